This is an optimization exercise on Yosys and OpenROAD, whose aim is small area, not a production implementation.
Function was checked by simulation only, so behaviour that the tests miss may differ from the original.
The runs stand in the order in which they began. Some may have run side by side, so a run need not build on the results above it, and the first need not be the original design.
The series may have gaps, and a smaller design here may also do less where the tests do not look.
The flow treats the clock pin as an ideal source, which a real chip does not have.
Power and IR drop assume default switching activity.

<file path="flow/run.sh">
#!/bin/bash
# synth_recipe.tcl (not shown) runs the flow's synth.tcl, then flattens the netlist and writes it again
# the make line also repeats each setting of config.mk as NAME=value (left out here)
make -C /OpenROAD-flow-scripts/flow DESIGN_CONFIG=/design/flow/config.mk WORK_HOME=/design/flow/orfs CLKGATE_MAP_FILE= SYNTH_SCRIPT=/design/flow/synth_recipe.tcl finish
</file>
<file path="flow/config.mk">
export PLATFORM = sky130hd
export DESIGN_NAME = linear_probe_hash_table
export DESIGN_NICKNAME = linear_probe_hash_table
export VERILOG_FILES = /design/flow/design.v
export SDC_FILE = /design/flow/constraint.sdc
export NUM_CORES = 4
export LEC_CHECK = 0
export CAP_MARGIN = 20
export CORE_MARGIN = 2
export CORE_UTILIZATION = 40
export PLACE_DENSITY = 0.6
export SLEW_MARGIN = 20
</file>
<file path="flow/constraint.sdc">
create_clock -name core_clock -period 10.0 [get_ports {i_clk}]
set_input_delay 2.0000 -clock core_clock [delete_from_list [all_inputs] [get_ports {i_clk}]]
set_output_delay 2.0000 -clock core_clock [all_outputs]
set_load 0.01 [all_outputs]
</file>
<file path="flow/design.v">
package lpht_pkg;
    localparam int SLOTS_DEF     = 16;
    localparam int KEY_BYTES_DEF = 8;
    localparam int LEN_W     = 5;
    localparam int OP_W      = 2;
    localparam int STATUS_W  = 2;
    localparam int KEY_W     = 64;
    localparam int VALUE_W   = 64;
    localparam int MARK_W    = 2;
    localparam logic [LEN_W-1:0] TLEN_RESET = 5'd16;
    typedef enum logic [OP_W-1:0] {
        OP_INSERT = 2'd0,
        OP_FIND   = 2'd1,
        OP_REMOVE = 2'd2
    } t_op;
    typedef enum logic [STATUS_W-1:0] {
        ST_DONE      = 2'd0,
        ST_NOT_FOUND = 2'd1,
        ST_DUPLICATE = 2'd2,
        ST_FULL      = 2'd3
    } t_status;
    typedef enum logic [MARK_W-1:0] {
        MARK_EMPTY   = 2'd0,
        MARK_USED    = 2'd1,
        MARK_DELETED = 2'd2
    } t_mark;
endpackage
module lpht_ram #(
    parameter int WIDTH = 8,
    parameter int DEPTH = 16
) (
    input  logic             i_clk,
    input  logic             i_we,
    input  logic [WIDTH-1:0] i_wdata,
    output logic [WIDTH-1:0] o_head
);
    logic [WIDTH*DEPTH-1:0] r_ring;
    always_ff @(posedge i_clk) begin
        r_ring <= {(i_we ? i_wdata : r_ring[WIDTH-1:0]), r_ring[WIDTH*DEPTH-1:WIDTH]};
    end
    assign o_head = r_ring[WIDTH-1:0];
endmodule
module linear_probe_hash_table #(
    parameter int SLOTS     = lpht_pkg::SLOTS_DEF,
    parameter int KEY_BYTES = lpht_pkg::KEY_BYTES_DEF
) (
    input  logic                                            i_clk,
    input  logic                                            i_rst_n,
    input  logic                                            s_axis_tvalid,
    output logic                                            s_axis_tready,
    input  logic [lpht_pkg::KEY_W+lpht_pkg::VALUE_W-1:0]    s_axis_tdata,
    input  logic [lpht_pkg::OP_W-1:0]                       s_axis_tuser,
    output logic                                            m_axis_tvalid,
    input  logic                                            m_axis_tready,
    output logic [lpht_pkg::VALUE_W-1:0]                    m_axis_tdata,
    output logic [lpht_pkg::STATUS_W-1:0]                   m_axis_tuser,
    input  logic                                            i_cfg_we,
    input  logic [lpht_pkg::LEN_W-1:0]                      i_cfg_wdata
);
    localparam int IW = $clog2(SLOTS);
    localparam int KW = lpht_pkg::KEY_W;
    localparam int VW = lpht_pkg::VALUE_W;
    localparam int LW = lpht_pkg::LEN_W;
    typedef enum logic [2:0] {
        S_CLEAR = 3'd0,
        S_IDLE  = 3'd1,
        S_HASH  = 3'd2,
        S_SEEK  = 3'd3,
        S_PROBE = 3'd4,
        S_WRITE = 3'd5,
        S_ACK   = 3'd6
    } t_state;
    t_state                    r_state;
    logic [IW-1:0]             r_pos;
    logic [1:0]                r_ext;
    logic [IW-1:0]             r_h;
    logic [IW-1:0]             r_widx;
    logic                      r_free_v;
    logic [LW-1:0]             r_tlen;
    logic                      r_out_valid;
    logic [1:0]                r_out_st;
    logic [VW-1:0]             r_out_val;
    logic [1:0]                op;
    logic [KW-1:0]             key;
    logic [LW-1:0]             len_use;
    logic [lpht_pkg::MARK_W-1:0] hd_mark;
    logic [KW+VW-1:0]          hd_kv;
    logic                      is_empty, is_used, is_match;
    logic                      at_h, probe, exhausted, wr;
    logic [5:0]                bidx;
    logic                      kbit;
    logic [IW:0]               t_sum, t_red;
    assign op  = s_axis_tuser;
    assign key = s_axis_tdata[KW-1:0];
    always_comb begin
        if (r_tlen == '0) begin
            len_use = LW'(1);
        end else if (32'(r_tlen) > 32'(SLOTS)) begin
            len_use = LW'(SLOTS);
        end else begin
            len_use = r_tlen;
        end
    end
    assign bidx  = {r_pos[2:0], ~{r_ext, r_pos[3]}};
    assign kbit  = key[bidx];
    assign t_sum = ((r_pos[2:0] == 3'd0) ? {r_h, 1'b0} : {1'b0, r_h}) + (IW + 1)'(kbit);
    assign t_red = (t_sum >= (IW + 1)'(len_use)) ? (t_sum - (IW + 1)'(len_use)) : t_sum;
    assign is_empty = (hd_mark == lpht_pkg::MARK_EMPTY);
    assign is_used  = (hd_mark == lpht_pkg::MARK_USED);
    assign is_match = is_used && (hd_kv[KW-1:0] == key);
    assign at_h      = (r_pos == r_h);
    assign probe     = ((r_state == S_SEEK) && at_h) ||
                       ((r_state == S_PROBE) && !at_h && ((IW + 1)'(r_pos) < (IW + 1)'(len_use)));
    assign exhausted = (r_state == S_PROBE) && at_h;
    assign wr        = (r_state == S_WRITE) && (r_pos == r_widx);
    assign s_axis_tready = (r_state == S_ACK);
    always_ff @(posedge i_clk) begin
        if (!i_rst_n) begin
            r_state     <= S_CLEAR;
            r_pos       <= '0;
            r_tlen      <= lpht_pkg::TLEN_RESET;
            r_out_valid <= 1'b0;
        end else begin
            r_pos <= r_pos + IW'(1);
            if (i_cfg_we) begin
                r_tlen <= i_cfg_wdata;
            end
            if (m_axis_tready) begin
                r_out_valid <= 1'b0;
            end
            case (r_state)
                S_CLEAR: begin
                    if (r_pos == IW'(SLOTS - 1)) begin
                        r_state <= S_IDLE;
                    end
                end
                S_IDLE: begin
                    if (s_axis_tvalid && !r_out_valid) begin
                        if (op == 2'd3) begin
                            r_state <= S_ACK;
                        end else if (r_pos == IW'(SLOTS - 1)) begin
                            r_state <= S_HASH;
                        end
                    end
                end
                S_HASH: begin
                    if (r_pos == IW'(SLOTS - 1)) begin
                        if (r_ext == 2'd3) begin
                            r_state <= S_SEEK;
                        end
                    end
                end
                S_SEEK, S_PROBE: begin
                    if (probe || exhausted) begin
                        r_state <= S_PROBE;
                    end
                    if (probe && (is_match || is_empty)) begin
                        r_state <= S_ACK;
                        if ((op == lpht_pkg::OP_REMOVE) ? is_match :
                            (op == lpht_pkg::OP_INSERT) && !is_match) begin
                            r_state <= S_WRITE;
                        end
                    end
                    if (exhausted) begin
                        r_state <= S_ACK;
                        if ((op == lpht_pkg::OP_INSERT) && r_free_v) begin
                            r_state <= S_WRITE;
                        end
                    end
                end
                S_WRITE: begin
                    if (wr) begin
                        r_state <= S_ACK;
                    end
                end
                S_ACK: begin
                    r_out_valid <= 1'b1;
                    r_state     <= S_IDLE;
                end
                default: begin
                    r_state <= S_IDLE;
                end
            endcase
        end
    end
    always_ff @(posedge i_clk) begin
        case (r_state)
            S_IDLE: if (!r_out_valid) begin
                r_ext     <= '0;
                r_h       <= '0;
                r_free_v  <= 1'b0;
                r_out_val <= '0;
                r_out_st  <= lpht_pkg::ST_NOT_FOUND;
            end
            S_HASH: begin
                r_h <= t_red[IW-1:0];
                if (r_pos == IW'(SLOTS - 1)) begin
                    r_ext <= r_ext + 2'd1;
                end
            end
            default: begin
            end
        endcase
        if (probe) begin
            if (!r_free_v && !is_used) begin
                r_free_v <= 1'b1;
                r_widx   <= r_pos;
            end
            if (is_match) begin
                r_widx <= r_pos;
                case (op)
                    lpht_pkg::OP_INSERT: r_out_st <= lpht_pkg::ST_DUPLICATE;
                    lpht_pkg::OP_FIND,
                    lpht_pkg::OP_REMOVE: r_out_st <= lpht_pkg::ST_DONE;
                    default:             r_out_st <= lpht_pkg::ST_NOT_FOUND;
                endcase
                if (op == lpht_pkg::OP_FIND) begin
                    r_out_val <= hd_kv[KW +: VW];
                end
            end else if (is_empty && (op == lpht_pkg::OP_INSERT)) begin
                r_out_st <= lpht_pkg::ST_DONE;
            end
        end
        if (exhausted && (op == lpht_pkg::OP_INSERT)) begin
            r_out_st <= r_free_v ? lpht_pkg::ST_DONE : lpht_pkg::ST_FULL;
        end
    end
    lpht_ram #(
        .WIDTH (KW + VW),
        .DEPTH (SLOTS)
    ) u_kv_ring (
        .i_clk   (i_clk),
        .i_we    (wr && (op == lpht_pkg::OP_INSERT)),
        .i_wdata (s_axis_tdata),
        .o_head  (hd_kv)
    );
    lpht_ram #(
        .WIDTH (lpht_pkg::MARK_W),
        .DEPTH (SLOTS)
    ) u_mark_ring (
        .i_clk   (i_clk),
        .i_we    ((r_state == S_CLEAR) || wr),
        .i_wdata ((r_state == S_CLEAR) ? lpht_pkg::MARK_EMPTY :
                  (op == lpht_pkg::OP_INSERT) ? lpht_pkg::MARK_USED : lpht_pkg::MARK_DELETED),
        .o_head  (hd_mark)
    );
    assign m_axis_tvalid = r_out_valid;
    assign m_axis_tuser  = r_out_st;
    assign m_axis_tdata  = r_out_val;
endmodule
</file>
==> notes.md, run 1 <==
- Die Y: 352 µm
- Synth Net Count: 2998
- Core area: 0.120 mm²
- Post-synth top area share: 89.2%
- Post-detailed-placement half-perimeter wirelength: between 40000 and 50000 µm
- Gate count of the mapped netlist: 2844
- Result of the run: finished clean
- Syn avg cell area: approximately 17 µm²
- Post-synth EDFFs: 10
- Core Rows: 127
- Final-report hold violation count: 0
- Number of hold buffers added after cts: 0
- Portion of the clock cycle consumed by the worst path in the final layout: 56.1%
- Final-layout fill cell count: 10040
- Initial core utilization: 40.4%
- Worst Max-Slew Pin Slew: 1030 ps
- Required time of the worst setup path: 10500 ps
- Part of the power in registers: between 50% and 60%
- Drt wl/cell: 15.0 µm
- Vias post-DR: 19714
- Number of standard cells in the final layout excluding fillers: 4991
- Final Max Slew Viols: 0
- Clock insertion delay at the later pin of the skew report: between 700 and 800 ps
- Number of post-CTS setup repair buffers: 0
- Leading area contributor after synthesis: dfxtp_1
- Net total in the final layout: 3360
- Clock transition at the register clock pins on the worst setup and hold paths after CTS: 60 ps
- Total routed wirelength: 74700 µm
- Sw Share: around a fifth
- Power Internal: 0.0133 W
- # DRC: 0
- Comb power frac: 0.9%
- Total net switching power: 0.00325 W
- CTS Root Buffer Type: clkbuf_16
- Max transition margin: 31.6%
- CTS sink count: roughly 2200
- Final cell area excluding filler cells: slightly below 0.06 mm²
- Worst Hold Class: reg2reg
- Maximum operating frequency: 0.178 GHz
- Placer's final routability congestion estimate: 0.796
- Ranking of synthesized cells by instance count: 2160 x dfxtp_1, 150 x nand2_1, 127 x mux2_2
- Resize count post-CTS: 0
- Leftover overflow at the end of global routing: 0
- Largest driver fanout on the critical path: 6
- Worst IR drop on VDD: ~0.00019 V
- Number of warning messages in the yosys log: 3
- Num CTS Buffers: 194
- Synthesized area: 0.0485 mm²
- Prevailing post-synth register cell: dfxtp_1
- Unrepaired setup endpoints after global routing: no
- DIE WIDTH: around 350 µm
- Count of buffers inserted at the top-level ports: 207
- Overall die area: 0.124 mm²
- Via count of the first global-routing pass: between 15000 and 20000
- Static leakage: approximately 24 nW
- Startpoint kind of the worst setup timing path: input pin
- Count leader, synth: dfxtp_1
- Placed insts: 4622
- First-pass GRT wire length: 113000 µm
- CTS tree: built
- Number of library cell types mapped by synthesis: 53
- Sequential-to-total area share from yosys stat: approximately 90%
- Vias per Instance: 3.95
- Buffers from clock root to sink, at most: 3
- Count of H-tree levels built during CTS: 4
- Final total power: 0.0165 W
- Data arrival time of the worst path: 6120 ps
- GRT Total Usage: about 12%
- Worst setup startpoint: s_axis_tdata[60]
- Beginning of the worst hold path: u_kv_ring.r_ring[945]
- Number of max-capacitance violations reported: 0
- Power density over the cells: 279 mW/mm²
- Number of placed I/O pins: approximately 210
- Clock group share of total power: about 47%
- Number of storage elements in the synthesis netlist: 2170
- Final core area utilization: 49.4%
- Remaining number of nets flagged by the antenna check after routing: 0
- Cell area reported after detailed placement: 0.0524 mm²
- Iteration-0 DRC Markers: around 1000
- Layout Skew: 55.9 ps
- Synth-to-Final Area Change: 22.5%
- Share of synthesized registers carrying an async set or reset: 0%
- Share of final-layout standard cells stronger than drive strength 1: 14.5%
- Number of endpoints failing setup at the final stage: 0
- Drt pass-1 iters: 4
- Final sum of negative setup slack: 0 ps
- Area contributors post-synth: dfxtp_1 89%, mux2_2 2.9%, nand2_1 1.2%, xnor2_1 1.0%, mux4_2 0.98%
- Min Tclk post-route: 5610 ps
- Crit Reg-Reg Startpoint: r_pos[3]
- Pin count of the biggest net entering global routing: 107
- Worst Setup Path Type: in2reg
- Type of destination of the critical path: register
- Number of antenna violations at the first check in global routing: 16
## worst paths after layout
kind / slack, ps / depth (start not counted) / endpoint
max reg2reg: 5050 / 13 / r_h[1]
min reg2reg: 280 / 0 / u_kv_ring.r_ring[817]
max: 4390 / 14 / r_h[1]
min: 280 / 0 / u_kv_ring.r_ring[817]
## power by group through the flow
stage	Clock, W	Combinational [W]	Sequential [W]
after detailed placement	0	0.000152	0.00888
after CTS	0.00795	0.000153	0.00868
after floorplan	0	0.0000606	0.00887
final	0.00771	0.000152	0.00868
after global placement	0	0.000151	0.00887
after global routing	0.00831	0.000164	0.00868
## through the flow
stage	hold slack [ps]	setup slack (ps)
finish	279	4390
CTS	277	4420
global placement	310	3550
floorplan	310	4560
detailed placement	312	3590
global route	290	4250
## final cells by class
type / count / area, µm² / share of cell area (%)
flip-flops and latches: 2170 / 43500 / 73.3
clock buffers: 266 / 5540 / 9.32
multi-input cells: 615 / 4690 / 7.89
repair buffers: 213 / 2120 / 3.57
well taps: 1612 / 2020 / 3.40
clock inverters: 94 / 1410 / 2.37
inverters: 12 / 45.0 / 0.0759
diodes: 9 / 22.5 / 0.0379
## worst max-delay path, stage by stage
cell and delay (ps):
clkdlybuf4s50_1 600, mux4_2 570, mux4_2 450, mux4_2 480, ha_1 230, ha_1 350, ha_1 330, nor2b_1 130
o21ai_0 190, nand3b_1 100, a21o_1 180, a21o_1 240, mux2i_1 190, nor2_1 60
## sequential cells by signal, summed over array words and instances, names as in the netlist
register	count
r_out_val	64
r_pos	4
r_free_v	1
u_kv_ring.r_ring	2048
r_tlen	5
r_out_valid	1
r_ext	2
r_widx	4
u_mark_ring.r_ring	32
r_h	4
r_state	3
r_out_st	2
## cells by family after synthesis
kind of cell | Yosys count | synth area share, %
AO/OA/AOI/OAI | 117 | 1.36
XOR/XNOR | 75 | 1.35
adder cells (fa/ha/maj) | 14 | 0.377
buffers and inverters | 59 | 0.593
flip-flops | 2170 | 89.8
multiplexers | 155 | 4.08
AND/OR/NAND/NOR | 254 | 2.44
## routing by layer
| layer | up-vias | wire length, µm | share of wire (%) | track usage (%) |
|---|---|---|---|---|
| li1 | 9904 | - | - | - |
| met1 | 9270 | 37500 | 50 | 17.0 |
| met2 | 357 | 30200 | 40 | 16.8 |
| met3 | 167 | 4570 | 6.1 | 4.18 |
| met4 | 16 | 2300 | 3.1 | 5.40 |
| met5 | - | 94 | 0.13 | 0 |
## placed cells by master, fill, tap and decap left out, drive strengths merged, types with 21 or more instances in the layout
cell type / n
mux4: 21
clkinv: 46
bufinv: 23
inv: 30
xnor2: 57
mux2: 127
clkdlybuf4s50: 207
clkbuf: 266
nand4: 21
o21ai: 81
nand2: 150
dfxtp: 2160
==> run 2: changes to the inputs <==
==> flow/flow/run.sh (new file) <==
#!/bin/bash
set -o pipefail
export BUFFER_PORTS_ARGS="-buffer_cell sky130_fd_sc_hd__buf_1"
export CTS_ARGS="-sink_clustering_enable -repair_clock_nets -dont_use_dummy_load -buf_list sky130_fd_sc_hd__clkbuf_8 -sink_clustering_size 16 -sink_clustering_max_diameter 50"
bash standard.sh > standard.log 2>&1
==> flow/standard.sh (new file) <==
#!/bin/bash
# synth_recipe.tcl (not shown) runs the flow's synth.tcl, then flattens the netlist and writes it again
# the make line also repeats each setting of config.mk as NAME=value (left out here)
make -C /OpenROAD-flow-scripts/flow DESIGN_CONFIG=/design/flow/config.mk WORK_HOME=/design/flow/orfs CLKGATE_MAP_FILE= SYNTH_SCRIPT=/design/flow/synth_recipe.tcl "${@:-finish}"
--- a/flow/config.mk
+++ b/flow/config.mk
@@ -7,6 +7,6 @@
 export LEC_CHECK = 0
 export CAP_MARGIN = 20
 export CORE_MARGIN = 2
-export CORE_UTILIZATION = 40
-export PLACE_DENSITY = 0.6
+export CORE_UTILIZATION = 60
+export PLACE_DENSITY = 0.75
 export SLEW_MARGIN = 20
removed: flow/run.sh
==> notes.md, run 2 <==
- Result of the run: finished clean
- Share of final-layout standard cells stronger than drive strength 1: 10.2% (-4.4 points)
- Post-synth top area share: 89.2% (unchanged)
- Number of library cell types mapped by synthesis: 53 (unchanged)
- Prevailing post-synth register cell: dfxtp_1
- Net total in the final layout: 3326 (-1.0%)
- Buffers from clock root to sink, at most: 3 (unchanged)
- Sequential-to-total area share from yosys stat: 89.8% (unchanged)
- Via count of the first global-routing pass: 19986 (+2.7%)
- Type of destination of the critical path: register
- Final Max Slew Viols: 0 (unchanged)
- Remaining number of nets flagged by the antenna check after routing: 0 (unchanged)
- Syn avg cell area: 17.0 µm² (unchanged)
- Overall die area: 0.0831 mm² (-33%)
- Portion of the clock cycle consumed by the worst path in the final layout: 54.8% (-1.3 points)
- Number of antenna violations at the first check in global routing: 9 (-7)
- DIE WIDTH: 288 µm (-18%)
- Synthesized area: 0.0485 mm² (unchanged)
- Crit path largest cell delay: 580 ps (-20 ps)
- Leading area contributor after synthesis: dfxtp_1
- Cell area reported after detailed placement: 0.0504 mm² (-3.8%)
- Ranking of synthesized cells by instance count: 2160 x dfxtp_1, 150 x nand2_1, 127 x mux2_2
- Fraction of synthesized area in multiplexers: 4.08% (unchanged)
- # DRC: 0 (unchanged)
- Resize count post-CTS: 0 (unchanged)
- Gate count of the mapped netlist: 2844 (unchanged)
- Max transition margin: 30.1% (-1.5 points)
- Clock insertion delay at the later pin of the skew report: 810 ps (+20 ps)
- Placer's final routability congestion estimate: 0.893 (+12%)
- Clock transition at the register clock pins on the worst setup and hold paths after CTS: 90 ps (+30 ps)
- Final cell area excluding filler cells: 0.0527 mm² (-11%)
- Core Rows: 104 (-18%)
- Register name with the most flops: u_kv_ring.r_ring
- Post-detailed-placement half-perimeter wirelength: 46900 µm (-2.0%)
- Die Y: 288 µm (-18%)
- Synthesized-area fraction occupied by xor and xnor cells: 1.35% (unchanged)
- Critical path, cell by cell: buf_1 -> mux4_2 -> mux4_2 -> mux4_2 -> ha_1 -> ha_1 -> ha_1 -> nor2b_1 -> o21ai_0 -> nand3b_1 -> a21o_1 -> a21o_1 -> mux2i_1 -> nor2_1
- Iteration-0 DRC Markers: 926 (-5.3%)
- Leading cell type in the layout, fill and taps excluded: dfxtp_1
- CTS Root Buffer Type: clkbuf_8
- Family with the most delay on the worst path: multiplexers
- Worst Max-Slew Pin Slew: 1050 ps (+22.0 ps)
- Commonest cells after routing, fill and taps aside: 2159 x dfxtp_1, 207 x buf_1, 161 x clkbuf_8
- Required time of the worst setup path: 10460 ps (-40 ps)
- First-pass GRT wire length: 109000 µm (-3.4%)
- Min Tclk post-route: 5480 ps (-129 ps)
- Maximum operating frequency: 0.182 GHz (+2.4%)
- Final sum of negative setup slack: 0 ps (unchanged)
- Vias per Instance: 4.64 (+18%)
- CTS tree: built
- Main combinational cell family by area after synthesis: multiplexers
- Area share of and/or/nand/nor cells after synthesis: 2.44% (unchanged)
- Number of max-capacitance violations reported: 0 (unchanged)
- Final-report hold violation count: 0 (unchanged)
- Unrepaired setup endpoints after global routing: no
- Number of warning messages in the yosys log: 3 (unchanged)
- Leftover overflow at the end of global routing: 0 (unchanged)
- Layout Skew: 133 ps (+77.2 ps)
- Largest driver fanout on the critical path: 6 (unchanged)
- Pin count of the biggest net entering global routing: 105 (-1.9%)
- Count of buffers inserted at the top-level ports: 207 (unchanged)
- Final core area utilization: 65.6% (+16 points)
- Post-synthesis adder-cell area fraction: 0.377% (unchanged)
- Worst Setup Path Type: in2reg
- Fraction of the mapped netlist area in compound gates: 1.36% (unchanged)
- Num CTS Buffers: 161 (-17%)
- Total routed wirelength: 71900 µm (-3.7%)
- Core area: 0.0803 mm² (-33%)
- Synth Net Count: 2998 (unchanged)
- Drt pass-1 iters: 5 (+1)
- Vias post-DR: 19664 (-0.25%)
- Static leakage: 21.0 nW (-12%)
- Worst Hold Class: reg2reg
- Worst IR drop on VDD: 0.000154 V (-19%)
- Count of H-tree levels built during CTS: 4 (unchanged)
- Number of post-CTS setup repair buffers: 0 (unchanged)
- Worst path bufs/invs: 1 (unchanged)
- Number of endpoints failing setup at the final stage: 0 (unchanged)
- CTS sink count: 2170 (unchanged)
- Number of placed I/O pins: 208 (unchanged)
- Number of storage elements in the synthesis netlist: 2170 (unchanged)
- Largest registers in the final layout: u_kv_ring.r_ring: 2048 flops, r_out_val: 64 flops, u_mark_ring.r_ring: 32 flops
- Number of hold buffers added after cts: 0 (unchanged)
- Count leader, synth: dfxtp_1
- GRT Total Usage: 17.4% (+5.2 points)
- Post-synth EDFFs: 10 (unchanged)
- Flip-flop count of the largest register, all copies and words added: 2048 (unchanged)
- Initial core utilization: 60.4% (+20 points)
- Drt wl/cell: 17.0 µm (+14%)
- Share of synthesized registers carrying an async set or reset: 0% (unchanged)
- Startpoint kind of the worst setup timing path: input pin
- Power density over the cells: 238 mW/mm² (-14%)
- Library cell contributing the largest single delay on the critical path: mux4_2
- Area contributors post-synth: dfxtp_1 89%, mux2_2 2.9%, nand2_1 1.2%, xnor2_1 1.0%, mux4_2 0.98%
- Data arrival time of the worst path: 5950 ps (-170 ps)
- Synth-to-Final Area Change: 8.59%
==> run 2: cell counts after synthesis <==
Identical to the previous run, type by type.
==> run 2: layout make-up <==
class                      count  area (µm²)
inverter                      12        45.0
multi-input combinational    615        4690
fill                        5291       27600
tap                         1060        1330
sequential                  2170       43500
timing repair buffer         212         822
antenna                        5        12.5
clock buffer                 161        2220
==> run 2: worst paths after layout <==
check | end | cells past startpoint | start | slack [ps]
worst min-delay path | u_kv_ring.r_ring[331] | 0 | u_kv_ring.r_ring[459] | 230
worst max register to register | r_h[1] | 13 | r_pos[3] | 4820
worst min register to register | u_kv_ring.r_ring[331] | 0 | u_kv_ring.r_ring[459] | 230
worst max-delay path | r_h[1] | 14 | s_axis_tdata[10] | 4520
==> run 2: cell families after synthesis <==
family                   Yosys count
AO/OA/AOI/OAI                    117
XOR/XNOR                          75
adder cells (fa/ha/maj)           14
buffers and inverters             59
flip-flops                      2170
multiplexers                     155
AND/OR/NAND/NOR                  254
==> run 2: layer usage <==
layer / routed length [µm] / vias up / global-route usage (%)
met5: 66 / - / 0
met3: 3910 / 164 / 5.02
met2: 32300 / 431 / 26.6
li1: - / 9652 / -
met4: 2050 / 10 / 6.72
met1: 33600 / 9407 / 23.5
==> run 2: power breakdown <==
group | internal (W) | switching (W) | total, W | leakage, nW
sequential | 0.00866 | 0.0000118 | 0.00867 | 17.5
clock | 0.00144 | 0.00232 | 0.00376 | 1.16
combinational | 0.0000485 | 0.0000664 | 0.000115 | 2.29
total | 0.0102 | 0.00240 | 0.0126 | 21.0
==> run 2: per-stage QoR <==
step	std cells	power [W]	hold slack (ps)	worst slack, ps
after global routing	4233	0.0130	243	4390
after global placement	4068	0.00899	310	3800
after CTS	4229	0.0127	238	4590
after detailed placement	4068	0.00899	312	3770
final	4235	0.0126	235	4520
after floorplan	2844	0.00893	310	4560
==> run 3: changes to the inputs <==
--- a/flow/design.v
+++ b/flow/design.v
@@ -31,12 +31,14 @@
 ) (
     input  logic             i_clk,
     input  logic             i_we,
+    input  logic             i_keep,
     input  logic [WIDTH-1:0] i_wdata,
     output logic [WIDTH-1:0] o_head
 );
     logic [WIDTH*DEPTH-1:0] r_ring;
     always_ff @(posedge i_clk) begin
-        r_ring <= {(i_we ? i_wdata : r_ring[WIDTH-1:0]), r_ring[WIDTH*DEPTH-1:WIDTH]};
+        r_ring <= {(({WIDTH{i_we}} & i_wdata) | ({WIDTH{i_keep}} & r_ring[WIDTH-1:0])),
+                   r_ring[WIDTH*DEPTH-1:WIDTH]};
     end
     assign o_head = r_ring[WIDTH-1:0];
 endmodule
@@ -79,6 +81,7 @@
     logic [LW-1:0]             r_tlen;
     logic                      r_out_valid;
     logic [1:0]                r_out_st;
+    logic                      r_wsel, r_keep;
     logic [VW-1:0]             r_out_val;
     logic [1:0]                op;
     logic [KW-1:0]             key;
@@ -112,7 +115,7 @@
     assign probe     = ((r_state == S_SEEK) && at_h) ||
                        ((r_state == S_PROBE) && !at_h && ((IW + 1)'(r_pos) < (IW + 1)'(len_use)));
     assign exhausted = (r_state == S_PROBE) && at_h;
-    assign wr        = (r_state == S_WRITE) && (r_pos == r_widx);
+    assign wr        = (r_state == S_WRITE) && ((r_pos + IW'(1)) == r_widx);
     assign s_axis_tready = (r_state == S_ACK);
     always_ff @(posedge i_clk) begin
         if (!i_rst_n) begin
@@ -225,12 +228,17 @@
             r_out_st <= r_free_v ? lpht_pkg::ST_DONE : lpht_pkg::ST_FULL;
         end
     end
+    always_ff @(posedge i_clk) begin
+        r_wsel <= wr;
+        r_keep <= !wr;
+    end
     lpht_ram #(
         .WIDTH (KW + VW),
         .DEPTH (SLOTS)
     ) u_kv_ring (
         .i_clk   (i_clk),
-        .i_we    (wr && (op == lpht_pkg::OP_INSERT)),
+        .i_we    (r_wsel),
+        .i_keep  (r_keep),
         .i_wdata (s_axis_tdata),
         .o_head  (hd_kv)
     );
@@ -239,7 +247,8 @@
         .DEPTH (SLOTS)
     ) u_mark_ring (
         .i_clk   (i_clk),
-        .i_we    ((r_state == S_CLEAR) || wr),
+        .i_we    ((r_state == S_CLEAR) || r_wsel),
+        .i_keep  (!((r_state == S_CLEAR) || r_wsel)),
         .i_wdata ((r_state == S_CLEAR) ? lpht_pkg::MARK_EMPTY :
                   (op == lpht_pkg::OP_INSERT) ? lpht_pkg::MARK_USED : lpht_pkg::MARK_DELETED),
         .o_head  (hd_mark)
==> flow/flow/run.sh (replaced) <==
#!/bin/bash
set -o pipefail
export BUFFER_PORTS_ARGS="-buffer_cell sky130_fd_sc_hd__buf_1"
export CTS_ARGS="-sink_clustering_enable -repair_clock_nets -dont_use_dummy_load -buf_list sky130_fd_sc_hd__clkbuf_4 -sink_clustering_size 12 -sink_clustering_max_diameter 40 -sink_buffer_max_cap_derate 1.0"
bash standard.sh > standard.log 2>&1
==> notes.md, run 3 <==
- Result of the run: finished clean
- Met1 Resource Use GR: 23.4% (-0.041 points)
- Final-layout fill cell count: 5634 (+6.5%)
- CTS sink count: 2172 (+0.092%)
- Static leakage: 20.4 nW (-2.8%)
- Type of destination of the critical path: register
- Drt pass-1 iters: 5 (unchanged)
- Via count of the first global-routing pass: 20742 (+3.8%)
- Post-synth EDFFs: 10 (unchanged)
- Worst Hold Class: reg2reg
- Number of storage elements in the synthesis netlist: 2172 (+0.092%)
- Prevailing post-synth register cell: dfxtp_1
- Syn avg cell area: 16.8 µm² (-1.6%)
- Gr busiest metal: met2
- First-pass GRT wire length: 111000 µm (+1.9%)
- Met3 routing resource usage after global routing: 5.79% (+0.77 points)
- Number of endpoints failing setup at the final stage: 0 (unchanged)
- Final-report hold violation count: 0 (unchanged)
- Sequential-to-total area share from yosys stat: 90.1% (+0.33 points)
- Family with the most delay on the worst path: compound AO/OA/AOI/OAI gates
- Core area: 0.0802 mm² (-0.16%)
- CP dominant cell by count: ha_1
- Number of warning messages in the yosys log: 3 (unchanged)
- # DRC: 0 (unchanged)
- Resize count post-CTS: 0 (unchanged)
- GRT Total Usage: 17.7% (+0.31 points)
- Area contributors post-synth: dfxtp_1 90%, a22o_1 2.3%, xnor2_1 1.2%, nand2_1 1.2%, mux4_2 0.84%
- Synthesized area: 0.0484 mm² (-0.28%)
- Initial core utilization: 60.3% (-0.069 points)
- Drt wl/cell: 16.8 µm (-0.91%)
- Ranking of synthesized cells by instance count: 2162 x dfxtp_1, 156 x nand2_1, 128 x a22o_1
- Clock insertion delay at the later pin of the skew report: 1050 ps (+240 ps)
- Leading cell type in the layout, fill and taps excluded: dfxtp_1
- Library cell contributing the largest single delay on the critical path: mux4_2
- Max transition margin: 23.0% (-7.1 points)
- Portion of the clock cycle consumed by the worst path in the final layout: 52.5% (-2.3 points)
- Post-detailed-placement half-perimeter wirelength: 47400 µm (+1.0%)
- Core Rows: 104 (unchanged)
- Cell area reported after detailed placement: 0.0502 mm² (-0.34%)
- Count leader, synth: dfxtp_1
- Required time of the worst setup path: 10650 ps (+190 ps)
- Remaining number of nets flagged by the antenna check after routing: 0 (unchanged)
- Iteration-0 DRC Markers: 939 (+1.4%)
- Number of antenna violations at the first check in global routing: 19 (+10)
- Num CTS Buffers: 207 (+29%)
- Final sum of negative setup slack: 0 ps (unchanged)
- Pin count of the biggest net entering global routing: 113 (+7.6%)
- DIE WIDTH: 288 µm (-0.14%)
- Flip-flop count of the largest register, all copies and words added: 2048 (unchanged)
- Crit path largest cell delay: 520 ps (-60 ps)
- Synth-to-Final Area Change: 7.20%
- Min Tclk post-route: 5250 ps (-233 ps)
- Share of synthesized registers carrying an async set or reset: 0% (unchanged)
- Final Max Slew Viols: 0 (unchanged)
- Number of placed I/O pins: 208 (unchanged)
- Commonest cells after routing, fill and taps aside: 2160 x dfxtp_1, 207 x clkbuf_4, 207 x buf_1
- Number of library cell types mapped by synthesis: 56 (+5.7%)
- Worst path bufs/invs: 2 (+1)
- Net total in the final layout: 3397 (+2.1%)
- Data arrival time of the worst path: 5900 ps (-50 ps)
- Maximum operating frequency: 0.190 GHz (+4.4%)
- Total routed wirelength: 72600 µm (+0.89%)
- Layout Skew: 156 ps (+22.8 ps)
- Overall die area: 0.0829 mm² (-0.27%)
- Number of post-CTS setup repair buffers: 0 (unchanged)
- Critical path, cell by cell: buf_1 -> mux4_2 -> nor2b_1 -> a2111oi_0 -> buf_4 -> a311oi_1 -> a22oi_1 -> nand2_1 -> ha_1 -> ha_1 -> ha_1 -> nor2b_1 -> o21ai_0 -> nand3b_1 -> a21o_1 -> a21o_1 -> mux2i_1 -> nor2_1
- Leftover overflow at the end of global routing: 0 (unchanged)
- Register name with the most flops: u_kv_ring.r_ring
- Vias post-DR: 20446 (+4.0%)
- Die Y: 288 µm (-0.14%)
- Placer's final routability congestion estimate: 0.930 (+4.2%)
- Number of hold buffers added after cts: 0 (unchanged)
- Worst Max-Slew Pin Slew: 1160 ps (+107 ps)
- Startpoint kind of the worst setup timing path: input pin
- Largest driver fanout on the critical path: 6 (unchanged)
- Unrepaired setup endpoints after global routing: no
- Count of H-tree levels built during CTS: 4 (unchanged)
- Sequential standard cell area: 0.0436 mm² (+0.11%)
- Number of max-capacitance violations reported: 0 (unchanged)
- CTS Root Buffer Type: clkbuf_4
- Post-synth top area share: 89.5% (+0.33 points)
- Count of buffers inserted at the top-level ports: 207 (unchanged)
- Min Hold Slack: 239 ps (+4.14 ps)
- Clock transition at the register clock pins on the worst setup and hold paths after CTS: 110 ps (+20 ps)
- Gate count of the mapped netlist: 2882 (+1.3%)
- Final core area utilization: 64.7% (-0.91 points)
- Worst IR drop on VDD: 0.000216 V (+40%)
- Final cell area excluding filler cells: 0.0518 mm² (-1.5%)
- Buffers from clock root to sink, at most: 3 (unchanged)
- Power density over the cells: 236 mW/mm² (-1.1%)
- Worst Setup Path Type: in2reg
- CTS tree: built
- Synth Net Count: 3036 (+1.3%)
- Area occupied by multi-input gates: 0.00444 mm² (-5.3%)
- Share of final-layout standard cells stronger than drive strength 1: 7.50% (-2.7 points)
- Largest registers in the final layout: u_kv_ring.r_ring: 2048 flops, r_out_val: 64 flops, u_mark_ring.r_ring: 32 flops
- Leading area contributor after synthesis: dfxtp_1
- Vias per Instance: 4.74 (+2.1%)
- Met2 capacity usage during global routing: 26.2% (-0.37 points)
run 3: cell types whose count changed after synthesis, moves of 13 or more:
cell / previous run / this run
o21ai_0: 68 / 49
clkbuf_1: 15 / 43
a22o_1: 0 / 128
mux2_2: 127 / 0
o21ai_1: 13 / 26
run 3: power breakdown:
group          internal (W)  leakage, nW  switching [W]
clock              0.000952        0.952        0.00227
sequential          0.00871         17.5      0.0000400
combinational     0.0000921         1.89       0.000149
run 3: routing by layer:
metal,vias to the layer above,part of all wire (%)
li1,10016,-
met1,9639,46
met2,555,43
met3,218,6.2
met4,18,4.0
met5,-,0.15
run 3: layout make-up:
class	count	share of cell area, %
Tap cell	1060	2.56
Clock buffer	207	3.00
Multi-Input combinational cell	634	8.56
Timing Repair Buffer	215	1.64
Inverter	13	0.0941
Sequential cell	2172	84.1
Antenna cell	11	0.0531
run 3: cell families (layout without fill, tap and decap cells):
kind of cell	Yosys count	in the layout	share of synthesized area (%)
and+or+nand+nor	275	275	2.66
muxes	28	28	1.05
other	0	11	0
DFF	2172	2172	90.1
xor gates and xnor gates	77	77	1.42
adders and majority gates	14	14	0.378
AOI/OAI and AO/OA	240	240	3.67
buffers and inverters	76	435	0.693
run 3: worst register-to-register path: cells and delay by family, from the launching register on:
kind,cells,cell delay [ps]
buffers and inverters,1,180
DFF,1,1110
AOI/OAI and AO/OA,6,1310
adders and majority gates,3,920
muxes,2,630
and+or+nand+nor,5,570
run 3: final timing paths:
kind | startpoint | endpoint | slack, ps | depth (start not counted)
setup reg to reg | r_ext[0] | r_h[3] | 5040 | 17
hold / removal | u_kv_ring.r_ring[599] | u_kv_ring.r_ring[471] | 240 | 0
setup / recovery | s_axis_tdata[21] | r_h[3] | 4750 | 18
hold reg to reg | u_kv_ring.r_ring[599] | u_kv_ring.r_ring[471] | 240 | 0
run 3: per-stage QoR:
| step | instances | setup WS [ps] | total power, W |
|---|---|---|---|
| after floorplan | 2882 | 4690 | 0.00907 |
| after global placement | 4093 | 3710 | 0.00918 |
| after detailed placement | 4093 | 3890 | 0.00919 |
| after CTS | 4300 | 4940 | 0.0124 |
| after global routing | 4306 | 4630 | 0.0127 |
| final | 4312 | 4750 | 0.0122 |
==> run 4: changes to the inputs <==
==> flow/flow/run.sh (replaced) <==
#!/bin/bash
set -o pipefail
export BUFFER_PORTS_ARGS="-buffer_cell sky130_fd_sc_hd__buf_1"
export CTS_ARGS="-sink_clustering_enable -repair_clock_nets -dont_use_dummy_load -buf_list sky130_fd_sc_hd__clkbuf_4 -sink_clustering_size 10 -sink_clustering_max_diameter 35 -sink_buffer_max_cap_derate 1.0"
bash standard.sh > standard.log 2>&1
==> notes.md, run 4 <==
- Result of the run: finished clean
- Drt wl/cell: 16.8 µm (-0.24%)
- Clock group share of total power: 28.9% (+2.5 points)
- Portion of the clock cycle consumed by the worst path in the final layout: 51.8% (-0.68 points)
- Power density over the cells: 242 mW/mm² (+2.5%)
- Least setup slack across all paths after layout: 4820 ps (+68.3 ps)
- CTS tree: built
- Commonest cells after routing, fill and taps aside: 2160 x dfxtp_1, 278 x clkbuf_4, 207 x buf_1
- Number of hold buffers added after cts: 0 (unchanged)
- Synthesized area: 0.0484 mm² (unchanged)
- Total routed wirelength: 73600 µm (+1.4%)
- Data arrival time of the worst path: 5880 ps (-20 ps)
- Synthesized-area fraction occupied by xor and xnor cells: 1.42% (unchanged)
- Pin count of the biggest net entering global routing: 113 (unchanged)
- Final Max Slew Viols: 0 (unchanged)
- Resize count post-CTS: 0 (unchanged)
- Final-report hold violation count: 0 (unchanged)
- Placed insts: 4093 (unchanged)
- Fraction of synthesized area in multiplexers: 1.05% (unchanged)
- Synth-to-Final Area Change: 8.27%
- First-pass GRT wire length: 113000 µm (+2.0%)
- Leading area contributor after synthesis: dfxtp_1
- Final sum of negative setup slack: 0 ps (unchanged)
- Number of post-CTS setup repair buffers: 0 (unchanged)
- Iteration-0 DRC Markers: 934 (-0.53%)
- Syn avg cell area: 16.8 µm² (unchanged)
- Largest registers in the final layout: u_kv_ring.r_ring: 2048 flops, r_out_val: 64 flops, u_mark_ring.r_ring: 32 flops
- Clock insertion delay at the later pin of the skew report: 1100 ps (+50 ps)
- Final cell area excluding filler cells: 0.0524 mm² (+1.0%)
- Startpoint kind of the worst setup timing path: input pin
- Cell area reported after detailed placement: 0.0502 mm² (unchanged)
- Number of antenna violations at the first check in global routing: 20 (+1)
- Overall die area: 0.0829 mm² (unchanged)
- Placer's final routability congestion estimate: 0.930 (unchanged)
- Share of synthesized registers carrying an async set or reset: 0% (unchanged)
- Via count of the first global-routing pass: 21428 (+3.3%)
- Leading cell type in the layout, fill and taps excluded: dfxtp_1
- Number of storage elements in the synthesis netlist: 2172 (unchanged)
- Core area: 0.0802 mm² (unchanged)
- Register name with the most flops: u_kv_ring.r_ring
- Clock transition at the register clock pins on the worst setup and hold paths after CTS: 100 ps (about the same)
- Comb power frac: 1.9% (about the same)
- Worst IR drop on VDD: 0.000181 V (-17%)
- # DRC: 0 (unchanged)
- Worst Hold Class: reg2reg
- Post-detailed-placement half-perimeter wirelength: 47400 µm (unchanged)
- Remaining number of nets flagged by the antenna check after routing: 0 (unchanged)
- Number of max-capacitance violations reported: 0 (unchanged)
- Post-synth EDFFs: 10 (unchanged)
- GRT Total Usage: 18.0% (+0.29 points)
- Count of H-tree levels built during CTS: 5 (+1)
- Layout Skew: 146 ps (-10.3 ps)
- CTS sink count: 2172 (unchanged)
- Count of buffers inserted at the top-level ports: 207 (unchanged)
- Area contributors post-synth: dfxtp_1 90%, a22o_1 2.3%, xnor2_1 1.2%, nand2_1 1.2%, mux4_2 0.84%
- Type of destination of the critical path: register
- Net total in the final layout: 3467 (+2.1%)
- Final total power: 0.0126 W (+3.6%)
- Static leakage: 20.7 nW (+1.6%)
- Worst slack after detailed placement: 3890 ps (unchanged)
- Leftover overflow at the end of global routing: 0 (unchanged)
- Number of standard cells in the final layout excluding fillers: 4384 (+1.7%)
- Sequential-to-total area share from yosys stat: 90.1% (unchanged)
- Count leader, synth: dfxtp_1
- Power Internal: 0.0101 W (+3.4%)
- CTS Root Buffer Type: clkbuf_4
- Worst Max-Slew Pin Slew: 1190 ps (+33.2 ps)
- Total net switching power: 0.00256 W (+4.2%)
- Min Tclk post-route: 5180 ps (-68.3 ps)
- Part of the power in registers: 69.2% (-2.5 points)
- Max transition margin: 20.8% (-2.2 points)
- Buffers from clock root to sink, at most: 4 (+1)
- Worst setup slack for register-to-register paths: 4980 ps (-60 ps)
- Gate count of the mapped netlist: 2882 (unchanged)
- Synth Net Count: 3036 (unchanged)
- Maximum operating frequency: 0.193 GHz (+1.3%)
- Drt pass-1 iters: 5 (unchanged)
- Sw Share: 20.2% (+0.12 points)
- Main combinational cell family by area after synthesis: compound AO/OA/AOI/OAI gates
- Fraction of the mapped netlist area in compound gates: 3.67% (unchanged)
- Share of final-layout standard cells stronger than drive strength 1: 9.45% (+2.0 points)
- Ranking of synthesized cells by instance count: 2162 x dfxtp_1, 156 x nand2_1, 128 x a22o_1
- Largest driver fanout on the critical path: 6 (unchanged)
- Initial core utilization: 60.3% (unchanged)
- Post-synth top area share: 89.5% (unchanged)
- Vias per Instance: 4.74 (about the same)
- Post-synthesis adder-cell area fraction: 0.378% (unchanged)
- Area share of and/or/nand/nor cells after synthesis: 2.66% (unchanged)
- Required time of the worst setup path: 10700 ps (+50 ps)
- Vias post-DR: 20775 (+1.6%)
- Number of endpoints failing setup at the final stage: 0 (unchanged)
- Die Y: 288 µm (unchanged)
- Num CTS Buffers: 278 (+34%)
- Number of warning messages in the yosys log: 3 (unchanged)
- Final-layout fill cell count: 5585 (-0.87%)
- Worst Setup Path Type: in2reg
- Number of placed I/O pins: 208 (unchanged)
- Core Rows: 104 (unchanged)
- DIE WIDTH: 288 µm (unchanged)
- Number of library cell types mapped by synthesis: 56 (unchanged)
- Prevailing post-synth register cell: dfxtp_1
- Flip-flop count of the largest register, all copies and words added: 2048 (unchanged)
- Unrepaired setup endpoints after global routing: no
run 4: cell types whose count changed in the layout (fill, tap and decap cells not counted), sizes merged:
cell and change:
clkbuf +71, diode +2, buf -1
run 4: final timing paths:
check,start,endpoint,cells past startpoint
worst min register to register,u_kv_ring.r_ring[1160],u_kv_ring.r_ring[1032],0
worst max register to register,r_ext[0],r_h[3],17
worst max-delay path,s_axis_tdata[21],r_h[3],18
worst min-delay path,u_kv_ring.r_ring[1160],u_kv_ring.r_ring[1032],0
run 4: cell type report:
cell class	count	area, µm²	share of cell area [%]
Antenna cell	13	32.5	0.0621
Clock buffer	278	2090	3.99
Inverter	13	48.8	0.0932
Multi-Input combinational cell	634	4440	8.48
Sequential cell	2172	43600	83.3
Tap cell	1060	1330	2.53
Timing Repair Buffer	214	830	1.58
run 4: power groups by stage:
stage / logic (W) / registers [W] / clock network, W
floorplan: 0.000100 / 0.00897 / 0
global placement: 0.000233 / 0.00895 / 0
detailed placement: 0.000241 / 0.00895 / 0
CTS: 0.000242 / 0.00875 / 0.00382
global route: 0.000267 / 0.00876 / 0.00417
finish: 0.000241 / 0.00875 / 0.00366
run 4: logic make-up after synthesis:
| group | count (synthesis) |
|---|---|
| adders and majority gates | 14 |
| buffers and inverters | 76 |
| xor gates and xnor gates | 77 |
| AOI/OAI and AO/OA | 240 |
| muxes | 28 |
| DFF | 2172 |
| and+or+nand+nor | 275 |
run 4: routing by layer:
metal	vias to the layer above	routed length, µm	GRT usage [%]
met4	20	2600	8.46
met5	-	122	0
met3	198	4700	6.41
li1	10169	-	-
met1	9817	33900	23.6
met2	571	32300	26.7
run 4: stage by stage:
| stage | util [%] | hold slack [ps] |
|---|---|---|
| after floorplan | - | 310 |
| after global placement | 62.7 | 309 |
| after detailed placement | 62.7 | 312 |
| after CTS | 65.3 | 216 |
| after global routing | 65.3 | 215 |
| final | 65.3 | 224 |
run 4: critical path, stage by stage:
cell and delay, ps:
buf_1 190, mux4_2 520, nor2b_1 140, a2111oi_0 410, buf_4 180, a311oi_1 50, a22oi_1 190, nand2_1 120
ha_1 230, ha_1 360, ha_1 330, nor2b_1 130, o21ai_0 200, nand3b_1 110, a21o_1 190, a21o_1 260
mux2i_1 190, nor2_1 60
==> run 5: changes to the inputs <==
--- a/flow/design.v
+++ b/flow/design.v
@@ -33,7 +33,8 @@
     input  logic             i_we,
     input  logic             i_keep,
     input  logic [WIDTH-1:0] i_wdata,
-    output logic [WIDTH-1:0] o_head
+    output logic [WIDTH-1:0] o_head,
+    output logic [WIDTH-1:0] o_tail
 );
     logic [WIDTH*DEPTH-1:0] r_ring;
     always_ff @(posedge i_clk) begin
@@ -41,6 +42,7 @@
                    r_ring[WIDTH*DEPTH-1:WIDTH]};
     end
     assign o_head = r_ring[WIDTH-1:0];
+    assign o_tail = r_ring[WIDTH*DEPTH-1 -: WIDTH];
 endmodule
 module linear_probe_hash_table #(
     parameter int SLOTS     = lpht_pkg::SLOTS_DEF,
@@ -87,7 +89,8 @@
     logic [KW-1:0]             key;
     logic [LW-1:0]             len_use;
     logic [lpht_pkg::MARK_W-1:0] hd_mark;
-    logic [KW+VW-1:0]          hd_kv;
+    logic [KW+VW-1:0]          hd_kv, tl_kv;
+    logic                      r_vsel, r_vkeep, find_hit;
     logic                      is_empty, is_used, is_match;
     logic                      at_h, probe, exhausted, wr;
     logic [5:0]                bidx;
@@ -106,7 +109,7 @@
     end
     assign bidx  = {r_pos[2:0], ~{r_ext, r_pos[3]}};
     assign kbit  = key[bidx];
-    assign t_sum = ((r_pos[2:0] == 3'd0) ? {r_h, 1'b0} : {1'b0, r_h}) + (IW + 1)'(kbit);
+    assign t_sum = (r_pos[2:0] == 3'd0) ? {r_h, kbit} : ({1'b0, r_h} + (IW + 1)'(kbit));
     assign t_red = (t_sum >= (IW + 1)'(len_use)) ? (t_sum - (IW + 1)'(len_use)) : t_sum;
     assign is_empty = (hd_mark == lpht_pkg::MARK_EMPTY);
     assign is_used  = (hd_mark == lpht_pkg::MARK_USED);
@@ -192,7 +195,6 @@
                 r_ext     <= '0;
                 r_h       <= '0;
                 r_free_v  <= 1'b0;
-                r_out_val <= '0;
                 r_out_st  <= lpht_pkg::ST_NOT_FOUND;
             end
             S_HASH: begin
@@ -217,9 +219,6 @@
                     lpht_pkg::OP_REMOVE: r_out_st <= lpht_pkg::ST_DONE;
                     default:             r_out_st <= lpht_pkg::ST_NOT_FOUND;
                 endcase
-                if (op == lpht_pkg::OP_FIND) begin
-                    r_out_val <= hd_kv[KW +: VW];
-                end
             end else if (is_empty && (op == lpht_pkg::OP_INSERT)) begin
                 r_out_st <= lpht_pkg::ST_DONE;
             end
@@ -227,6 +226,12 @@
         if (exhausted && (op == lpht_pkg::OP_INSERT)) begin
             r_out_st <= r_free_v ? lpht_pkg::ST_DONE : lpht_pkg::ST_FULL;
         end
+    end
+    assign find_hit = probe && is_match && (op == lpht_pkg::OP_FIND);
+    always_ff @(posedge i_clk) begin
+        r_vsel    <= find_hit;
+        r_vkeep   <= !find_hit && !((r_state == S_IDLE) && !r_out_valid);
+        r_out_val <= ({VW{r_vsel}} & tl_kv[KW +: VW]) | ({VW{r_vkeep}} & r_out_val);
     end
     always_ff @(posedge i_clk) begin
         r_wsel <= wr;
@@ -240,7 +245,8 @@
         .i_we    (r_wsel),
         .i_keep  (r_keep),
         .i_wdata (s_axis_tdata),
-        .o_head  (hd_kv)
+        .o_head  (hd_kv),
+        .o_tail  (tl_kv)
     );
     lpht_ram #(
         .WIDTH (lpht_pkg::MARK_W),
@@ -251,7 +257,8 @@
         .i_keep  (!((r_state == S_CLEAR) || r_wsel)),
         .i_wdata ((r_state == S_CLEAR) ? lpht_pkg::MARK_EMPTY :
                   (op == lpht_pkg::OP_INSERT) ? lpht_pkg::MARK_USED : lpht_pkg::MARK_DELETED),
-        .o_head  (hd_mark)
+        .o_head  (hd_mark),
+        .o_tail  ()
     );
     assign m_axis_tvalid = r_out_valid;
     assign m_axis_tuser  = r_out_st;
==> flow/flow/run.sh (replaced) <==
#!/bin/bash
set -o pipefail
export BUFFER_PORTS_ARGS="-buffer_cell sky130_fd_sc_hd__buf_1"
export CTS_ARGS="-sink_clustering_enable -repair_clock_nets -dont_use_dummy_load -buf_list sky130_fd_sc_hd__clkbuf_4 -sink_clustering_size 12 -sink_clustering_max_diameter 40 -sink_buffer_max_cap_derate 1.0"
export POST_CTS_TCL="$PWD/flow/fix_clk.tcl"
bash standard.sh > standard.log 2>&1
==> flow/flow/fix_clk.tcl (new file) <==
# Upsize the clock-tree buffers that drive a register clock pin with a slow slew,
# then legalise the placement again.
set fix_thr 0.117
estimate_parasitics -placement
set fix_insts {}
foreach pin [get_pins -hierarchical */CLK] {
  if {[get_property $pin slew_max] > $fix_thr} {
    foreach drv [get_pins -of_objects [get_nets -of_objects $pin] -filter "direction==output"] {
      lappend fix_insts [get_full_name [get_cells -of_objects $drv]]
    }
  }
}
set fix_next [dict create sky130_fd_sc_hd__clkbuf_1 sky130_fd_sc_hd__clkbuf_2 \
  sky130_fd_sc_hd__clkbuf_2 sky130_fd_sc_hd__clkbuf_4 sky130_fd_sc_hd__clkbuf_4 sky130_fd_sc_hd__clkbuf_8 \
  sky130_fd_sc_hd__clkbuf_8 sky130_fd_sc_hd__clkbuf_16]
set fix_n 0
foreach name [lsort -unique $fix_insts] {
  set cell [get_cells $name]
  set master [get_property [get_lib_cells -of_objects $cell] name]
  if {[dict exists $fix_next $master]} {
    replace_cell $cell [dict get $fix_next $master]
    incr fix_n
  }
}
puts "fix_clk: upsized $fix_n clock buffers"
if {$fix_n > 0} {
  detailed_placement
  check_placement -verbose
  estimate_parasitics -placement
}
set fix_mx 0
foreach pin [get_pins -hierarchical */CLK] {
  set s [get_property $pin slew_max]
  if {$s > $fix_mx} { set fix_mx $s }
}
puts "fix_clk: largest register clock pin slew $fix_mx"
==> notes.md, run 5 <==
- Result of the run: finished clean
- Overall die area: 0.0823 mm² (-0.72%)
- Placer's final routability congestion estimate: 0.919 (-1.2%)
- Type of destination of the critical path: register
- Worst Setup Path Type: in2reg
- Area contributors post-synth: dfxtp_1 90%, a22o_1 3.5%, mux4_2 0.94%, edfxtp_1 0.63%, xor2_1 0.55%
- Count of buffers inserted at the top-level ports: 207 (unchanged)
- Worst Hold Depth: 0 (unchanged)
- Final Max Slew Viols: 0 (unchanged)
- Worst Hold Class: reg2reg
- Data arrival time of the worst path: 5850 ps (-30 ps)
- Number of antenna violations at the first check in global routing: 13 (-35%)
- Portion of the clock cycle consumed by the worst path in the final layout: 51.5% (-0.34 points)
- Leading cell type in the layout, fill and taps excluded: dfxtp_1
- Final-layout fill cell count: 5474 (-2.0%)
- Vias post-DR: 19923 (-4.1%)
- Maximum operating frequency: 0.194 GHz (+0.67%)
- Cell area reported after detailed placement: 0.0499 mm² (-0.59%)
- Final-report hold violation count: 0 (unchanged)
- Min Tclk post-route: 5150 ps (-34.3 ps)
- Via count of the first global-routing pass: 20290 (-5.3%)
- Unrepaired setup endpoints after global routing: no
- Pin count of the biggest net entering global routing: 91 (-19%)
- Number of standard cells in the final layout excluding fillers: 4160 (-5.1%)
- Worst slack after detailed placement: 3890 ps (+1.91 ps)
- Largest driver fanout on the critical path: 5 (-1)
- Number of placed I/O pins: 208 (unchanged)
- Worst IR drop on VDD: 0.000183 V (+1.2%)
- Power density over the cells: 235 mW/mm² (-2.8%)
- Number of endpoints failing setup at the final stage: 0 (unchanged)
- Leading area contributor after synthesis: dfxtp_1
- Number of library cell types mapped by synthesis: 61 (+8.9%)
- Sequential-to-total area share from yosys stat: 90.9% (+0.74 points)
- DIE WIDTH: 287 µm (-0.36%)
- Beginning of the worst hold path: u_kv_ring.r_ring[594]
- Flip-flop count of the largest register, all copies and words added: 2048 (unchanged)
- Prevailing post-synth register cell: dfxtp_1
- Total routed wirelength: 73600 µm (about the same)
- Worst r2r dst: r_h[0]
- Share of final-layout standard cells stronger than drive strength 1: 8.19% (-1.3 points)
- Crit Reg-Reg Startpoint: r_pos[3]
- # DRC: 0 (unchanged)
- Static leakage: 20.4 nW (-1.4%)
- Synth-to-Final Area Change: 7.63%
- Number of max-capacitance violations reported: 0 (unchanged)
- Worst Max-Slew Pin Slew: 1190 ps (+4.74 ps)
- Startpoint kind of the worst setup timing path: input pin
- Post-synth EDFFs: 10 (unchanged)
- Worst setup slack for register-to-register paths: 5190 ps (+210 ps)
- Iteration-0 DRC Markers: 1168 (+25%)
- Vias per Instance: 4.79 (+1.1%)
- Post-detailed-placement half-perimeter wirelength: 46700 µm (-1.5%)
- Largest registers in the final layout: u_kv_ring.r_ring: 2048 flops, r_out_val: 64 flops, u_mark_ring.r_ring: 32 flops
- Required time of the worst setup path: 10700 ps (about the same)
- R2R depth: 18 (+1)
- First-pass GRT wire length: 113000 µm (about the same)
- Share of synthesized registers carrying an async set or reset: 0% (unchanged)
- Core area: 0.0791 mm² (-1.3%)
- Syn avg cell area: 17.6 µm² (+4.7%)
- Synth Net Count: 2887 (-4.9%)
- Core Rows: 103 (-0.96%)
- Final cell area excluding filler cells: 0.0517 mm² (-1.3%)
- Clock insertion delay at the later pin of the skew report: 1080 ps (-20 ps)
- Max transition margin: 20.4% (-0.32 points)
- Leftover overflow at the end of global routing: 0 (unchanged)
- CTS tree: built
- Die Y: 287 µm (-0.36%)
- Least setup slack across all paths after layout: 4850 ps (+34.3 ps)
- Layout Skew: 143 ps (-2.20 ps)
- Synthesized area: 0.0480 mm² (-0.73%)
- CTS sink count: 2174 (+0.092%)
- Min Hold Slack: 233 ps (+9.15 ps)
- Number of warning messages in the yosys log: 3 (unchanged)
- Gate count of the mapped netlist: 2733 (-5.2%)
- Final sum of negative setup slack: 0 ps (unchanged)
- Count leader, synth: dfxtp_1
- Placed insts: 3941 (-3.7%)
- Remaining number of nets flagged by the antenna check after routing: 0 (unchanged)
- Hold endpoint: u_kv_ring.r_ring[466]
- Net total in the final layout: 3257 (-6.1%)
- GRT Total Usage: 18.1% (+0.18 points)
- Clock transition at the register clock pins on the worst setup and hold paths after CTS: 110 ps (about the same)
- Register name with the most flops: u_kv_ring.r_ring
- Initial core utilization: 60.7% (+0.34 points)
- Ranking of synthesized cells by instance count: 2164 x dfxtp_1, 193 x a22o_1, 49 x clkbuf_1
- Commonest cells after routing, fill and taps aside: 2160 x dfxtp_1, 207 x buf_1, 193 x a22o_1
- Number of storage elements in the synthesis netlist: 2174 (+0.092%)
- Post-synth top area share: 90.2% (+0.74 points)
- Drt wl/cell: 17.7 µm (+5.4%)
- Drt pass-1 iters: 5 (unchanged)
## run 5: cell types whose count changed after synthesis, sizes merged, moves of 5 or more
cell   before  now
xor2        7   30
nor2b      14   23
and3        1    6
o21ai      76   11
inv        13   24
nand2     156   18
nand4      30    7
nand3      13    6
buf        17    6
xnor2      69   26
o22ai       0    5
a22o      128  195
## run 5: cell families after synthesis
group | Yosys count | synth area share, %
AOI/OAI and AO/OA | 246 | 4.31
xor gates and xnor gates | 57 | 1.07
adders and majority gates | 14 | 0.381
buffers and inverters | 79 | 0.631
DFF | 2174 | 90.9
muxes | 32 | 1.20
and+or+nand+nor | 131 | 1.53
## run 5: area by class of cell
type / count / area (µm²) / share of cell area, %
sequential: 2174 / 43600 / 84.4
multi-input combinational: 480 / 4080 / 7.89
clock buffer: 209 / 1680 / 3.25
tap: 1050 / 1310 / 2.54
timing repair buffer: 214 / 850 / 1.64
inverter: 24 / 90.1 / 0.174
antenna: 9 / 22.5 / 0.0436
## run 5: through the flow
| step | total power [W] | utilization (%) |
|---|---|---|
| after global routing | 0.0126 | 65.3 |
| after global placement | 0.00898 | 63.1 |
| after floorplan | 0.00892 | - |
| after detailed placement | 0.00898 | 63.1 |
| final | 0.0121 | 65.3 |
## run 5: how the worst max path moves through the flow
stage / to / slack (ps) / start / cells after the start
floorplan: r_h[0] / 4520 / s_axis_tdata[0] / 17
global route: r_h[0] / 4770 / s_axis_tdata[15] / 18
global placement: r_h[0] / 3820 / s_axis_tdata[15] / 18
finish: r_h[0] / 4850 / s_axis_tdata[15] / 18
detailed placement: r_h[0] / 3890 / s_axis_tdata[15] / 18
## run 5: where the power goes
part           internal, W  total (W)  switching [W]  leakage (nW)
clock              0.00104    0.00335        0.00232          1.01
sequential         0.00866    0.00867     0.00000635          17.5
combinational    0.0000463   0.000114      0.0000680          1.86
total              0.00975     0.0121        0.00239          20.4
## run 5: critical path, cell delays in order
cell	delay, ps
buf_1	200
mux4_2	540
mux4_2	470
nand2_1	90
nand2_1	100
nor2_1	100
a31oi_1	70
ha_1	240
ha_1	260
mux2_2	300
ha_1	320
nor2b_1	130
o21ai_0	180
nand3b_1	100
a21o_1	180
a21o_1	250
mux2_2	250
nor2_1	40
## run 5: layer usage
metal / part of all wire, % / wire length (µm) / vias up / GRT usage (%)
met1: 46 / 33700 / 9490 / 24.5
met5: 0.079 / 58 / - / 0
met4: 4.1 / 3010 / 10 / 9.79
met2: 44 / 32500 / 610 / 27.0
met3: 6.0 / 4390 / 179 / 4.84
li1: - / - / 9634 / -
==> run 6: changes to the inputs <==
--- a/flow/design.v
+++ b/flow/design.v
@@ -65,6 +65,10 @@
     localparam int KW = lpht_pkg::KEY_W;
     localparam int VW = lpht_pkg::VALUE_W;
     localparam int LW = lpht_pkg::LEN_W;
+    localparam int WW = 13;                  
+    localparam int NW = 10;                  
+    localparam int KWD = 5;                  
+    localparam int OW = VW + 1;              
     typedef enum logic [2:0] {
         S_CLEAR = 3'd0,
         S_IDLE  = 3'd1,
@@ -72,32 +76,39 @@
         S_SEEK  = 3'd3,
         S_PROBE = 3'd4,
         S_WRITE = 3'd5,
-        S_ACK   = 3'd6
+        S_CAPT  = 3'd6,
+        S_ACK   = 3'd7
     } t_state;
     t_state                    r_state;
     logic [IW-1:0]             r_pos;
-    logic [1:0]                r_ext;
+    logic [3:0]                r_rw;
+    logic [3:0]                r_hj;
     logic [IW-1:0]             r_h;
     logic [IW-1:0]             r_widx;
     logic                      r_free_v;
     logic [LW-1:0]             r_tlen;
     logic                      r_out_valid;
     logic [1:0]                r_out_st;
-    logic                      r_wsel, r_keep;
-    logic [VW-1:0]             r_out_val;
+    logic [OW-1:0]             r_out_val;
+    logic                      r_wsel, r_keep, r_vsel, r_vkeep;
+    logic                      r_mis, r_used;
     logic [1:0]                op;
     logic [KW-1:0]             key;
+    logic [VW-1:0]             val;
     logic [LW-1:0]             len_use;
-    logic [lpht_pkg::MARK_W-1:0] hd_mark;
-    logic [KW+VW-1:0]          hd_kv, tl_kv;
-    logic                      r_vsel, r_vkeep, find_hit;
+    logic [WW-1:0]             cand [NW];
+    logic [WW-1:0]             in_word;
+    logic [WW-1:0]             keymask;
+    logic [WW-1:0]             hd_word, tl_word;
+    logic                      rw_last, slot_end, dec;
     logic                      is_empty, is_used, is_match;
-    logic                      at_h, probe, exhausted, wr;
-    logic [5:0]                bidx;
-    logic                      kbit;
+    logic                      at_h, probe, exhausted, find_hit, wr_start;
+    logic                      kbit, first, hstep;
+    logic [2:0]                hs_lo;
     logic [IW:0]               t_sum, t_red;
     assign op  = s_axis_tuser;
     assign key = s_axis_tdata[KW-1:0];
+    assign val = s_axis_tdata[KW +: VW];
     always_comb begin
         if (r_tlen == '0) begin
             len_use = LW'(1);
@@ -107,27 +118,55 @@
             len_use = r_tlen;
         end
     end
-    assign bidx  = {r_pos[2:0], ~{r_ext, r_pos[3]}};
-    assign kbit  = key[bidx];
-    assign t_sum = (r_pos[2:0] == 3'd0) ? {r_h, kbit} : ({1'b0, r_h} + (IW + 1)'(kbit));
+    always_comb begin
+        for (int w = 0; w < NW; w++) begin
+            for (int j = 0; j < WW; j++) begin
+                if (w < KWD) begin
+                    if (KWD * j + w < KW) begin
+                        cand[w][j] = key[8 * ((KWD * j + w) % 8) + 7 - (KWD * j + w) / 8];
+                    end else begin
+                        cand[w][j] = (r_state != S_CLEAR) && !op[1];
+                    end
+                end else if (w == KWD && j == 0) begin
+                    cand[w][j] = (r_state != S_CLEAR) && op[1];
+                end else begin
+                    cand[w][j] = val[WW * (w - KWD) + j - 1];
+                end
+            end
+        end
+        in_word = cand[r_rw];
+    end
+    assign rw_last  = (r_rw == 4'(NW - 1));
+    assign slot_end = rw_last;
+    assign dec      = (r_rw == 4'(KWD));
+    assign hstep = (r_rw < 4'(KWD)) && !((r_hj == 4'(WW - 1)) && (r_rw == 4'(KWD - 1)));
+    assign hs_lo = 3'(r_hj) * 3'(KWD) + 3'(r_rw);
+    assign first = (hs_lo == 3'd0);
+    assign kbit  = in_word[r_hj];
+    assign t_sum = first ? {r_h, kbit} : ({1'b0, r_h} + (IW + 1)'(kbit));
     assign t_red = (t_sum >= (IW + 1)'(len_use)) ? (t_sum - (IW + 1)'(len_use)) : t_sum;
-    assign is_empty = (hd_mark == lpht_pkg::MARK_EMPTY);
-    assign is_used  = (hd_mark == lpht_pkg::MARK_USED);
-    assign is_match = is_used && (hd_kv[KW-1:0] == key);
+    assign keymask  = (r_rw == 4'(KWD - 1)) ? {1'b0, {(WW - 1){1'b1}}} : '1;
+    assign is_used  = r_used;
+    assign is_match = r_used && !r_mis;
+    assign is_empty = !r_used && !hd_word[0];
     assign at_h      = (r_pos == r_h);
-    assign probe     = ((r_state == S_SEEK) && at_h) ||
-                       ((r_state == S_PROBE) && !at_h && ((IW + 1)'(r_pos) < (IW + 1)'(len_use)));
-    assign exhausted = (r_state == S_PROBE) && at_h;
-    assign wr        = (r_state == S_WRITE) && ((r_pos + IW'(1)) == r_widx);
+    assign probe     = dec && (((r_state == S_SEEK) && at_h) ||
+                       ((r_state == S_PROBE) && !at_h && ((IW + 1)'(r_pos) < (IW + 1)'(len_use))));
+    assign exhausted = dec && (r_state == S_PROBE) && at_h;
+    assign wr_start  = (r_state == S_WRITE) && rw_last && ((r_pos + IW'(1)) == r_widx);
     assign s_axis_tready = (r_state == S_ACK);
     always_ff @(posedge i_clk) begin
         if (!i_rst_n) begin
             r_state     <= S_CLEAR;
             r_pos       <= '0;
+            r_rw        <= '0;
             r_tlen      <= lpht_pkg::TLEN_RESET;
             r_out_valid <= 1'b0;
         end else begin
-            r_pos <= r_pos + IW'(1);
+            r_rw <= rw_last ? '0 : r_rw + 4'd1;
+            if (rw_last) begin
+                r_pos <= r_pos + IW'(1);
+            end
             if (i_cfg_we) begin
                 r_tlen <= i_cfg_wdata;
             end
@@ -136,7 +175,7 @@
             end
             case (r_state)
                 S_CLEAR: begin
-                    if (r_pos == IW'(SLOTS - 1)) begin
+                    if (rw_last && (r_pos == IW'(SLOTS - 1))) begin
                         r_state <= S_IDLE;
                     end
                 end
@@ -144,16 +183,14 @@
                     if (s_axis_tvalid && !r_out_valid) begin
                         if (op == 2'd3) begin
                             r_state <= S_ACK;
-                        end else if (r_pos == IW'(SLOTS - 1)) begin
+                        end else if (rw_last) begin
                             r_state <= S_HASH;
                         end
                     end
                 end
                 S_HASH: begin
-                    if (r_pos == IW'(SLOTS - 1)) begin
-                        if (r_ext == 2'd3) begin
-                            r_state <= S_SEEK;
-                        end
+                    if (rw_last && (r_hj == 4'(WW - 1))) begin
+                        r_state <= S_SEEK;
                     end
                 end
                 S_SEEK, S_PROBE: begin
@@ -166,6 +203,9 @@
                             (op == lpht_pkg::OP_INSERT) && !is_match) begin
                             r_state <= S_WRITE;
                         end
+                        if ((op == lpht_pkg::OP_FIND) && is_match) begin
+                            r_state <= S_CAPT;
+                        end
                     end
                     if (exhausted) begin
                         r_state <= S_ACK;
@@ -175,7 +215,12 @@
                     end
                 end
                 S_WRITE: begin
-                    if (wr) begin
+                    if (r_wsel && rw_last) begin
+                        r_state <= S_ACK;
+                    end
+                end
+                S_CAPT: begin
+                    if (r_rw == 4'd0) begin
                         r_state <= S_ACK;
                     end
                 end
@@ -190,17 +235,24 @@
         end
     end
     always_ff @(posedge i_clk) begin
+        r_mis <= ((r_rw == 4'd0) ? 1'b0 : r_mis) ||
+                 ((r_rw < 4'(KWD)) && (|((hd_word ^ in_word) & keymask)));
+        if (r_rw == 4'(KWD - 1)) begin
+            r_used <= hd_word[WW-1];
+        end
         case (r_state)
             S_IDLE: if (!r_out_valid) begin
-                r_ext     <= '0;
+                r_hj      <= '0;
                 r_h       <= '0;
                 r_free_v  <= 1'b0;
                 r_out_st  <= lpht_pkg::ST_NOT_FOUND;
             end
             S_HASH: begin
-                r_h <= t_red[IW-1:0];
-                if (r_pos == IW'(SLOTS - 1)) begin
-                    r_ext <= r_ext + 2'd1;
+                if (hstep) begin
+                    r_h <= t_red[IW-1:0];
+                end
+                if (rw_last) begin
+                    r_hj <= r_hj + 4'd1;
                 end
             end
             default: begin
@@ -229,38 +281,36 @@
     end
     assign find_hit = probe && is_match && (op == lpht_pkg::OP_FIND);
     always_ff @(posedge i_clk) begin
-        r_vsel    <= find_hit;
-        r_vkeep   <= !find_hit && !((r_state == S_IDLE) && !r_out_valid);
-        r_out_val <= ({VW{r_vsel}} & tl_kv[KW +: VW]) | ({VW{r_vkeep}} & r_out_val);
-    end
-    always_ff @(posedge i_clk) begin
-        r_wsel <= wr;
-        r_keep <= !wr;
+        r_vsel    <= find_hit || (r_vsel && (r_rw != 4'd0));
+        r_vkeep   <= !(find_hit || (r_vsel && (r_rw != 4'd0))) &&
+                     !((r_state == S_IDLE) && !r_out_valid);
+        r_out_val <= ({OW{r_vsel}} & {tl_word, r_out_val[OW-1:WW]}) |
+                     ({OW{r_vkeep}} & r_out_val);
+    end
+    always_ff @(posedge i_clk) begin
+        if (!i_rst_n) begin
+            r_wsel <= 1'b1;
+            r_keep <= 1'b0;
+        end else if (r_state == S_CLEAR) begin
+            r_wsel <= !(rw_last && (r_pos == IW'(SLOTS - 1)));
+            r_keep <= rw_last && (r_pos == IW'(SLOTS - 1));
+        end else begin
+            r_wsel <= wr_start || (r_wsel && !rw_last);
+            r_keep <= !(wr_start || (r_wsel && !rw_last));
+        end
     end
     lpht_ram #(
-        .WIDTH (KW + VW),
-        .DEPTH (SLOTS)
-    ) u_kv_ring (
+        .WIDTH (WW),
+        .DEPTH (SLOTS * NW)
+    ) u_ring (
         .i_clk   (i_clk),
         .i_we    (r_wsel),
         .i_keep  (r_keep),
-        .i_wdata (s_axis_tdata),
-        .o_head  (hd_kv),
-        .o_tail  (tl_kv)
-    );
-    lpht_ram #(
-        .WIDTH (lpht_pkg::MARK_W),
-        .DEPTH (SLOTS)
-    ) u_mark_ring (
-        .i_clk   (i_clk),
-        .i_we    ((r_state == S_CLEAR) || r_wsel),
-        .i_keep  (!((r_state == S_CLEAR) || r_wsel)),
-        .i_wdata ((r_state == S_CLEAR) ? lpht_pkg::MARK_EMPTY :
-                  (op == lpht_pkg::OP_INSERT) ? lpht_pkg::MARK_USED : lpht_pkg::MARK_DELETED),
-        .o_head  (hd_mark),
-        .o_tail  ()
+        .i_wdata (in_word),
+        .o_head  (hd_word),
+        .o_tail  (tl_word)
     );
     assign m_axis_tvalid = r_out_valid;
     assign m_axis_tuser  = r_out_st;
-    assign m_axis_tdata  = r_out_val;
+    assign m_axis_tdata  = r_out_val[OW-1:1];
 endmodule
==> notes.md, run 6 <==
- Leading cell type in the layout, fill and taps excluded: dfxtp_1
- Power density over the cells: 252 mW/mm² (+7.3%)
- Library cell contributing the largest single delay on the critical path: ha_1
- Beginning of the worst hold path: u_ring.r_ring[133]
- Worst r2r dst: r_h[0]
- Unrepaired setup endpoints after global routing: no
- CP dominant cell by count: ha_1
- Required time of the worst setup path: 10580 ps (-120 ps)
- Leading area contributor after synthesis: dfxtp_1
- DIE WIDTH: 285 µm (-0.52%)
- Worst IR drop on VDD: 0.000169 V (-7.7%)
- Count leader, synth: dfxtp_1
- Sequential-to-total area share from yosys stat: 92.2% (+1.4 points)
- Number of storage elements in the synthesis netlist: 2182 (+0.37%)
- Result of the run: finished clean
- Worst Hold Class: reg2reg
- Share of synthesized registers carrying an async set or reset: 0% (unchanged)
- R2R depth: 20 (+2)
- Clock group share of total power: 25.6% (-2.0 points)
- Remaining number of nets flagged by the antenna check after routing: 0 (unchanged)
- Worst Hold Depth: 0 (unchanged)
- Worst Max-Slew Pin Slew: 1330 ps (+136 ps)
- Post-synth EDFFs: 13 (+3)
- Post-synth top area share: 91.4% (+1.2 points)
- Overall die area: 0.0814 mm² (-1.0%)
- Final cell area excluding filler cells: 0.0511 mm² (-1.2%)
- Clock transition at the register clock pins on the worst setup and hold paths after CTS: 110 ps (about the same)
- Pin count of the biggest net entering global routing: 66 (-27%)
- # DRC: 0 (unchanged)
- Type of destination of the critical path: register
- Hold endpoint: u_ring.r_ring[120]
- Number of warning messages in the yosys log: 3 (unchanged)
- Number of placed I/O pins: 208 (unchanged)
- Worst setup startpoint: r_rw[1]
- Min Tclk post-route: 6170 ps (+1030 ps)
- Final-report hold violation count: 0 (unchanged)
- Number of endpoints failing setup at the final stage: 0 (unchanged)
- Final Max Slew Viols: 0 (unchanged)
- Critical path, cell by cell: inv_1 -> ha_1 -> o21bai_1 -> a22o_1 -> a221o_1 -> a311o_1 -> o31ai_2 -> o21ai_1 -> and2_1 -> ha_1 -> ha_1 -> mux2_1 -> ha_1 -> a21o_1 -> a21oi_1 -> a21boi_0 -> o21ai_0 -> nand2b_1 -> a311oi_1 -> a211oi_1
- Part of the power in registers: 72.8% (+1.4 points)
- Core area: 0.0787 mm² (-0.49%)
- Core Rows: 103 (unchanged)
- Final-layout fill cell count: 5302 (-3.1%)
- CTS tree: built
- Gate count of the mapped netlist: 2725 (-0.29%)
- Worst Setup Path Type: reg2reg
- Via count of the first global-routing pass: 20061 (-1.1%)
- Share of final-layout standard cells stronger than drive strength 1: 7.54% (-0.65 points)
- Max transition margin: 10.4% (-10 points)
- Drt pass-1 iters: 5 (unchanged)
- Comb power frac: 1.5% (+0.6 points)
- Vias per Instance: 4.58 (-4.4%)
- Clock insertion delay at the later pin of the skew report: 1050 ps (-30 ps)
- Cell area reported after detailed placement: 0.0494 mm² (-1.1%)
- Total routed wirelength: 66700 µm (-9.4%)
- Data arrival time of the worst path: 6760 ps (+910 ps)
- Maximum operating frequency: 0.162 GHz (-17%)
- Count of buffers inserted at the top-level ports: 207 (unchanged)
- GRT Total Usage: 16.9% (-1.3 points)
- Synthesized area: 0.0475 mm² (-1.0%)
- Largest driver fanout on the critical path: 25 (+20)
- Leftover overflow at the end of global routing: 0 (unchanged)
- Prevailing post-synth register cell: dfxtp_1
- Power Internal: 0.0103 W (+5.7%)
- CTS sink count: 2182 (+0.37%)
- Iteration-0 DRC Markers: 878 (-25%)
- Drt wl/cell: 16.0 µm (-9.3%)
- Portion of the clock cycle consumed by the worst path in the final layout: 61.7% (+10 points)
- Min Hold Slack: 230 ps (-3.54 ps)
- Commonest cells after routing, fill and taps aside: 2167 x dfxtp_1, 207 x buf_1, 204 x clkbuf_4
- Initial core utilization: 60.3% (-0.34 points)
- Worst path bufs/invs: 1 (unchanged)
- Final sum of negative setup slack: 0 ps (unchanged)
- Number of antenna violations at the first check in global routing: 6 (-7)
- Largest registers in the final layout: u_ring.r_ring: 2080 flops, r_out_val: 64 flops, r_tlen: 5 flops
- Layout Skew: 157 ps (+13.4 ps)
- Synth-to-Final Area Change: 7.50%
- Family with the most delay on the worst path: compound AO/OA/AOI/OAI gates
- Startpoint kind of the worst setup timing path: register
- Crit Reg-Reg Startpoint: r_rw[1]
- Syn avg cell area: 17.4 µm² (-0.76%)
- Ranking of synthesized cells by instance count: 2169 x dfxtp_1, 76 x a22o_1, 59 x nand2_1
- Register name with the most flops: u_ring.r_ring
- First-pass GRT wire length: 108000 µm (-4.3%)
- Placer's final routability congestion estimate: 0.914 (-0.49%)
- Crit path largest cell delay: 840 ps (+300 ps)
- Static leakage: 20.4 nW (about the same)
- Net total in the final layout: 3266 (+0.28%)
- Least setup slack across all paths after layout: 3830 ps (-1030 ps)
- Total net switching power: 0.00257 W (+7.4%)
- Number of max-capacitance violations reported: 0 (unchanged)
- Sw Share: 20.0% (+0.25 points)
- Synth Net Count: 2887 (unchanged)
- Area contributors post-synth: dfxtp_1 91%, a22o_1 1.4%, edfxtp_1 0.82%, ha_1 0.55%, a22oi_1 0.49%
- Flip-flop count of the largest register, all copies and words added: 2080 (+1.6%)
- Number of library cell types mapped by synthesis: 73 (+20%)
- Worst setup slack for register-to-register paths: 3830 ps (-1360 ps)
- Vias post-DR: 19027 (-4.5%)
- Die Y: 285 µm (-0.52%)
- Worst slack after detailed placement: 3560 ps (-332 ps)
- Post-detailed-placement half-perimeter wirelength: 40700 µm (-13%)
## run 6: layout make-up
class	instances	area, µm²	area share [%]
clock buffer	212	1640	3.21
inverter	20	75.1	0.147
timing repair buffer	215	837	1.64
sequential	2182	43800	85.8
tap	1050	1310	2.57
antenna	4	10.0	0.0196
multi-input combinational	473	3370	6.59
## run 6: metrics by stage
stage | instances | power (W) | utilization [%]
finish | 4156 | 0.0129 | 64.8
global route | 4153 | 0.0134 | 64.8
floorplan | 2725 | 0.00960 | -
detailed placement | 3940 | 0.00976 | 62.7
global placement | 3940 | 0.00976 | 62.7
## run 6: how the worst max path moves through the flow
stage / slack [ps] / cells after the start / to
final: 3830 / 20 / r_h[0]
after global routing: 3430 / 20 / r_h[0]
after detailed placement: 3560 / 19 / r_h[0]
after global placement: 3640 / 19 / r_h[0]
after floorplan: 4180 / 19 / r_h[0]
## run 6: per-layer routing
layer,routed length (µm),global-route usage (%)
met4,1800,7.05
met3,3300,4.30
met5,12,0
met1,31800,22.9
met2,29800,26.0
## run 6: kinds of logic after synthesis
family / count (synthesis) / synth area share, %
flip-flops: 2182 / 92.2
AO/OA/AOI/OAI: 243 / 3.95
AND/OR/NAND/NOR: 160 / 1.61
buffers and inverters: 70 / 0.674
XOR/XNOR: 33 / 0.608
adder cells (fa/ha/maj): 22 / 0.595
multiplexers: 15 / 0.327
## run 6: power by group through the flow
stage	combinational (W)	clock [W]	sequential (W)
6_report	0.000197	0.00330	0.00938
5_1_grt	0.000211	0.00378	0.00943
2_1_floorplan	0.000113	0	0.00949
3_3_place_gp	0.000196	0	0.00956
3_5_place_dp	0.000196	0	0.00956
## run 6: worst register-to-register path: cells and delay by family, from the launching register on
family | cells | cell delay (ps)
fa+ha+maj | 4 | 1640
simple gates | 2 | 410
flops | 1 | 350
compound gates | 12 | 2960
mux | 1 | 360
buf+inv | 1 | 120
==> run 7: changes to the inputs <==
--- a/flow/design.v
+++ b/flow/design.v
@@ -81,7 +81,7 @@
     } t_state;
     t_state                    r_state;
     logic [IW-1:0]             r_pos;
-    logic [3:0]                r_rw;
+    logic [NW-1:0]             r_rwo;
     logic [3:0]                r_hj;
     logic [IW-1:0]             r_h;
     logic [IW-1:0]             r_widx;
@@ -104,7 +104,7 @@
     logic                      is_empty, is_used, is_match;
     logic                      at_h, probe, exhausted, find_hit, wr_start;
     logic                      kbit, first, hstep;
-    logic [2:0]                hs_lo;
+    logic [2:0]                hj5;
     logic [IW:0]               t_sum, t_red;
     assign op  = s_axis_tuser;
     assign key = s_axis_tdata[KW-1:0];
@@ -134,18 +134,26 @@
                 end
             end
         end
-        in_word = cand[r_rw];
+        in_word = '0;
+        for (int w = 0; w < NW; w++) begin
+            in_word = in_word | ({WW{r_rwo[w]}} & cand[w]);
+        end
     end
-    assign rw_last  = (r_rw == 4'(NW - 1));
+    assign rw_last  = r_rwo[NW-1];
     assign slot_end = rw_last;
-    assign dec      = (r_rw == 4'(KWD));
-    assign hstep = (r_rw < 4'(KWD)) && !((r_hj == 4'(WW - 1)) && (r_rw == 4'(KWD - 1)));
-    assign hs_lo = 3'(r_hj) * 3'(KWD) + 3'(r_rw);
-    assign first = (hs_lo == 3'd0);
+    assign dec      = r_rwo[KWD];
+    assign hstep = (|r_rwo[KWD-1:0]) && !((r_hj == 4'(WW - 1)) && r_rwo[KWD-1]);
+    assign hj5   = 3'(r_hj) * 3'(KWD);
+    always_comb begin
+        first = 1'b0;
+        for (int w = 0; w < KWD; w++) begin
+            first = first | (r_rwo[w] && (hj5 == 3'((8 - w) % 8)));
+        end
+    end
     assign kbit  = in_word[r_hj];
     assign t_sum = first ? {r_h, kbit} : ({1'b0, r_h} + (IW + 1)'(kbit));
     assign t_red = (t_sum >= (IW + 1)'(len_use)) ? (t_sum - (IW + 1)'(len_use)) : t_sum;
-    assign keymask  = (r_rw == 4'(KWD - 1)) ? {1'b0, {(WW - 1){1'b1}}} : '1;
+    assign keymask  = r_rwo[KWD-1] ? {1'b0, {(WW - 1){1'b1}}} : '1;
     assign is_used  = r_used;
     assign is_match = r_used && !r_mis;
     assign is_empty = !r_used && !hd_word[0];
@@ -159,11 +167,11 @@
         if (!i_rst_n) begin
             r_state     <= S_CLEAR;
             r_pos       <= '0;
-            r_rw        <= '0;
+            r_rwo       <= NW'(1);
             r_tlen      <= lpht_pkg::TLEN_RESET;
             r_out_valid <= 1'b0;
         end else begin
-            r_rw <= rw_last ? '0 : r_rw + 4'd1;
+            r_rwo <= {r_rwo[NW-2:0], r_rwo[NW-1]};
             if (rw_last) begin
                 r_pos <= r_pos + IW'(1);
             end
@@ -220,7 +228,7 @@
                     end
                 end
                 S_CAPT: begin
-                    if (r_rw == 4'd0) begin
+                    if (r_rwo[0]) begin
                         r_state <= S_ACK;
                     end
                 end
@@ -235,9 +243,9 @@
         end
     end
     always_ff @(posedge i_clk) begin
-        r_mis <= ((r_rw == 4'd0) ? 1'b0 : r_mis) ||
-                 ((r_rw < 4'(KWD)) && (|((hd_word ^ in_word) & keymask)));
-        if (r_rw == 4'(KWD - 1)) begin
+        r_mis <= (r_rwo[0] ? 1'b0 : r_mis) ||
+                 ((|r_rwo[KWD-1:0]) && (|((hd_word ^ in_word) & keymask)));
+        if (r_rwo[KWD-1]) begin
             r_used <= hd_word[WW-1];
         end
         case (r_state)
@@ -281,8 +289,8 @@
     end
     assign find_hit = probe && is_match && (op == lpht_pkg::OP_FIND);
     always_ff @(posedge i_clk) begin
-        r_vsel    <= find_hit || (r_vsel && (r_rw != 4'd0));
-        r_vkeep   <= !(find_hit || (r_vsel && (r_rw != 4'd0))) &&
+        r_vsel    <= find_hit || (r_vsel && !r_rwo[0]);
+        r_vkeep   <= !(find_hit || (r_vsel && !r_rwo[0])) &&
                      !((r_state == S_IDLE) && !r_out_valid);
         r_out_val <= ({OW{r_vsel}} & {tl_word, r_out_val[OW-1:WW]}) |
                      ({OW{r_vkeep}} & r_out_val);
==> notes.md, run 7 <==
- Gr busiest metal: met2
- Remaining number of nets flagged by the antenna check after routing: 0 (unchanged)
- Number of storage elements in the synthesis netlist: 2188 (+0.27%)
- Drt pass-1 iters: 7 (+2)
- Worst IR drop on VDD: 0.000193 V (+14%)
- Syn avg cell area: 17.8 µm² (+2.2%)
- Max transition margin: 30.5% (+20 points)
- Clock insertion delay at the later pin of the skew report: 1070 ps (+20 ps)
- GRT Total Usage: 16.6% (-0.29 points)
- Comb power frac: 1.2% (-0.3 points)
- Met1 Resource Use GR: 23.3% (+0.36 points)
- Number of standard cells in the final layout excluding fillers: 4068 (-2.1%)
- Number of warning messages in the yosys log: 3 (unchanged)
- Sw Share: 19.8% (-0.19 points)
- Synthesized-area fraction occupied by xor and xnor cells: 0.613% (+0.0044 points)
- Area contributors post-synth: dfxtp_1 92%, a22o_1 1.6%, edfxtp_1 0.83%, a22oi_1 0.46%, ha_1 0.40%
- Static leakage: 20.3 nW (-0.59%)
- Post-synth EDFFs: 13 (unchanged)
- Share of final-layout standard cells stronger than drive strength 1: 7.63% (+0.088 points)
- Fraction of synthesized area in multiplexers: 0.305% (-0.022 points)
- Met2 capacity usage during global routing: 24.9% (-1.1 points)
- Power density over the cells: 248 mW/mm² (-1.5%)
- Placer's final routability congestion estimate: 0.938 (+2.6%)
- Result of the run: finished clean
- Synth Net Count: 2804 (-2.9%)
- Placed insts: 3859 (-2.1%)
- Total net switching power: 0.00249 W (-3.2%)
- Unrepaired setup endpoints after global routing: no
- Leading area contributor after synthesis: dfxtp_1
- Total routed wirelength: 65100 µm (-2.4%)
- Area share of and/or/nand/nor cells after synthesis: 1.44% (-0.17 points)
- Initial core utilization: 60.8% (+0.45 points)
- Share of synthesized registers carrying an async set or reset: 0% (unchanged)
- Required time of the worst setup path: 10730 ps (+150 ps)
- Leading cell type in the layout, fill and taps excluded: dfxtp_1
- Startpoint kind of the worst setup timing path: input pin
- Vias per Instance: 4.54 (-0.85%)
- Layout Skew: 189 ps (+32.2 ps)
- Min Tclk post-route: 5520 ps (-653 ps)
- Number of library cell types mapped by synthesis: 60 (-18%)
- Final-layout fill cell count: 5233 (-1.3%)
- Via count of the first global-routing pass: 19567 (-2.5%)
- Count of buffers inserted at the top-level ports: 207 (unchanged)
- Sequential standard cell area: 0.0439 mm² (+0.27%)
- Final total power: 0.0126 W (-2.2%)
- Number of antenna violations at the first check in global routing: 7 (+1)
- Worst Max-Slew Pin Slew: 1030 ps (-298 ps)
- First-pass GRT wire length: 105000 µm (-2.4%)
- Pin count of the biggest net entering global routing: 66 (unchanged)
- Number of max-capacitance violations reported: 0 (unchanged)
- Final sum of negative setup slack: 0 ps (unchanged)
- Leftover overflow at the end of global routing: 0 (unchanged)
- Count leader, synth: dfxtp_1
- Number of placed I/O pins: 208 (unchanged)
- Main combinational cell family by area after synthesis: compound AO/OA/AOI/OAI gates
- Worst Hold Class: reg2reg
- Power Internal: 0.0101 W (-2.0%)
- DIE WIDTH: 284 µm (-0.36%)
- Core Rows: 102 (-0.97%)
- Register name with the most flops: u_ring.r_ring
- Vias post-DR: 18466 (-2.9%)
- Final cell area excluding filler cells: 0.0507 mm² (-0.68%)
- Clock group share of total power: 26.0% (+0.4 points)
- Met3 routing resource usage after global routing: 4.33% (+0.030 points)
- Post-synthesis adder-cell area fraction: 0.440% (-0.15 points)
- Flip-flop count of the largest register, all copies and words added: 2080 (unchanged)
- Clock transition at the register clock pins on the worst setup and hold paths after CTS: 120 ps (about the same)
- Portion of the clock cycle consumed by the worst path in the final layout: 55.2% (-6.5 points)
- Final Max Slew Viols: 0 (unchanged)
- Synth-to-Final Area Change: 7.54% (about the same)
- Fraction of the mapped netlist area in compound gates: 3.43% (-0.52 points)
- Overall die area: 0.0809 mm² (-0.71%)
- Maximum operating frequency: 0.181 GHz (+12%)
- Core area: 0.0776 mm² (-1.5%)
- Iteration-0 DRC Markers: 755 (-14%)
- Synthesized area: 0.0472 mm² (-0.72%)
- Net total in the final layout: 3185 (-2.5%)
- Cell area reported after detailed placement: 0.0491 mm² (-0.61%)
- Drt wl/cell: 16.0 µm (-0.27%)
- Die Y: 284 µm (-0.36%)
- Worst Setup Path Type: in2reg
- Final core area utilization: 65.4% (+0.51 points)
- Gate count of the mapped netlist: 2648 (-2.8%)
- Data arrival time of the worst path: 6250 ps (-510 ps)
- CTS tree: built
- Prevailing post-synth register cell: dfxtp_1
- Largest driver fanout on the critical path: 6 (-76%)
- Post-synth top area share: 92.3% (+0.92 points)
- Type of destination of the critical path: register
- Final-report hold violation count: 0 (unchanged)
- CTS sink count: 2188 (+0.27%)
- Part of the power in registers: 72.8% (about the same)
- Post-detailed-placement half-perimeter wirelength: 40000 µm (-1.6%)
- Commonest cells after routing, fill and taps aside: 2173 x dfxtp_1, 206 x buf_1, 200 x clkbuf_4
- Ranking of synthesized cells by instance count: 2175 x dfxtp_1, 86 x a22o_1, 29 x a22oi_1, 29 x nand2_1, 26 x clkbuf_1
- Area occupied by multi-input gates: 0.00294 mm² (-13%)
- Number of endpoints failing setup at the final stage: 0 (unchanged)
- # DRC: 0 (unchanged)
- Largest registers in the final layout: u_ring.r_ring: 2080 flops, r_out_val: 64 flops, r_rwo: 10 flops
- Sequential-to-total area share from yosys stat: 93.2% (+0.92 points)
[run 7: cell types whose count changed in the layout (fill, tap and decap cells not counted), sizes merged, moves of 7 or more]
cell	delta
nand2	-30
a21oi	-24
a221oi	+10
a22o	+10
nor2	-9
nand4	+8
o21ai	-8
nand3	-7
[run 7: final cells by class]
| class | count | share of cell area, % |
|---|---|---|
| antenna | 1 | 0.00493 |
| clock buffer | 207 | 3.15 |
| inverter | 19 | 0.141 |
| multi-input combinational | 394 | 5.80 |
| sequential | 2188 | 86.6 |
| tap | 1040 | 2.57 |
| timing repair buffer | 219 | 1.71 |
[run 7: final timing paths]
check / startpoint / slack (ps) / cells after the start / to
max reg2reg: r_rwo[3] / 4800 / 18 / r_h[0]
max: s_axis_tdata[46] / 4480 / 18 / r_h[0]
min reg2reg: u_ring.r_ring[466] / 220 / 0 / u_ring.r_ring[453]
min: u_ring.r_ring[466] / 220 / 0 / u_ring.r_ring[453]
[run 7: metal layers]
metal  vias to the layer above  wire (µm)
li1                       9269          -
met5                         -         24
met3                       128       3270
met1                      8627      32000
met4                         4       1400
met2                       438      28500
[run 7: worst max-delay path: stages]
cell	delay [ps]
buf_1	70
a22o_1	220
a221oi_1	370
nand4_1	360
mux4_2	550
a211oi_2	270
a21oi_2	90
ha_1	230
ha_1	270
mux2_2	310
ha_1	320
nor2b_1	130
o21ai_0	180
a21boi_0	100
o21ai_0	150
nand2b_1	210
mux2i_1	180
a22o_1	230
[run 7: cell families (layout without fill, tap and decap cells)]
| group | Yosys count | in the layout |
|---|---|---|
| flops | 2188 | 2188 |
| compound gates | 203 | 203 |
| simple gates | 129 | 129 |
| buf+inv | 66 | 445 |
| xor+xnor | 33 | 33 |
| fa+ha+maj | 16 | 16 |
| mux | 13 | 13 |
| other cells | 0 | 1 |
[run 7: power by group through the flow]
stage	Combinational (W)	Sequential [W]	Clock [W]
detailed placement	0.000150	0.00936	0
global placement	0.000149	0.00936	0
finish	0.000150	0.00917	0.00327
floorplan	0.0000899	0.00931	0
global route	0.000164	0.00921	0.00375
[run 7: through the flow]
stage          setup slack [ps]  hold slack, ps
5_1_grt                    4360             217
3_5_place_dp               3370             312
6_report                   4480             218
2_1_floorplan              4260             310
3_3_place_gp               3380             310
==> run 8: changes to the inputs <==
--- a/flow/design.v
+++ b/flow/design.v
@@ -82,7 +82,6 @@
     t_state                    r_state;
     logic [IW-1:0]             r_pos;
     logic [NW-1:0]             r_rwo;
-    logic [3:0]                r_hj;
     logic [IW-1:0]             r_h;
     logic [IW-1:0]             r_widx;
     logic                      r_free_v;
@@ -142,15 +141,15 @@
     assign rw_last  = r_rwo[NW-1];
     assign slot_end = rw_last;
     assign dec      = r_rwo[KWD];
-    assign hstep = (|r_rwo[KWD-1:0]) && !((r_hj == 4'(WW - 1)) && r_rwo[KWD-1]);
-    assign hj5   = 3'(r_hj) * 3'(KWD);
+    assign hstep = (|r_rwo[KWD-1:0]) && !((r_pos == IW'(WW - 1)) && r_rwo[KWD-1]);
+    assign hj5   = 3'(r_pos) * 3'(KWD);
     always_comb begin
         first = 1'b0;
         for (int w = 0; w < KWD; w++) begin
             first = first | (r_rwo[w] && (hj5 == 3'((8 - w) % 8)));
         end
     end
-    assign kbit  = in_word[r_hj];
+    assign kbit  = in_word[r_pos];
     assign t_sum = first ? {r_h, kbit} : ({1'b0, r_h} + (IW + 1)'(kbit));
     assign t_red = (t_sum >= (IW + 1)'(len_use)) ? (t_sum - (IW + 1)'(len_use)) : t_sum;
     assign keymask  = r_rwo[KWD-1] ? {1'b0, {(WW - 1){1'b1}}} : '1;
@@ -191,13 +190,13 @@
                     if (s_axis_tvalid && !r_out_valid) begin
                         if (op == 2'd3) begin
                             r_state <= S_ACK;
-                        end else if (rw_last) begin
+                        end else if (rw_last && (r_pos == IW'(SLOTS - 1))) begin
                             r_state <= S_HASH;
                         end
                     end
                 end
                 S_HASH: begin
-                    if (rw_last && (r_hj == 4'(WW - 1))) begin
+                    if (rw_last && (r_pos == IW'(WW - 1))) begin
                         r_state <= S_SEEK;
                     end
                 end
@@ -250,7 +249,6 @@
         end
         case (r_state)
             S_IDLE: if (!r_out_valid) begin
-                r_hj      <= '0;
                 r_h       <= '0;
                 r_free_v  <= 1'b0;
                 r_out_st  <= lpht_pkg::ST_NOT_FOUND;
@@ -259,9 +257,6 @@
                 if (hstep) begin
                     r_h <= t_red[IW-1:0];
                 end
-                if (rw_last) begin
-                    r_hj <= r_hj + 4'd1;
-                end
             end
             default: begin
             end
==> notes.md, run 8 <==
- Number of antenna violations at the first check in global routing: 3 (-4)
- Clock insertion delay at the later pin of the skew report: 1060 ps (about the same)
- Final-report hold violation count: 0 (unchanged)
- Drt pass-1 iters: 5 (-2)
- Number of library cell types mapped by synthesis: 64 (+6.7%)
- Clock transition at the register clock pins on the worst setup and hold paths after CTS: 110 ps (about the same)
- Post-detailed-placement half-perimeter wirelength: 38900 µm (-2.7%)
- Prevailing post-synth register cell: dfxtp_1
- Final sum of negative setup slack: 0 ps (unchanged)
- Synthesized area: 0.0471 mm² (-0.22%)
- Worst slack after detailed placement: 3440 ps (+68.8 ps)
- CTS tree: built
- Post-synth EDFFs: 9 (-4)
- Worst Hold Class: reg2reg
- Max transition margin: 23.7% (-6.7 points)
- First-pass GRT wire length: 104000 µm (-1.4%)
- Worst setup slack for register-to-register paths: 4910 ps (+110 ps)
- Via count of the first global-routing pass: 19466 (-0.52%)
- Iteration-0 DRC Markers: 871 (+15%)
- Leftover overflow at the end of global routing: 0 (unchanged)
- Pin count of the biggest net entering global routing: 66 (unchanged)
- Drt wl/cell: 15.7 µm (-1.9%)
- Largest driver fanout on the critical path: 5 (-1)
- Portion of the clock cycle consumed by the worst path in the final layout: 55.4% (+0.14 points)
- Ranking of synthesized cells by instance count: 2175 x dfxtp_1, 80 x a22o_1, 44 x a22oi_1
- Syn avg cell area: 17.8 µm² (-0.29%)
- Number of warning messages in the yosys log: 3 (unchanged)
- Worst Setup Path Type: in2reg
- Number of storage elements in the synthesis netlist: 2184 (-0.18%)
- Vias post-DR: 18659 (+1.0%)
- Vias per Instance: 4.58 (+0.92%)
- DIE WIDTH: 284 µm (-0.11%)
- Register name with the most flops: u_ring.r_ring
- Overall die area: 0.0807 mm² (-0.21%)
- Required time of the worst setup path: 10690 ps (-40 ps)
- Total routed wirelength: 63900 µm (-1.8%)
- Post-synthesis adder-cell area fraction: 0.415% (-0.026 points)
- Number of endpoints failing setup at the final stage: 0 (unchanged)
- Power density over the cells: 247 mW/mm² (-0.60%)
- Synthesized-area fraction occupied by xor and xnor cells: 0.521% (-0.092 points)
- Data arrival time of the worst path: 6220 ps (-30 ps)
- Remaining number of nets flagged by the antenna check after routing: 0 (unchanged)
- Placer's final routability congestion estimate: 0.929 (-0.96%)
- Count of buffers inserted at the top-level ports: 207 (unchanged)
- Leading area contributor after synthesis: dfxtp_1
- Final total power: 0.0125 W (-0.73%)
- Net total in the final layout: 3185 (unchanged)
- # DRC: 0 (unchanged)
- Gate count of the mapped netlist: 2650 (+0.076%)
- Sequential-to-total area share from yosys stat: 93.1% (about the same)
- Area share of and/or/nand/nor cells after synthesis: 1.54% (+0.099 points)
- Layout Skew: 149 ps (-39.8 ps)
- GRT Total Usage: 16.3% (-0.28 points)
- Number of standard cells in the final layout excluding fillers: 4073 (+0.12%)
- CTS sink count: 2184 (-0.18%)
- Maximum operating frequency: 0.181 GHz (-0.25%)
- Main combinational cell family by area after synthesis: compound AO/OA/AOI/OAI gates
- Initial core utilization: 60.6% (-0.13 points)
- Worst IR drop on VDD: 0.000171 V (-11%)
- Count leader, synth: dfxtp_1
- Placed insts: 3861 (+0.052%)
- Core area: 0.0776 mm² (unchanged)
- Min Tclk post-route: 5540 ps (+13.9 ps)
- Final Max Slew Viols: 0 (unchanged)
- Static leakage: 20.3 nW (about the same)
- Number of placed I/O pins: 208 (unchanged)
- Worst Max-Slew Pin Slew: 1130 ps (+99.8 ps)
- Fraction of synthesized area in multiplexers: 0.279% (-0.026 points)
- Fraction of the mapped netlist area in compound gates: 3.60% (+0.17 points)
- Die Y: 284 µm (-0.11%)
- Commonest cells after routing, fill and taps aside: 2173 x dfxtp_1, 207 x buf_1, 196 x clkbuf_4
- Least setup slack across all paths after layout: 4460 ps (-13.9 ps)
- Area occupied by multi-input gates: 0.00299 mm² (+1.8%)
- Area contributors post-synth: dfxtp_1 93%, a22o_1 1.5%, a22oi_1 0.70%, edfxtp_1 0.57%, ha_1 0.37%
- Final-layout fill cell count: 5252 (+0.36%)
- Share of synthesized registers carrying an async set or reset: 0% (unchanged)
- Flip-flop count of the largest register, all copies and words added: 2080 (unchanged)
- Result of the run: finished clean
- Share of final-layout standard cells stronger than drive strength 1: 7.73% (+0.097 points)
- Synth-to-Final Area Change: 7.63% (about the same)
- Largest registers in the final layout: u_ring.r_ring: 2080 flops, r_out_val: 64 flops, r_rwo: 10 flops
- Leading cell type in the layout, fill and taps excluded: dfxtp_1
- Post-synth top area share: 92.5% (+0.20 points)
- Synth Net Count: 2805 (+0.036%)
- Type of destination of the critical path: register
- Startpoint kind of the worst setup timing path: input pin
- Core Rows: 102 (unchanged)
- Unrepaired setup endpoints after global routing: no
- Number of max-capacitance violations reported: 0 (unchanged)
- Sequential standard cell area: 0.0438 mm² (-0.28%)
run 8: cell count changes in the layout (fill, tap and decap cells not counted), sizes merged, moves of 4 or more:
cell | previous run | this run
nor3 | 7 | 13
inv | 19 | 13
nor2 | 23 | 27
xnor2 | 18 | 11
diode | 1 | 5
nor2b | 13 | 9
a221oi | 16 | 12
a22o | 86 | 80
a22oi | 29 | 44
nand2 | 29 | 41
and3 | 7 | 3
a21o | 0 | 5
edfxtp | 13 | 9
run 8: cells by family after synthesis:
group	count (synthesis)
flops	2184
simple gates	142
mux	13
buf+inv	59
xor+xnor	28
fa+ha+maj	15
compound gates	209
run 8: stage by stage:
stage,utilization [%],cell area [µm²],hold slack (ps)
after floorplan,-,47100,310
after global placement,63.2,49000,310
after detailed placement,63.2,49000,312
after global routing,65.3,50600,193
final,65.3,50600,217
run 8: final cells by class:
type,instances,area share (%)
sequential,2184,86.5
multi-input combinational,407,5.91
clock buffer,207,3.20
tap,1040,2.57
timing repair buffer,217,1.68
inverter,13,0.0964
antenna,5,0.0247
run 8: report_power, final:
part	internal [W]	total (W)	switching, W
combinational	0.0000532	0.000131	0.0000782
clock	0.000999	0.00328	0.00229
sequential	0.00898	0.00908	0.0000943
run 8: final timing paths:
check                                         start                   to  cells after the start
worst min register to register  u_ring.r_ring[1194]  u_ring.r_ring[1181]                      0
worst min-delay path            u_ring.r_ring[1194]  u_ring.r_ring[1181]                      0
worst max-delay path              s_axis_tdata[109]               r_h[3]                     17
worst max register to register             r_rwo[4]               r_h[3]                     17
run 8: metal layers:
layer	GRT usage, %	part of all wire (%)	wire length [µm]	vias up
met1	23.2	50	32000	8804
met3	4.19	4.7	3020	144
li1	-	-	-	9273
met5	0	0	0	-
met4	6.89	2.7	1740	0
met2	23.8	42	27200	438
run 8: critical path: stages:
cell,delay [ps]
buf_1,70
a22o_1,220
a221oi_1,360
nand4_1,300
a221o_1,410
a211oi_2,250
nor2_1,100
ha_1,200
ha_1,260
mux2_2,320
ha_1,320
a21o_1,160
a21o_1,190
a31o_2,220
a31oi_1,520
mux2i_1,270
nor2_1,60
==> run 9: changes to the inputs <==
--- a/flow/design.v
+++ b/flow/design.v
@@ -81,6 +81,7 @@
     } t_state;
     t_state                    r_state;
     logic [IW-1:0]             r_pos;
+    logic [NW/2-1:0]           r_rwj;
     logic [NW-1:0]             r_rwo;
     logic [IW-1:0]             r_h;
     logic [IW-1:0]             r_widx;
@@ -90,7 +91,7 @@
     logic [1:0]                r_out_st;
     logic [OW-1:0]             r_out_val;
     logic                      r_wsel, r_keep, r_vsel, r_vkeep;
-    logic                      r_mis, r_used;
+    logic                      r_mis;
     logic [1:0]                op;
     logic [KW-1:0]             key;
     logic [VW-1:0]             val;
@@ -138,6 +139,17 @@
             in_word = in_word | ({WW{r_rwo[w]}} & cand[w]);
         end
     end
+    always_comb begin
+        for (int k = 0; k < NW / 2; k++) begin
+            if (k == 0) begin
+                r_rwo[k] = !r_rwj[NW/2-1] && !r_rwj[0];
+                r_rwo[k + NW/2] = r_rwj[NW/2-1] && r_rwj[0];
+            end else begin
+                r_rwo[k] = r_rwj[k-1] && !r_rwj[k];
+                r_rwo[k + NW/2] = !r_rwj[k-1] && r_rwj[k];
+            end
+        end
+    end
     assign rw_last  = r_rwo[NW-1];
     assign slot_end = rw_last;
     assign dec      = r_rwo[KWD];
@@ -153,9 +165,9 @@
     assign t_sum = first ? {r_h, kbit} : ({1'b0, r_h} + (IW + 1)'(kbit));
     assign t_red = (t_sum >= (IW + 1)'(len_use)) ? (t_sum - (IW + 1)'(len_use)) : t_sum;
     assign keymask  = r_rwo[KWD-1] ? {1'b0, {(WW - 1){1'b1}}} : '1;
-    assign is_used  = r_used;
-    assign is_match = r_used && !r_mis;
-    assign is_empty = !r_used && !hd_word[0];
+    assign is_used  = tl_word[WW-1];
+    assign is_match = is_used && !r_mis;
+    assign is_empty = !is_used && !hd_word[0];
     assign at_h      = (r_pos == r_h);
     assign probe     = dec && (((r_state == S_SEEK) && at_h) ||
                        ((r_state == S_PROBE) && !at_h && ((IW + 1)'(r_pos) < (IW + 1)'(len_use))));
@@ -166,11 +178,11 @@
         if (!i_rst_n) begin
             r_state     <= S_CLEAR;
             r_pos       <= '0;
-            r_rwo       <= NW'(1);
+            r_rwj       <= '0;
             r_tlen      <= lpht_pkg::TLEN_RESET;
             r_out_valid <= 1'b0;
         end else begin
-            r_rwo <= {r_rwo[NW-2:0], r_rwo[NW-1]};
+            r_rwj <= {r_rwj[NW/2-2:0], !r_rwj[NW/2-1]};
             if (rw_last) begin
                 r_pos <= r_pos + IW'(1);
             end
@@ -244,9 +256,6 @@
     always_ff @(posedge i_clk) begin
         r_mis <= (r_rwo[0] ? 1'b0 : r_mis) ||
                  ((|r_rwo[KWD-1:0]) && (|((hd_word ^ in_word) & keymask)));
-        if (r_rwo[KWD-1]) begin
-            r_used <= hd_word[WW-1];
-        end
         case (r_state)
             S_IDLE: if (!r_out_valid) begin
                 r_h       <= '0;
==> notes.md, run 9 <==
- Core area: 0.0776 mm² (unchanged)
- Number of antenna violations at the first check in global routing: 11 (+8)
- Power density over the cells: 250 mW/mm² (+1.3%)
- Synthesized area: 0.0470 mm² (about the same)
- Drt wl/cell: 16.7 µm (+6.6%)
- Result of the run: finished clean
- GRT Total Usage: 17.5% (+1.2 points)
- Number of endpoints failing setup at the final stage: 0 (unchanged)
- Final Max Slew Viols: 0 (unchanged)
- Flip-flop count of the largest register, all copies and words added: 2080 (unchanged)
- Placer's final routability congestion estimate: 0.898 (-3.4%)
- Clock insertion delay at the later pin of the skew report: 1040 ps (-20 ps)
- Synth-to-Final Area Change: 7.79%
- Commonest cells after routing, fill and taps aside: 2168 x dfxtp_1, 207 x buf_1, 184 x clkbuf_4
- CTS tree: built
- Beginning of the worst hold path: u_ring.r_ring[97]
- Family with the most delay on the worst path: compound AO/OA/AOI/OAI gates
- Type of destination of the critical path: register
- Syn avg cell area: 17.7 µm² (-0.45%)
- Prevailing post-synth register cell: dfxtp_1
- Post-detailed-placement half-perimeter wirelength: 41800 µm (+7.4%)
- Worst Setup Path Type: in2reg
- Maximum operating frequency: 0.171 GHz (-5.2%)
- Sequential-to-total area share from yosys stat: 92.9% (-0.24 points)
- Data arrival time of the worst path: 6500 ps (+280 ps)
- Leading cell type in the layout, fill and taps excluded: dfxtp_1
- Via count of the first global-routing pass: 19931 (+2.4%)
- # DRC: 0 (unchanged)
- Share of synthesized registers carrying an async set or reset: 0% (unchanged)
- Worst r2r dst: r_h[0]
- Worst Hold Class: reg2reg
- Synth Net Count: 2816 (+0.39%)
- Register name with the most flops: u_ring.r_ring
- Count of buffers inserted at the top-level ports: 207 (unchanged)
- Largest driver fanout on the critical path: 6 (+1)
- Number of warning messages in the yosys log: 3 (unchanged)
- Worst setup slack for register-to-register paths: 4320 ps (-590 ps)
- Max transition margin: 13.6% (-10 points)
- Drt pass-1 iters: 7 (+2)
- Final-layout fill cell count: 5264 (+0.23%)
- Net total in the final layout: 3197 (+0.38%)
- CP dominant cell by count: a21o_1
- Worst path bufs/invs: 1 (unchanged)
- Critical path, cell by cell: buf_1 -> a221oi_1 -> a31oi_1 -> a2111oi_2 -> nor3_1 -> a31oi_1 -> o21ai_0 -> o31a_1 -> ha_1 -> ha_1 -> mux2_2 -> ha_1 -> a21o_1 -> a21o_1 -> a31o_2 -> a21o_1 -> a21o_1 -> o31a_1
- Leftover overflow at the end of global routing: 0 (unchanged)
- CTS sink count: 2178 (-0.27%)
- Min Tclk post-route: 5840 ps (+304 ps)
- Pin count of the biggest net entering global routing: 66 (unchanged)
- Area contributors post-synth: dfxtp_1 92%, a22o_1 1.5%, edfxtp_1 0.51%, a22oi_1 0.46%, ha_1 0.37%
- Worst Max-Slew Pin Slew: 1290 ps (+161 ps)
- Ranking of synthesized cells by instance count: 2170 x dfxtp_1, 82 x a22o_1, 30 x clkbuf_1
- Post-synth EDFFs: 8 (-1)
- Portion of the clock cycle consumed by the worst path in the final layout: 58.4% (+3.0 points)
- Initial core utilization: 60.6% (about the same)
- Crit path largest cell delay: 660 ps (+140 ps)
- Number of placed I/O pins: 208 (unchanged)
- Worst IR drop on VDD: 0.000159 V (-7.4%)
- Layout Skew: 127 ps (-21.8 ps)
- Number of max-capacitance violations reported: 0 (unchanged)
- Unrepaired setup endpoints after global routing: no
- R2R depth: 19 (+2)
- Final sum of negative setup slack: 0 ps (unchanged)
- Number of library cell types mapped by synthesis: 64 (unchanged)
- DIE WIDTH: 284 µm (about the same)
- Count leader, synth: dfxtp_1
- Startpoint kind of the worst setup timing path: input pin
- Clock transition at the register clock pins on the worst setup and hold paths after CTS: 110 ps (about the same)
- Leading area contributor after synthesis: dfxtp_1
- Iteration-0 DRC Markers: 1038 (+19%)
- Vias per Instance: 4.62 (+0.81%)
- Post-synth top area share: 92.4% (-0.18 points)
- Final total power: 0.0127 W (+1.4%)
- Overall die area: 0.0807 mm² (about the same)
- Gate count of the mapped netlist: 2661 (+0.42%)
- Remaining number of nets flagged by the antenna check after routing: 0 (unchanged)
- Hold endpoint: u_ring.r_ring[84]
- Total routed wirelength: 68300 µm (+6.8%)
- Library cell contributing the largest single delay on the critical path: a2111oi_2
- Largest registers in the final layout: u_ring.r_ring: 2080 flops, r_out_val: 64 flops
- First-pass GRT wire length: 109000 µm (+5.2%)
- Core Rows: 102 (unchanged)
- Die Y: 284 µm (about the same)
- Share of final-layout standard cells stronger than drive strength 1: 7.70% (-0.031 points)
- Static leakage: 20.4 nW (+0.37%)
- Required time of the worst setup path: 10660 ps (-30 ps)
- Number of storage elements in the synthesis netlist: 2178 (-0.27%)
- Worst Hold Depth: 0 (unchanged)
- Vias post-DR: 18847 (+1.0%)
- Placed insts: 3871 (+0.26%)
- Final-report hold violation count: 0 (unchanged)
- Crit Reg-Reg Startpoint: r_rwj[3]
- Number of standard cells in the final layout excluding fillers: 4081 (+0.20%)
[run 9: metrics by stage]
step	hold slack, ps	worst slack, ps	cell area (µm²)	utilization [%]
floorplan	310	4140	47000	-
global placement	309	3210	49000	63.1
detailed placement	312	3260	49000	63.1
global route	175	3920	50700	65.3
finish	210	4160	50700	65.3
[run 9: worst max path at each step]
stage / from / to / slack (ps) / cells past startpoint
2_1_floorplan: s_axis_tdata[15] / r_h[3] / 4140 / 18
3_3_place_gp: s_axis_tdata[31] / r_h[3] / 3210 / 19
3_5_place_dp: s_axis_tdata[31] / r_h[3] / 3260 / 19
5_1_grt: s_axis_tdata[31] / r_h[0] / 3920 / 18
6_report: s_axis_tdata[31] / r_h[0] / 4160 / 18
[run 9: layout make-up]
class | count | area, µm² | area share (%)
antenna | 1 | 2.50 | 0.00494
clock buffer | 209 | 1730 | 3.40
inverter | 17 | 63.8 | 0.126
multi-input combinational | 421 | 3090 | 6.09
sequential | 2178 | 43700 | 86.2
tap | 1040 | 1300 | 2.57
timing repair buffer | 215 | 837 | 1.65
[run 9: cell families (layout without fill, tap and decap cells)]
| logic type | Yosys count | after routing | synth area share, % |
|---|---|---|---|
| AOI/OAI and AO/OA | 222 | 222 | 3.71 |
| xor gates and xnor gates | 30 | 30 | 0.559 |
| adders and majority gates | 15 | 15 | 0.415 |
| buffers and inverters | 62 | 441 | 0.569 |
| DFF | 2178 | 2178 | 92.9 |
| muxes | 11 | 11 | 0.242 |
| other | 0 | 1 | 0 |
| and+or+nand+nor | 143 | 143 | 1.65 |
[run 9: worst register-to-register path, cell delays in order (launching register included)]
cell and delay (ps):
dfxtp_1 740, buf_4 340, nor2b_1 200, buf_4 230
a22o_1 210, a221oi_1 230, o211ai_1 290, a32oi_1 280
o21ai_0 150, o31a_1 340, ha_1 220, ha_1 270
mux2_2 300, ha_1 320, a21o_1 160, a21o_1 190
a31o_2 220, a21o_1 170, a21o_1 260, o31a_1 260
[run 9: layer usage]
layer  part of all wire, %  GRT usage [%]
met5                 0.047              0
met3                   7.4           5.47
met1                    49           25.6
met4                   2.0           6.59
met2                    41           24.4
[run 9: report_power, final]
group	switching (W)	internal, W	total, W	leakage (nW)
combinational	0.000103	0.0000646	0.000168	1.52
clock	0.00231	0.00107	0.00338	1.03
sequential	0.000108	0.00901	0.00912	17.8
total	0.00252	0.0101	0.0127	20.4

re-timing with driven ports:
No port has a modelled driver above. Below, the same layouts with a new extraction and two added sets of constraints.
Step 1, drivers: a clkbuf_16 drives i_clk and a buf_2 each remaining input, both assumed.
Step 2 times the ports against the registers' clock, not the clock port: input delays grow and output delays shrink by t, the midpoint of the rising clock arrivals with the driver on.
a / b / c = ideal / step 1 / step 2; a / b = the first two.
| run | t (ns) | slack for setup (ns) | clock arrival spread, ns |
|---|---|---|---|
| run 1 | 0.829 | 4.388 / 4.427 / 3.598 | 0.061 / 0.060 |
| run 2 | 0.797 | 4.517 / 4.548 / 3.751 | 0.133 / 0.133 |
| run 3 | 1.018 | 4.750 / 4.770 / 3.752 | 0.177 / 0.177 |
| run 4 | 1.086 | 4.818 / 4.840 / 3.754 | 0.151 / 0.151 |
| run 5 | 1.066 | 4.852 / 4.888 / 3.823 | 0.162 / 0.163 |
| run 6 | 0.999 | 3.826 / 3.826 / 3.498 | 0.222 / 0.222 |
| run 7 | 1.039 | 4.479 / 4.519 / 3.480 | 0.197 / 0.196 |
| run 8 | 1.041 | 4.465 / 4.505 / 3.463 | 0.177 / 0.177 |
| run 9 | 1.022 | 4.161 / 4.194 / 3.172 | 0.150 / 0.150 |
After both steps setup and hold are still met in every run listed. For run 4, which loses most, drivers alone change the setup slack by +0.022 ns; drivers and shift together by -1.064 ns.
